What follows belongs to an exercise in optimizing a design on an open flow for small area and a short achievable clock period; a production flow would make more cautious choices.
RTL that was checked went through simulation tests only; none was proved equivalent to the original.
Runs are listed by start time; runs that overlapped did not see each other's results, and the first one shown may already differ from the original design.
Some runs may be left out. An edit can pass the tests and still lose a function that they never use.
No functional check of the RTL was part of runs 3 to 6.
Power is estimated from default activity; no workload was simulated.

==> design.v <==
`timescale 1ns/10ps
`default_nettype none
package mmu_map_pkg;
   typedef enum logic [1:0] {
      DEV_NONE,
      DEV_ROM,
      DEV_RAM,
      DEV_IO
   } mmu_dev_e;
   typedef struct packed {
      mmu_dev_e                        dev;
      logic [8-3:0] word_idx;
      logic [7:0]                      io_off;
   } mmu_route_t;
endpackage
`default_nettype wire
`timescale 1ns/10ps
`default_nettype none
package mmu_access_pkg;
   typedef logic [3:0] mmu_be_t;
   typedef enum logic [1:0] {
      W_BYTE,
      W_HALF,
      W_WORD,
      W_BAD
   } mmu_width_e;
   typedef struct packed {
      logic [31:0] addr;
      logic [31:0] wdata;
      mmu_be_t     be;
      logic        we;
      logic        is_signed;
   } mmu_dm_req_t;
   typedef struct packed {
      logic [7:0]  addr;
      logic [31:0] wdata;
      logic        en;
      logic        we;
   } mmu_io_req_t;
   typedef struct packed {
      logic [1:0]            dev;
      mmu_be_t               be;
      logic                  is_signed;
   } mmu_load_ctl_t;
   function automatic logic [1:0] mmu_be_width(input logic [3:0] be);
      case (be)
         4'b0001, 4'b0010, 4'b0100, 4'b1000: mmu_be_width = W_BYTE;
         4'b0011, 4'b1100:                   mmu_be_width = W_HALF;
         4'b1111:                            mmu_be_width = W_WORD;
         default:                            mmu_be_width = W_BAD;
      endcase
   endfunction
endpackage
`default_nettype wire
`timescale 1ns/10ps
`default_nettype none
import mmu_map_pkg::*;
module mmu_addr_decode (
   input  logic [31:0]             addr,
   output mmu_map_pkg::mmu_route_t route
);
   logic [31:0] ram_off;
   logic [31:0] io_off;
   logic        in_rom;
   logic        in_ram;
   logic        in_io;
   assign ram_off = addr - 32'h1000_0000;
   assign io_off  = addr - 32'h8000_0000;
   assign in_rom = (addr < 32'h0000_1000);
   assign in_ram = (addr >= 32'h1000_0000) && (addr < 32'h8000_0000);
   assign in_io  = (addr >= 32'h8000_0000) && (addr < (32'h8000_0000 + 32'h0000_0100));
   always_comb begin
      route.word_idx = ram_off[8-1:2];
      route.io_off   = io_off[7:0];
      if (in_rom) begin
         route.dev = DEV_ROM;
      end else if (in_ram) begin
         route.dev = DEV_RAM;
      end else if (in_io) begin
         route.dev = DEV_IO;
      end else begin
         route.dev = DEV_NONE;
      end
   end
endmodule
`default_nettype wire
`timescale 1ns/10ps
`default_nettype none
import mmu_access_pkg::*;
module mmu_store_align (
   input  logic [31:0]              wdata,
   input  mmu_access_pkg::mmu_be_t  be,
   output logic [31:0]              lane_wdata
);
   logic [1:0]    width;
   logic [31:0] lane_mask;
   assign width = mmu_access_pkg::mmu_be_width(be);
   assign lane_mask = {{8{be[3]}}, {8{be[2]}}, {8{be[1]}}, {8{be[0]}}};
   always_comb begin
      case (width)
         W_WORD: begin
            lane_wdata = wdata;
         end
         W_HALF: begin
            lane_wdata = {2{wdata[15:0]}} & lane_mask;
         end
         W_BYTE: begin
            lane_wdata = {4{wdata[7:0]}} & lane_mask;
         end
         default: begin
            lane_wdata = '0;
         end
      endcase
   end
endmodule
`default_nettype wire
`timescale 1ns/10ps
`default_nettype none
module mmu_data_ram (
   input  logic                          clk,
   input  logic [8-3:0] addr,
   input  logic                          we,
   input  mmu_access_pkg::mmu_be_t       be,
   input  logic [31:0]                   wdata,
   output logic [31:0]                   rdata
);
   genvar lane;
   for (lane = 0; lane < 4; lane++) begin : g_lane
      logic [7:0] mem [64];
      logic [7:0] dout;
      logic [7:0] din;
      assign din = wdata[lane*8 +: 8];
      always_ff @(posedge clk) begin
         if (be[lane]) begin
            if (we) begin
               mem[addr] <= din;
               dout      <= din;
            end else begin
               dout      <= mem[addr];
            end
         end
      end
      assign rdata[lane*8 +: 8] = dout;
   end
endmodule
`default_nettype wire
`timescale 1ns/10ps
`default_nettype none
import mmu_map_pkg::*;
import mmu_access_pkg::*;
module mmu_load_extend (
   input  logic                     clk,
   input  logic                     resetb,
   input  mmu_map_pkg::mmu_dev_e    dev,
   input  mmu_access_pkg::mmu_be_t  be,
   input  logic                     is_signed,
   input  logic [31:0]              ram_rdata,
   input  logic [31:0]              io_rdata,
   output logic [31:0]              dm_do
);
   mmu_access_pkg::mmu_load_ctl_t ctl_q;
   logic [1:0]    width;
   logic [31:0]   src;
   logic [15:0]   half_val;
   logic [7:0]    byte_val;
   always_ff @(posedge clk or negedge resetb) begin
      if (!resetb) begin
         ctl_q <= {DEV_NONE, 4'b0000, 1'b0};
      end else begin
         ctl_q <= {dev, be, is_signed};
      end
   end
   assign width = mmu_access_pkg::mmu_be_width(ctl_q.be);
   always_comb begin
      case (ctl_q.dev)
         DEV_RAM: src = ram_rdata;
         DEV_IO:  src = io_rdata;
         default: src = '0;
      endcase
   end
   assign half_val = ctl_q.be[2] ? src[31:16] : src[15:0];
   always_comb begin
      case (ctl_q.be)
         4'b0010: byte_val = src[15:8];
         4'b0100: byte_val = src[23:16];
         4'b1000: byte_val = src[31:24];
         default: byte_val = src[7:0];
      endcase
   end
   always_comb begin
      case (width)
         W_WORD:  dm_do = src;
         W_HALF:  dm_do = {{16{ctl_q.is_signed & half_val[15]}}, half_val};
         W_BYTE:  dm_do = {{24{ctl_q.is_signed & byte_val[7]}}, byte_val};
         default: dm_do = '0;
      endcase
   end
endmodule
`default_nettype wire
`timescale 1ns/10ps
`default_nettype none
import mmu_map_pkg::*;
module mmu_io_port (
   input  logic                         clk,
   input  logic                         resetb,
   input  mmu_map_pkg::mmu_route_t      route,
   input  logic                         we,
   input  logic [31:0]                  lane_wdata,
   output mmu_access_pkg::mmu_io_req_t  io_req
);
   logic        io_hit;
   logic        en_q;
   logic        we_q;
   logic [7:0]  addr_q;
   logic [31:0] wdata_q;
   assign io_hit = (route.dev == DEV_IO);
   always_ff @(posedge clk or negedge resetb) begin
      if (!resetb) begin
         en_q <= 1'b0;
         we_q <= 1'b0;
      end else begin
         en_q <= io_hit;
         we_q <= io_hit & we;
      end
   end
   always_ff @(posedge clk) begin
      addr_q  <= route.io_off;
      wdata_q <= lane_wdata;
   end
   assign io_req = {addr_q, wdata_q, en_q, we_q};
endmodule
`default_nettype wire
`timescale 1ns/10ps
`default_nettype none
import mmu_map_pkg::*;
import mmu_access_pkg::*;
module mmu (
   input  logic                         clk,
   input  logic                         resetb,
   input  logic [31:0]                  im_addr,
   input  logic [31:0]                  im_data,
   output logic [11:2]                  im_addr_out,
   output logic [31:0]                  im_do,
   input  logic [31:0]                  dm_addr,
   input  logic [31:0]                  dm_wdata,
   input  logic [3:0]                   dm_be,
   input  logic                         dm_we,
   input  logic                         dm_is_signed,
   output logic [31:0]                  dm_do,
   input  logic [31:0]                  io_data_read,
   output logic [7:0]                   io_addr,
   output logic [31:0]                  io_wdata,
   output logic                         io_en,
   output logic                         io_we
);
   mmu_access_pkg::mmu_dm_req_t dm_req;
   mmu_access_pkg::mmu_io_req_t io_req;
   mmu_map_pkg::mmu_route_t  route;
   logic [31:0] lane_wdata;
   logic [31:0] ram_rdata;
   logic        store_ok;
   logic        ram_we;
   assign dm_req   = {dm_addr, dm_wdata, dm_be, dm_we, dm_is_signed};
   assign io_addr  = io_req.addr;
   assign io_wdata = io_req.wdata;
   assign io_en    = io_req.en;
   assign io_we    = io_req.we;
   assign im_addr_out = im_addr[11:2];
   always_ff @(posedge clk or negedge resetb) begin
      if (!resetb) begin
         im_do <= 32'h0000_0013;
      end else begin
         im_do <= im_data;
      end
   end
   assign store_ok = dm_req.we && (mmu_access_pkg::mmu_be_width(dm_req.be) != W_BAD);
   assign ram_we   = store_ok && (route.dev == DEV_RAM);
   mmu_addr_decode u_addr_decode (
      .addr  (dm_req.addr),
      .route (route)
   );
   mmu_store_align u_store_align (
      .wdata      (dm_req.wdata),
      .be         (dm_req.be),
      .lane_wdata (lane_wdata)
   );
   mmu_data_ram u_data_ram (
      .clk   (clk),
      .addr  (route.word_idx),
      .we    (ram_we),
      .be    (dm_req.be),
      .wdata (lane_wdata),
      .rdata (ram_rdata)
   );
   mmu_io_port u_io_port (
      .clk        (clk),
      .resetb     (resetb),
      .route      (route),
      .we         (store_ok),
      .lane_wdata (lane_wdata),
      .io_req     (io_req)
   );
   mmu_load_extend u_load_extend (
      .clk       (clk),
      .resetb    (resetb),
      .dev       (route.dev),
      .be        (dm_req.be),
      .is_signed (dm_req.is_signed),
      .ram_rdata (ram_rdata),
      .io_rdata  (io_data_read),
      .dm_do     (dm_do)
   );
endmodule
`default_nettype wire
==> run.sh <==
#!/bin/bash
# synth_recipe.tcl (not shown) runs the flow's synth.tcl, then flattens the netlist and writes it again
# the make line also repeats each setting of config.mk as NAME=value (left out here)
make -C /OpenROAD-flow-scripts/flow DESIGN_CONFIG=/design/flow/config.mk WORK_HOME=/design/flow/orfs CLKGATE_MAP_FILE= SYNTH_SCRIPT=/design/flow/synth_recipe.tcl finish
==> config.mk <==
export PLATFORM = sky130hd
export DESIGN_NAME = mmu
export DESIGN_NICKNAME = mmu
export VERILOG_FILES = /design/flow/design.v
export SDC_FILE = /design/flow/constraint.sdc
export NUM_CORES = 4
export LEC_CHECK = 0
export CAP_MARGIN = 20
export CORE_MARGIN = 2
export CORE_UTILIZATION = 30
export PLACE_DENSITY = 0.5
export SLEW_MARGIN = 20
==> constraint.sdc <==
create_clock -name core_clock -period 4.2 [get_ports {clk}]
set_input_delay 0.8400 -clock core_clock [delete_from_list [all_inputs] [get_ports {clk}]]
set_output_delay 0.8400 -clock core_clock [all_outputs]
set_load 0.01 [all_outputs]
==> results of run 1 <==
[worst max-delay path: stages (launching register included)]
cell and delay [ns]:
dfrtp_2 0.49, buf_4 0.15, mux2_2 0.32, nand2_1 0.11, o22ai_1 0.08, o31a_1 0.34, buf_4 0.16, nand2_1 0.11
o221ai_1 0.24, dlygate4sd2_1 0.38
[metal layers]
layer / vias to the layer above / GRT usage, % / part of all wire, %
li1: 21916 / - / -
met1: 28022 / 28.9 / 40
met2: 2982 / 34.2 / 46
met3: 624 / 4.94 / 9.3
met4: 10 / 9.31 / 4.6
met5: - / 0 / 0.031
[through the flow]
| step | cells | hold WS [ns] |
|---|---|---|
| floorplan | 4994 | 0.544 |
| global placement | 9271 | 0.827 |
| detailed placement | 9271 | 0.835 |
| CTS | 9690 | 0.0782 |
| global route | 9698 | 0.246 |
| finish | 9711 | 0.265 |
[cells in the final DEF, fill, tap and decap left out, types with 96 or more instances in the layout]
| cell | Yosys | layout |
|---|---|---|
| nor2_1 | 395 | 385 |
| edfxtp_1 | 2080 | 2080 |
| clkbuf_16 | 0 | 230 |
| mux2i_1 | 202 | 202 |
| o22ai_1 | 103 | 103 |
| buf_12 | 0 | 96 |
| mux2_2 | 230 | 230 |
| a22oi_1 | 208 | 208 |
| nand2_1 | 230 | 230 |
| a221oi_1 | 252 | 252 |
| buf_4 | 55 | 596 |
| clkdlybuf4s50_1 | 0 | 208 |
| o21ai_0 | 116 | 105 |
[final timing paths]
| path | endpoint | start | slack (ns) | depth (start not counted) |
|---|---|---|---|---|
| worst max-delay path | dm_do[13] | u_load_extend.ctl_q[5] | 0.08 | 9 |
| worst min-delay path | u_io_port.addr_q[3] | dm_addr[3] | 0.27 | 1 |
| worst max register to register | u_data_ram.g_lane[0].dout[5] | u_data_ram.g_lane[0].mem[51][5] | 1.21 | 7 |
| worst min register to register | u_data_ram.g_lane[1].dout[2] | u_data_ram.g_lane[1].mem[6][2] | 0.85 | 3 |
| max in group asynchronous | im_do[1] | resetb | 3.26 | 3 |
| min in group asynchronous | im_do[9] | resetb | 0.39 | 2 |
[registers in the layout, summed over array words and instances (netlist names)]
| name | cells |
|---|---|
| u_data_ram.g_lane.mem | 2048 |
| u_io_port.we_q | 1 |
| u_io_port.en_q | 1 |
| u_io_port.addr_q | 8 |
| u_io_port.wdata_q | 32 |
| u_load_extend.ctl_q | 7 |
| im_do | 32 |
| u_data_ram.g_lane.dout | 32 |
[power breakdown]
group	switching [mW]	internal (mW)
clock	8.56	11.3
combinational	2.24	1.18
sequential	0.0392	23.6
total	10.8	36.1
[what timing repair did]
| action | CTS | global route |
|---|---|---|
| hold buffers | 0 | 1 |
| endpoints found under the hold margin | 0 | 12 |
| setup buffers | 9 | 3 |
| setup endpoints to repair | 32 | 19 |
| gates resized for setup | 41 | 3 |
| pin swaps | 4 | 2 |
[layout make-up]
type / count / area [um^2] / share of cell area [%]
Antenna cell: 15 / 37.5 / 0.0361
Clock buffer: 281 / 5990 / 5.76
Clock inverter: 129 / 1190 / 1.15
Inverter: 7 / 38.8 / 0.0373
Multi-Input combinational cell: 2439 / 18900 / 18.2
Sequential cell: 2161 / 64300 / 61.8
Tap cell: 3743 / 4680 / 4.50
Timing Repair Buffer: 936 / 8820 / 8.49
[kinds of logic after synthesis]
family / after synthesis
buffers and inverters: 394
DFF: 2161
AOI/OAI and AO/OA: 1176
and+or+nand+nor: 749
xor gates and xnor gates: 2
muxes: 512
==> impl_results.md, run 1 <==
- Status: complete, no violations
- Mux cell area share after synthesis: 7.54%
- Core area: 282000 um^2
- Row cnt: 195
- Crit start category: register
- H-tree Lvls: 4
- Adder-cell share of the synthesized area: 0%
- HP Class: in2reg
- Number of global-route vias before repair: 51792
- WP data required: 3.36 ns
- Antenna Nets Post-Route: 0
- Endpoint class of the critical path: primary output
- DRC Markers: 0
- Starting Density: 30.1%
- First-pass GRT wire length: 436000 um
- DRT Wirelength: 322000 um
- Layout Skew: 0.0476 ns
- Placer congestion estimate: 0.923
- Worst-skew pair later-pin latency: 0.89 ns
- Crit share post-route: 98.2%
- Syn avg cell area: 17.0 um^2
- Dpl hpwl: 210000 um
- Area grow syn2layout: 22.7%
- Pin count of the biggest net entering global routing: 66
- Final Setup Violations: 0
- Synth Instances: 4994
- Clk buf depth: 4
- Top cell type's share of synthesized area: 73.7%
- Area after DPL: 96600 um^2
- FF+latch count, synth: 2161
- Worst vdd ir: 0.000319 V
- Total Routing Usage GR: 21.8%
- DR vias/cell: 5.51
- Die Ht: 535 um
- Xor and xnor fraction of the mapped netlist area: 0.0207%
- CP arrival: 3.28 ns
- Nets@finish: 5941
- Max Fclk: 243 MHz
- EDFF count, synth: 2080
- Unrepaired setup endpoints after global routing: no
- Ratio of cells with drive above 1 in the final layout: 23.6%
- Die area: 287000 um^2
- Slew HR: 20.9%
- Synth cell types: 76
- Final Cell Area: 104000 um^2
- Fin util: 36.9%
- Via count: 53554
- Leakage: 30.2 nW
- Grt ovf: 0
- Max Cap Viol: 0
- Detailed Route Iter0 Violations: 6880
- Most common cell in the netlist: edfxtp_1
- CTS tree: built
- Worst-margin pin slew: 1.18 ns
- Clock slew at reported path FFs: 0.06 ns
- Clock Sinks: 2161
- Clock Tree Root: clkbuf_16
- Yosys warnings: 6
- Top area cells in the synthesized netlist: edfxtp_1 74%, mux2_2 3.1%, a221oi_1 2.6%
- # fillers: 26303
- Simple-Gate Fraction of Synth Area: 3.71%
- DR WL/cell: 33.1 um
- Pwr Total: 47.0 mW
- I/O pins: 284
- Final worst slack: 0.0772 ns
- Final-report hold violation count: 0
- Die W: 535 um
- Kind of critical path: reg2out
- Synthesized cell area: 84700 um^2
- Ys async rst share: 1.90%
- Largest family of logic cells by synthesized area: compound AO/OA/AOI/OAI gates
- Max Transition Viols Final: 0
- Sequential area share after synthesis: 75.9%
- Synth area leader: edfxtp_1
- Sum Neg Setup Slack: 0 ns
- Compound-gate portion of the synthesized area: 10.6%
- IO buf count: 241
- Top FF cell, synth: edfxtp_1
- DR pass1 iterations: 6
- Tmin final: 4.12 ns
- Initial antenna violation count: 25
- DP Worst Slack: -0.131 ns
- Pwr/cell area: 452 nW/um^2
- CTS buffer count: 228
- Worst-path maximum fanout: 6
- Post-synth top cells: 2080 x edfxtp_1, 395 x nor2_1, 252 x a221oi_1
==> run 2, diff against run 1 <==
==> design.v (replaced) <==
`timescale 1ns/10ps
`default_nettype none
module mmu (
   input  logic                         clk,
   input  logic                         resetb,
   input  logic [31:0]                  im_addr,
   input  logic [31:0]                  im_data,
   output logic [11:2]                  im_addr_out,
   output logic [31:0]                  im_do,
   input  logic [31:0]                  dm_addr,
   input  logic [31:0]                  dm_wdata,
   input  logic [3:0]                   dm_be,
   input  logic                         dm_we,
   input  logic                         dm_is_signed,
   output logic [31:0]                  dm_do,
   input  logic [31:0]                  io_data_read,
   output logic [7:0]                   io_addr,
   output logic [31:0]                  io_wdata,
   output logic                         io_en,
   output logic                         io_we
);
   assign im_addr_out = im_addr[11:2];
   always_ff @(posedge clk or negedge resetb) begin
      if (!resetb) begin
         im_do <= 32'h0000_0013;
      end else begin
         im_do <= im_data;
      end
   end
   logic in_ram;
   logic in_io;
   logic legal;
   logic be_b;      
   logic be_h;      
   logic be_w;      
   assign in_ram = !dm_addr[31] && (dm_addr[30:28] != 3'b000);
   assign in_io  = (dm_addr[31:8] == 24'h80_0000);
   always_comb begin
      be_b = 1'b0;
      be_h = 1'b0;
      be_w = 1'b0;
      case (dm_be)
         4'b0001, 4'b0010, 4'b0100, 4'b1000: be_b = 1'b1;
         4'b0011, 4'b1100:                   be_h = 1'b1;
         4'b1111:                            be_w = 1'b1;
         default: ;
      endcase
   end
   assign legal = be_b | be_h | be_w;
   logic [31:0] lane_w;
   assign lane_w[7:0]   = dm_wdata[7:0] & {8{dm_be[0] & legal}};
   assign lane_w[15:8]  = (dm_be[0] ? dm_wdata[15:8] : dm_wdata[7:0]) & {8{dm_be[1] & legal}};
   assign lane_w[23:16] = (dm_be[0] ? dm_wdata[23:16] : dm_wdata[7:0]) & {8{dm_be[2] & legal}};
   assign lane_w[31:24] = (dm_be[0] ? dm_wdata[31:24] :
                           dm_be[2] ? dm_wdata[15:8] : dm_wdata[7:0]) & {8{dm_be[3] & legal}};
   logic [63:0]       dec;
   logic              ram_wr;
   logic [63:0][31:0] mem;
   logic [31:0]       rd;
   assign dec    = 64'd1 << dm_addr[7:2];
   assign ram_wr = dm_we && legal && in_ram;
   genvar w, l;
   for (w = 0; w < 64; w++) begin : g_word
      for (l = 0; l < 4; l++) begin : g_lane
         always_ff @(posedge clk) begin
            if (ram_wr && dec[w] && dm_be[l]) begin
               mem[w][l*8 +: 8] <= lane_w[l*8 +: 8];
            end
         end
      end
   end
   always_comb begin
      rd = '0;
      for (int i = 0; i < 64; i++) begin
         rd = rd | (mem[i] & {32{dec[i]}});
      end
   end
   logic [31:0] dout_q;
   always_ff @(posedge clk) begin
      dout_q <= dm_we ? lane_w : rd;
   end
   assign io_wdata = dout_q;
   logic       io_en_q;
   logic       io_we_q;
   logic [7:0] io_addr_q;
   always_ff @(posedge clk or negedge resetb) begin
      if (!resetb) begin
         io_en_q <= 1'b0;
         io_we_q <= 1'b0;
      end else begin
         io_en_q <= in_io;
         io_we_q <= in_io && dm_we && legal;
      end
   end
   always_ff @(posedge clk) begin
      io_addr_q <= dm_addr[7:0];
   end
   assign io_en   = io_en_q;
   assign io_we   = io_we_q;
   assign io_addr = io_addr_q;
   logic       src_ram_q;    
   logic       src_io_q;     
   logic [3:0] lo_q;         
   logic       b1_l1_q;      
   logic       b1_l3_q;      
   logic       word_q;       
   logic [3:0] f1_q;         
   logic [3:0] f2_q;         
   always_ff @(posedge clk or negedge resetb) begin
      if (!resetb) begin
         src_ram_q <= 1'b0;
         src_io_q  <= 1'b0;
      end else begin
         src_ram_q <= in_ram && legal;
         src_io_q  <= in_io && legal;
      end
   end
   always_ff @(posedge clk) begin
      lo_q[0] <= dm_be[0];
      lo_q[1] <= be_b && dm_be[1];
      lo_q[2] <= dm_be[2] && !dm_be[1] && !dm_be[0];
      lo_q[3] <= be_b && dm_be[3];
      b1_l1_q <= dm_be[1] && dm_be[0];
      b1_l3_q <= be_h && dm_be[3];
      word_q  <= be_w;
      f1_q    <= {4{be_b && dm_is_signed}} & dm_be;
      f2_q    <= {be_b && dm_be[3] || be_h && dm_be[3], be_b && dm_be[2],
                  be_b && dm_be[1] || be_h && dm_be[1], be_b && dm_be[0]}
                 & {4{dm_is_signed}};
   end
   function automatic logic [31:0] extend(input logic [31:0] s,
                                          input logic [3:0]  lo,
                                          input logic        b1l1,
                                          input logic        b1l3,
                                          input logic        wd,
                                          input logic [3:0]  f1,
                                          input logic [3:0]  f2);
      logic [31:0] r;
      logic        s1;
      logic        s2;
      r[7:0]   = (s[7:0]   & {8{lo[0]}}) | (s[15:8]  & {8{lo[1]}}) |
                 (s[23:16] & {8{lo[2]}}) | (s[31:24] & {8{lo[3]}});
      s1       = |(f1 & {s[31], s[23], s[15], s[7]});
      s2       = |(f2 & {s[31], s[23], s[15], s[7]});
      r[15:8]  = (s[15:8] & {8{b1l1}}) | (s[31:24] & {8{b1l3}}) | {8{s1}};
      r[31:16] = (s[31:16] & {16{wd}}) | {16{s2}};
      extend   = r;
   endfunction
   logic [31:0] ram_ext;
   logic [31:0] io_ext;
   assign ram_ext = extend(dout_q, lo_q, b1_l1_q, b1_l3_q, word_q, f1_q, f2_q);
   assign io_ext  = extend(io_data_read, lo_q, b1_l1_q, b1_l3_q, word_q, f1_q, f2_q);
   assign dm_do   = (ram_ext & {32{src_ram_q}}) | (io_ext & {32{src_io_q}});
endmodule
`default_nettype wire
--- a/config.mk
+++ b/config.mk
@@ -7,6 +7,6 @@
 export LEC_CHECK = 0
 export CAP_MARGIN = 20
 export CORE_MARGIN = 2
-export CORE_UTILIZATION = 30
-export PLACE_DENSITY = 0.5
+export CORE_UTILIZATION = 50
+export PLACE_DENSITY = 0.6
 export SLEW_MARGIN = 20
==> run 2 against run 1 <==
Net effect:
- non-clock buffer count up 67
- critical endpoint is now dm_do[19]
- setup slack better by 0.12 ns
- synthesized cell count down 4.5%
- clock skew up 0.026 ns
- via count up 7.1%
- synthesized area down 6.1%
- still clean
==> impl_results.md, run 2 <==
- Worst-skew pair later-pin latency: 0.91 ns
- DRT Wirelength: 373000 um
- Top FF cell, synth: edfxtp_1
- Fin util: 62.6%
- Sequential area share after synthesis: 79.8%
- Die area: 162000 um^2
- Total Routing Usage GR: 45.5%
- Critical path, cell by cell: a22oi_1 -> nand2_2 -> buf_4 -> a21oi_1 -> o22ai_1 -> clkdlybuf4s50_1
- Worst-path maximum fanout: 10
- Dpl hpwl: 248000 um
- Mux cell area share after synthesis: 0.781%
- Critical path destination: dm_do[19]
- Placer congestion estimate: 1.05
- Worst setup path startpoint: dout_q[23]
- Most frequent cells in the layout: 2048 x edfxtp_1, 841 x a22oi_1, 578 x buf_4, 318 x nor2_1, 232 x clkdlybuf4s50_1
- WP data required: 3.36 ns
- First-pass GRT wire length: 483000 um
- Worst r2r path cells: 7
- Crit share post-route: 95.2%
- Synth area leader: edfxtp_1
- CP bufs+invs: 2
- # fillers: 11463
- CP arrival: 3.16 ns
- Largest register FFs: 2048
- Status: complete, no violations
- Biggest register: mem
- Top area cells in the synthesized netlist: edfxtp_1 77%, a22oi_1 7.9%, nor2_1 1.7%
- Unrepaired setup endpoints after global routing: no
- Starting Density: 50.3%
- Area grow syn2layout: 24.4%
- FF-to-FF Start: mem[1458]
- Compound-gate portion of the synthesized area: 10.9%
- Clock Tree Root: clkbuf_16
- Pin count of the biggest net entering global routing: 66
- Crit path depth: 6
- Ys async rst share: 1.68%
- Ratio of cells with drive above 1 in the final layout: 20.8%
- Max Fclk: 250 MHz
- Pwr/cell area: 451 nW/um^2
- # hold bufs at CTS: 0
- Sum Neg Setup Slack: 0 ns
- Clock Sinks: 2139
- Met3 Wirelength: 66900 um
- Top Layer Used: met5
- IO buf count: 241
- Post-synth top cells: 2048 x edfxtp_1, 841 x a22oi_1, 370 x nor2_1
- Die W: 403 um
- Most common cell after layout, fill and taps aside: edfxtp_1
- DR pass1 iterations: 7
- Clock slew at reported path FFs: 0.06 ns
- Synth Instances: 4769
- DR vias/cell: 7.22
- Synth cell types: 64
- CTS tree: built
- Setup repair bufs after CTS: 0
- Yosys warnings: 1
- Number of global-route vias before repair: 52226
- Via count: 57371
- Max Transition Viols Final: 0
- Top cell type's share of synthesized area: 77.3%
- Tmin final: 4.00 ns
- Worst vdd ir: 0.000428 V
- Max Cap Viol: 0
- Clk buf depth: 3
- CTS buffer count: 210
- Syn avg cell area: 16.7 um^2
- Slew HR: 9.26%
- Detailed Route Iter0 Violations: 12039
- I/O pins: 284
- H-tree Lvls: 4
- Row cnt: 146
- DRC Markers: 0
- Adder-cell share of the synthesized area: 0%
- Met1 wire length: 124000 um
- CP max stage cell: clkdlybuf4s50_1
- Reg2reg setup slack: 1.48 ns
- Synthesized cell area: 79600 um^2
- FF+latch count, synth: 2139
- Xor and xnor fraction of the mapped netlist area: 0%
- Worst-margin pin slew: 1.32 ns
- Grt ovf: 0
- Final Setup Violations: 0
- DR WL/cell: 46.9 um
- CP delay by family, top: buffers and inverters
- Pwr Total: 44.7 mW
- Antenna Nets Post-Route: 0
- Final-report hold violation count: 0
- EDFF count, synth: 2048
- Simple-Gate Fraction of Synth Area: 6.85%
- HP Class: in2async
- Nets@finish: 5848
- Most common cell in the netlist: edfxtp_1
- WL met2: 153000 um
- CP peak stage delay: 0.63 ns
- Worst hold slack: 0.0146 ns
- Layout Skew: 0.0734 ns
- Core area: 158000 um^2
- Regs by FF count: mem (2048), dout_q (32), im_do (32)
- Reg-to-reg endpoint: dout_q[18]
- Kind of critical path: reg2out
- Die Ht: 403 um
- Leakage: 29.2 nW
- Largest family of logic cells by synthesized area: compound AO/OA/AOI/OAI gates
- Crit start category: register
- Initial antenna violation count: 32
- Endpoint class of the critical path: primary output
-- run 2: kinds of logic (layout without fill, tap and decap cells) --
| logic type | after synthesis | after routing |
|---|---|---|
| compound gates | 1167 | 1167 |
| flops | 2139 | 2139 |
| buf+inv | 308 | 1393 |
| simple gates | 1095 | 1095 |
| other cells | 0 | 18 |
| mux | 60 | 60 |
-- run 2: final cells by class --
| cell class | instances | area, um^2 | share of cell area, % |
|---|---|---|---|
| inverter | 4 | 15.0 | 0.0152 |
| multi-input combinational | 2322 | 15600 | 15.7 |
| sequential | 2139 | 63500 | 64.1 |
| tap | 2072 | 2590 | 2.62 |
| timing repair buffer | 1003 | 10400 | 10.5 |
| clock buffer | 284 | 5710 | 5.77 |
| clock inverter | 102 | 1180 | 1.19 |
| antenna | 18 | 45.0 | 0.0455 |
-- run 2: metal layers --
metal  global-route usage, %  up-vias
li1                        -    21346
met1                    58.8    28547
met2                    63.2     6118
met3                    19.8     1321
met4                    28.0       39
met5                   0.862        -
-- run 2: worst min-delay path by stage --
stage / from / end / cells after the start / slack [ns]
finish: resetb / im_do[9] / 1 / 0.01
global route: resetb / im_do[17] / 1 / 0.07
CTS: resetb / im_do[17] / 1 / 0.02
detailed placement: mem[1991] / dout_q[7] / 4 / 0.62
global placement: mem[1475] / dout_q[3] / 4 / 0.61
floorplan: resetb / im_do[10] / 0 / 0.54
-- run 2: power breakdown --
part | switching, mW | internal (mW)
sequential | 0.151 | 23.4
combinational | 1.50 | 0.748
clock | 8.30 | 10.6
total | 9.95 | 34.7
-- run 2: what timing repair did --
item	in CTS	in global routing
setup endpoints to repair	3	1
resized for setup	3	1
endpoints found under the hold margin	0	0
-- run 2: stage by stage --
stage	instance area, um^2	setup slack [ns]	instances
floorplan	79600	-0.00112	4769
global placement	92100	-0.136	7539
detailed placement	92100	-0.161	7540
CTS	99000	0.125	7926
global route	99000	0.0674	7928
finish	99000	0.200	7944
==> run 3, diff against run 2 <==
--- a/design.v
+++ b/design.v
@@ -75,11 +75,62 @@
          rd = rd | (mem[i] & {32{dec[i]}});
       end
    end
-   logic [31:0] dout_q;
+   logic [3:0] lo;         
+   logic       b1_l1;      
+   logic       b1_l3;      
+   logic       wd;         
+   logic [3:0] f1;         
+   logic [3:0] f2;         
+   assign lo[0] = dm_be[0];
+   assign lo[1] = be_b && dm_be[1];
+   assign lo[2] = dm_be[2] && !dm_be[1] && !dm_be[0];
+   assign lo[3] = be_b && dm_be[3];
+   assign b1_l1 = dm_be[1] && dm_be[0];
+   assign b1_l3 = be_h && dm_be[3];
+   assign wd    = be_w;
+   assign f1    = {4{be_b && dm_is_signed}} & dm_be;
+   assign f2    = {be_b && dm_be[3] || be_h && dm_be[3], be_b && dm_be[2],
+                   be_b && dm_be[1] || be_h && dm_be[1], be_b && dm_be[0]}
+                  & {4{dm_is_signed}};
+   function automatic logic [31:0] extend(input logic [31:0] s,
+                                          input logic [3:0]  lo,
+                                          input logic        b1l1,
+                                          input logic        b1l3,
+                                          input logic        wd,
+                                          input logic [3:0]  f1,
+                                          input logic [3:0]  f2);
+      logic [31:0] r;
+      logic        s1;
+      logic        s2;
+      r[7:0]   = (s[7:0]   & {8{lo[0]}}) | (s[15:8]  & {8{lo[1]}}) |
+                 (s[23:16] & {8{lo[2]}}) | (s[31:24] & {8{lo[3]}});
+      s1       = |(f1 & {s[31], s[23], s[15], s[7]});
+      s2       = |(f2 & {s[31], s[23], s[15], s[7]});
+      r[15:8]  = (s[15:8] & {8{b1l1}}) | (s[31:24] & {8{b1l3}}) | {8{s1}};
+      r[31:16] = (s[31:16] & {16{wd}}) | {16{s2}};
+      extend   = r;
+   endfunction
+   logic [31:0] st_ext;
+   always_comb begin
+      if (be_w) begin
+         st_ext = dm_wdata;
+      end else if (be_h) begin
+         st_ext = {{16{dm_is_signed & dm_wdata[15]}}, dm_wdata[15:0]};
+      end else begin
+         st_ext = {{24{dm_is_signed & dm_wdata[7]}}, dm_wdata[7:0]};
+      end
+   end
+   logic [31:0] res_q;
    always_ff @(posedge clk) begin
-      dout_q <= dm_we ? lane_w : rd;
+      if (!dm_we) begin
+         res_q <= extend(rd, lo, b1_l1, b1_l3, wd, f1, f2);
+      end else if (in_io) begin
+         res_q <= lane_w;
+      end else begin
+         res_q <= st_ext;
+      end
    end
-   assign io_wdata = dout_q;
+   assign io_wdata = res_q;
    logic       io_en_q;
    logic       io_we_q;
    logic [7:0] io_addr_q;
@@ -99,57 +150,34 @@
    assign io_we   = io_we_q;
    assign io_addr = io_addr_q;
    logic       src_ram_q;    
-   logic       src_io_q;     
-   logic [3:0] lo_q;         
-   logic       b1_l1_q;      
-   logic       b1_l3_q;      
-   logic       word_q;       
-   logic [3:0] f1_q;         
-   logic [3:0] f2_q;         
+   logic [3:0] io_lo_q;
+   logic       io_b1_l1_q;
+   logic       io_b1_l3_q;
+   logic       io_wd_q;
+   logic [3:0] io_f1_q;
+   logic [3:0] io_f2_q;
+   logic       io_ok;
+   assign io_ok = in_io && legal;
    always_ff @(posedge clk or negedge resetb) begin
       if (!resetb) begin
-         src_ram_q <= 1'b0;
-         src_io_q  <= 1'b0;
+         src_ram_q  <= 1'b0;
+         io_lo_q    <= '0;
+         io_b1_l1_q <= 1'b0;
+         io_b1_l3_q <= 1'b0;
+         io_wd_q    <= 1'b0;
+         io_f1_q    <= '0;
+         io_f2_q    <= '0;
       end else begin
-         src_ram_q <= in_ram && legal;
-         src_io_q  <= in_io && legal;
+         src_ram_q  <= in_ram && legal;
+         io_lo_q    <= lo & {4{io_ok}};
+         io_b1_l1_q <= b1_l1 && io_ok;
+         io_b1_l3_q <= b1_l3 && io_ok;
+         io_wd_q    <= wd && io_ok;
+         io_f1_q    <= f1 & {4{io_ok}};
+         io_f2_q    <= f2 & {4{io_ok}};
       end
    end
-   always_ff @(posedge clk) begin
-      lo_q[0] <= dm_be[0];
-      lo_q[1] <= be_b && dm_be[1];
-      lo_q[2] <= dm_be[2] && !dm_be[1] && !dm_be[0];
-      lo_q[3] <= be_b && dm_be[3];
-      b1_l1_q <= dm_be[1] && dm_be[0];
-      b1_l3_q <= be_h && dm_be[3];
-      word_q  <= be_w;
-      f1_q    <= {4{be_b && dm_is_signed}} & dm_be;
-      f2_q    <= {be_b && dm_be[3] || be_h && dm_be[3], be_b && dm_be[2],
-                  be_b && dm_be[1] || be_h && dm_be[1], be_b && dm_be[0]}
-                 & {4{dm_is_signed}};
-   end
-   function automatic logic [31:0] extend(input logic [31:0] s,
-                                          input logic [3:0]  lo,
-                                          input logic        b1l1,
-                                          input logic        b1l3,
-                                          input logic        wd,
-                                          input logic [3:0]  f1,
-                                          input logic [3:0]  f2);
-      logic [31:0] r;
-      logic        s1;
-      logic        s2;
-      r[7:0]   = (s[7:0]   & {8{lo[0]}}) | (s[15:8]  & {8{lo[1]}}) |
-                 (s[23:16] & {8{lo[2]}}) | (s[31:24] & {8{lo[3]}});
-      s1       = |(f1 & {s[31], s[23], s[15], s[7]});
-      s2       = |(f2 & {s[31], s[23], s[15], s[7]});
-      r[15:8]  = (s[15:8] & {8{b1l1}}) | (s[31:24] & {8{b1l3}}) | {8{s1}};
-      r[31:16] = (s[31:16] & {16{wd}}) | {16{s2}};
-      extend   = r;
-   endfunction
-   logic [31:0] ram_ext;
-   logic [31:0] io_ext;
-   assign ram_ext = extend(dout_q, lo_q, b1_l1_q, b1_l3_q, word_q, f1_q, f2_q);
-   assign io_ext  = extend(io_data_read, lo_q, b1_l1_q, b1_l3_q, word_q, f1_q, f2_q);
-   assign dm_do   = (ram_ext & {32{src_ram_q}}) | (io_ext & {32{src_io_q}});
+   assign dm_do = (res_q & {32{src_ram_q}}) |
+                  extend(io_data_read, io_lo_q, io_b1_l1_q, io_b1_l3_q, io_wd_q, io_f1_q, io_f2_q);
 endmodule
 `default_nettype wire
--- a/config.mk
+++ b/config.mk
@@ -8,5 +8,8 @@
 export CAP_MARGIN = 20
 export CORE_MARGIN = 2
 export CORE_UTILIZATION = 50
+export CTS_CLUSTER_DIAMETER = 80
+export CTS_CLUSTER_SIZE = 24
 export PLACE_DENSITY = 0.6
+export SETUP_SLACK_MARGIN = 1.5
 export SLEW_MARGIN = 20
==> run 3 against run 2 <==
Net effect:
- sequential power is essentially flat
- utilization is 2.1 points higher
- largest power group unchanged
- design area up 7.6%
- critical path type is now in2reg
- non-clock buffer count grew 275
==> impl_results.md, run 3 <==
- Die area: 169000 um^2
- First-pass GRT wire length: 502000 um
- Kind of critical path: in2reg
- WP data required: 4.87 ns
- Unrepaired setup endpoints after global routing: yes
- FF+latch count, synth: 2138
- Initial antenna violation count: 20
- Pwr/cell area: 374 nW/um^2
- Worst-margin pin slew: 1.18 ns
- Ratio of cells with drive above 1 in the final layout: 29.0%
- Dpl hpwl: 246000 um
- Worst vdd ir: 0.000358 V
- Max Cap Viol: 0
- Crit start category: primary input
- DR pass1 iterations: 11
- DRT Wirelength: 385000 um
- Die W: 411 um
- FF-to-FF Start: mem[1747]
- Largest family of logic cells by synthesized area: simple AND/OR/NAND/NOR gates
- Placer congestion estimate: 1.05
- IO buf count: 241
- Max Transition Viols Final: 0
- Clock Tree Root: clkbuf_16
- Tmin final: 3.22 ns
- I/O pins: 284
- Post-synth top cells: 2048 x edfxtp_1, 940 x nand3_1, 379 x a22oi_1
- Nets@finish: 6648
- Top FF cell, synth: edfxtp_1
- Synth area leader: edfxtp_1
- CP bufs+invs: 6
- Adder-cell share of the synthesized area: 0%
- Via count: 63245
- Clk buf depth: 3
- Core area: 165000 um^2
- Yosys warnings: 1
- Biggest register: mem
- Compound-gate portion of the synthesized area: 6.46%
- CP peak stage delay: 0.49 ns
- Critical path, cell by cell: buf_16 -> buf_16 -> nand4bb_4 -> buf_6 -> nor2_2 -> buf_12 -> a22oi_1 -> buf_4 -> nand3_2 -> nor4_4 -> nand4_1 -> buf_12 -> a221oi_4 -> o211ai_1
- Xor and xnor fraction of the mapped netlist area: 0.0106%
- Synthesized cell area: 82900 um^2
- Endpoint class of the critical path: register
- Clock Sinks: 2138
- Most frequent cells in the layout: 2048 x edfxtp_1, 931 x nand3_1, 598 x buf_4, 361 x a22oi_1, 320 x nand4_1
- Clock slew at reported path FFs: 0.09 ns
- H-tree Lvls: 3
- Synth cell types: 80
- Final-report hold violation count: 0
- CP max stage cell: nand4_1
- Detailed Route Iter0 Violations: 12465
- Top area cells in the synthesized netlist: edfxtp_1 74%, nand3_1 5.7%, a22oi_1 3.4%
- # fillers: 11753
- Syn avg cell area: 15.0 um^2
- Number of global-route vias before repair: 56776
- Row cnt: 149
- Layout Skew: 0.0248 ns
- Max Fclk: 310 MHz
- Antenna Nets Post-Route: 0
- Top cell type's share of synthesized area: 74.2%
- Most common cell after layout, fill and taps aside: edfxtp_1
- CP arrival: 3.89 ns
- HP Class: in2async
- Starting Density: 50.3%
- Simple-Gate Fraction of Synth Area: 13.6%
- Status: complete, no violations
- Slew HR: 21.1%
- Final cell count without fillers: 8771
- Total Routing Usage GR: 44.4%
- Pin count of the biggest net entering global routing: 66
- Area grow syn2layout: 28.6%
- Sequential area share after synthesis: 76.7%
- Grt ovf: 0
- Reg2reg setup slack: 1.25 ns
- Worst r2r path cells: 9
- Regs by FF count: mem (2048), im_do (32), res_q (32)
- Mux cell area share after synthesis: 0.903%
- Crit share post-route: 76.8%
- Most common cell in the netlist: edfxtp_1
- CTS tree: built
- Worst setup path startpoint: dm_addr[6]
- Critical path destination: res_q[3]
- DR WL/cell: 43.9 um
- Largest register FFs: 2048
- DRC Markers: 0
- Die Ht: 411 um
- Worst hold slack: 0.0344 ns
- Dpl cells: 8105
- Worst-path maximum fanout: 11
- CTS buffer count: 113
- EDFF count, synth: 2048
- Final Setup Violations: 0
- Crit path depth: 14
- DR vias/cell: 7.21
- Reg-to-reg endpoint: res_q[3]
- Leakage: 31.5 nW
- Synth Instances: 5517
- CP delay by family, top: simple AND/OR/NAND/NOR gates
- Worst-skew pair later-pin latency: 0.82 ns
- Ys async rst share: 2.34%
-- run 3: cell count changes after synthesis, sizes merged, moves of 30 or more --
cell,previous run,this run
nand3,53,940
a22oi,841,389
nand4,145,320
buf,116,200
a21oi,108,41
o21ai,3,53
nor2,376,327
clkbuf,188,234
o22ai,32,0
a221oi,38,8
-- run 3: cell families after synthesis --
kind of cell	after synthesis
buffers and inverters	439
and+or+nand+nor	2170
xor gates and xnor gates	1
muxes	70
DFF	2138
AOI/OAI and AO/OA	699
-- run 3: worst min path at each step --
stage,end,slack (ns),cells after the start
after floorplan,im_do[10],0.54,0
after global placement,res_q[2],0.89,5
after detailed placement,res_q[2],0.90,5
after CTS,im_do[5],0.24,1
after global routing,im_do[6],0.09,1
final,im_do[5],0.03,1
-- run 3: layer usage --
metal  track usage, %  up-vias  wire [um]
met1             57.4    31952     130000
li1                 -    23939          -
met3             17.1     1403      61900
met5            0.763        -        663
met2             63.0     5921     162000
met4             27.7       30      30300
-- run 3: power breakdown --
group          internal (mW)  switching [mW]  total (mW)  leakage [nW]
clock                   5.75            7.25        13.0          1.83
sequential              23.3          0.0616        23.4          15.7
combinational           1.27            2.17        3.44          14.0
total                   30.3            9.49        39.8          31.5
-- run 3: timing repair --
action / in CTS / in global routing
resized for setup: 458 / 124
setup buffers: 290 / 124
gates cloned: 25 / 10
setup endpoints to repair: 2713 / 936
hold buffers: 0 / 0
pin swaps: 214 / 112
-- run 3: cell type report --
| type | instances | area, um^2 | area share (%) |
|---|---|---|---|
| well taps | 2189 | 2740 | 2.57 |
| repair buffers | 1278 | 15200 | 14.3 |
| clock inverters | 65 | 731 | 0.686 |
| clock buffers | 133 | 3000 | 2.81 |
| multi-input cells | 2944 | 21300 | 20.0 |
| flip-flops and latches | 2138 | 63600 | 59.6 |
| diodes | 19 | 47.5 | 0.0446 |
| inverters | 5 | 21.3 | 0.0200 |
-- run 3: worst register-to-register path: cells and delay by family (launching register included) --
family	cells	cell delay (ns)
simple gates	4	1.14
compound gates	3	0.63
flops	1	0.44
buf+inv	1	0.34
mux	1	0.28
-- run 3: through the flow --
stage               setup TNS, ns  utilization, %  power (mW)  worst slack (ns)  area [um^2]
floorplan                       0               -        25.0              1.20        86000
global placement            -9.31            57.3        26.7            -0.389        94400
detailed placement          -9.44            57.4        26.7            -0.411        94500
CTS                             0            63.3        39.5              1.20       104000
global route                    0            64.6        40.5             0.994       107000
finish                          0            64.7        39.8             0.976       107000
==> run 4, diff against run 3 <==
--- a/design.v
+++ b/design.v
@@ -92,42 +92,56 @@
    assign f2    = {be_b && dm_be[3] || be_h && dm_be[3], be_b && dm_be[2],
                    be_b && dm_be[1] || be_h && dm_be[1], be_b && dm_be[0]}
                   & {4{dm_is_signed}};
-   function automatic logic [31:0] extend(input logic [31:0] s,
-                                          input logic [3:0]  lo,
-                                          input logic        b1l1,
-                                          input logic        b1l3,
-                                          input logic        wd,
-                                          input logic [3:0]  f1,
-                                          input logic [3:0]  f2);
+   function automatic logic [31:0] pick(input logic [31:0] s,
+                                        input logic [3:0]  lo,
+                                        input logic        b1l1,
+                                        input logic        b1l3,
+                                        input logic        wd);
       logic [31:0] r;
-      logic        s1;
-      logic        s2;
       r[7:0]   = (s[7:0]   & {8{lo[0]}}) | (s[15:8]  & {8{lo[1]}}) |
                  (s[23:16] & {8{lo[2]}}) | (s[31:24] & {8{lo[3]}});
-      s1       = |(f1 & {s[31], s[23], s[15], s[7]});
-      s2       = |(f2 & {s[31], s[23], s[15], s[7]});
-      r[15:8]  = (s[15:8] & {8{b1l1}}) | (s[31:24] & {8{b1l3}}) | {8{s1}};
-      r[31:16] = (s[31:16] & {16{wd}}) | {16{s2}};
-      extend   = r;
+      r[15:8]  = (s[15:8] & {8{b1l1}}) | (s[31:24] & {8{b1l3}});
+      r[31:16] = s[31:16] & {16{wd}};
+      pick     = r;
    endfunction
-   logic [31:0] st_ext;
+   function automatic logic fill(input logic [31:0] s, input logic [3:0] f);
+      fill = |(f & {s[31], s[23], s[15], s[7]});
+   endfunction
+   logic [31:0] st_val;
+   logic        st_s1;
+   logic        st_s2;
    always_comb begin
       if (be_w) begin
-         st_ext = dm_wdata;
+         st_val = dm_wdata;
       end else if (be_h) begin
-         st_ext = {{16{dm_is_signed & dm_wdata[15]}}, dm_wdata[15:0]};
-      end else begin
-         st_ext = {{24{dm_is_signed & dm_wdata[7]}}, dm_wdata[7:0]};
-      end
-   end
+         st_val = {16'h0000, dm_wdata[15:0]};
+      end else begin
+         st_val = {24'h00_0000, dm_wdata[7:0]};
+      end
+   end
+   assign st_s1 = dm_is_signed && be_b && dm_wdata[7];
+   assign st_s2 = dm_is_signed && (be_b && dm_wdata[7] || be_h && dm_wdata[15]);
    logic [31:0] res_q;
+   logic        s1_q;         
+   logic        s2_q;         
+   logic        ram_ok;
+   assign ram_ok = in_ram && legal;
    always_ff @(posedge clk) begin
       if (!dm_we) begin
-         res_q <= extend(rd, lo, b1_l1, b1_l3, wd, f1, f2);
+         res_q <= pick(rd, lo, b1_l1, b1_l3, wd);
       end else if (in_io) begin
          res_q <= lane_w;
       end else begin
-         res_q <= st_ext;
+         res_q <= st_val;
+      end
+   end
+   always_ff @(posedge clk or negedge resetb) begin
+      if (!resetb) begin
+         s1_q <= 1'b0;
+         s2_q <= 1'b0;
+      end else begin
+         s1_q <= ram_ok && (dm_we ? st_s1 : fill(rd, f1));
+         s2_q <= ram_ok && (dm_we ? st_s2 : fill(rd, f2));
       end
    end
    assign io_wdata = res_q;
@@ -168,7 +182,7 @@
          io_f1_q    <= '0;
          io_f2_q    <= '0;
       end else begin
-         src_ram_q  <= in_ram && legal;
+         src_ram_q  <= ram_ok;
          io_lo_q    <= lo & {4{io_ok}};
          io_b1_l1_q <= b1_l1 && io_ok;
          io_b1_l3_q <= b1_l3 && io_ok;
@@ -177,7 +191,10 @@
          io_f2_q    <= f2 & {4{io_ok}};
       end
    end
-   assign dm_do = (res_q & {32{src_ram_q}}) |
-                  extend(io_data_read, io_lo_q, io_b1_l1_q, io_b1_l3_q, io_wd_q, io_f1_q, io_f2_q);
+   logic [31:0] io_val;
+   assign io_val = pick(io_data_read, io_lo_q, io_b1_l1_q, io_b1_l3_q, io_wd_q);
+   assign dm_do = (res_q & {32{src_ram_q}}) | io_val |
+                  {{16{s2_q | fill(io_data_read, io_f2_q)}},
+                   {8{s1_q | fill(io_data_read, io_f1_q)}}, 8'h00};
 endmodule
 `default_nettype wire
==> run 4 against run 3 <==
Net effect:
- global-route usage decreased by 8.2 points
- synthesized cell count increased by 5.0%
- sequential power is essentially flat
- worst hold slack better by 0.028 ns
- count of clock-buffer cells in the layout rose by 5
- total power down 1.9%
- critical path depth decreased by 7
==> impl_results.md, run 4 <==
- Worst-path maximum fanout: 7
- Clock Sinks: 2140
- Synth area leader: edfxtp_1
- Biggest register: mem
- Layout Skew: 0.0264 ns
- Worst vdd ir: 0.000343 V
- DR WL/cell: 35.8 um
- CP arrival: 2.41 ns
- Via count: 59945
- CTS buffer count: 111
- Synthesized cell area: 83400 um^2
- Xor and xnor fraction of the mapped netlist area: 0.0105%
- Critical path, cell by cell: dlygate4sd2_1 -> a222oi_1 -> nand2_1 -> buf_6 -> buf_12 -> a221o_1 -> buf_2
- Tmin final: 3.25 ns
- Nets@finish: 6681
- Crit share post-route: 77.5%
- Pwr/cell area: 382 nW/um^2
- Kind of critical path: in2out
- Regs by FF count: mem (2048), im_do (32), res_q (32)
- Reg2reg setup slack: 1.61 ns
- Die W: 412 um
- Ys async rst share: 2.43%
- DRC Markers: 0
- Dpl hpwl: 198000 um
- Endpoint class of the critical path: primary output
- Starting Density: 50.4%
- Die area: 170000 um^2
- Clock slew at reported path FFs: 0.09 ns
- Synth Instances: 5791
- Area grow syn2layout: 22.6%
- Total Routing Usage GR: 36.2%
- WP data required: 3.36 ns
- Clk buf depth: 3
- Initial antenna violation count: 7
- Core area: 165000 um^2
- Row cnt: 149
- CP max stage cell: a222oi_1
- Top area cells in the synthesized netlist: edfxtp_1 74%, nand3_1 9.3%, nand4_1 3.2%
- Unrepaired setup endpoints after global routing: yes
- DR pass1 iterations: 6
- Yosys warnings: 1
- Adder-cell share of the synthesized area: 0%
- Pin count of the biggest net entering global routing: 66
- Top FF cell, synth: edfxtp_1
- # fillers: 12327
- Grt ovf: 0
- Post-synth top cells: 2048 x edfxtp_1, 1541 x nand3_1, 430 x nand4_1
- Most frequent cells in the layout: 2048 x edfxtp_1, 1523 x nand3_1, 567 x buf_4, 430 x nand4_1, 197 x buf_12
- Final-report hold violation count: 0
- Number of global-route vias before repair: 55731
- CP peak stage delay: 0.35 ns
- Max Fclk: 307 MHz
- Worst-skew pair later-pin latency: 0.81 ns
- Max Cap Viol: 0
- Simple-Gate Fraction of Synth Area: 16.9%
- Status: complete, no violations
- IO buf count: 241
- Largest family of logic cells by synthesized area: simple AND/OR/NAND/NOR gates
- Leakage: 29.7 nW
- Most common cell in the netlist: edfxtp_1
- Detailed Route Iter0 Violations: 10262
- Synth cell types: 63
- HP Class: in2async
- CP delay by family, top: buffers and inverters
- FF+latch count, synth: 2140
- CTS tree: built
- Crit start category: primary input
- Final cell count without fillers: 8781
- Top cell type's share of synthesized area: 73.8%
- Slew HR: 45.2%
- Compound-gate portion of the synthesized area: 3.90%
- I/O pins: 284
- Largest register FFs: 2048
- Worst-margin pin slew: 0.821 ns
- Mux cell area share after synthesis: 0.270%
- DRT Wirelength: 314000 um
- Max Transition Viols Final: 0
- # hold bufs at CTS: 0
- Placer congestion estimate: 0.943
- CP bufs+invs: 4
- Die Ht: 412 um
- Sequential area share after synthesis: 76.3%
- Final Cell Area: 102000 um^2
- Ratio of cells with drive above 1 in the final layout: 23.2%
- Most common cell after layout, fill and taps aside: edfxtp_1
- H-tree Lvls: 3
- Clock Tree Root: clkbuf_16
- Antenna Nets Post-Route: 0
- Final Setup Violations: 0
- DR vias/cell: 6.83
- Dpl cells: 8424
- EDFF count, synth: 2048
- Syn avg cell area: 14.4 um^2
- Area after DPL: 94500 um^2
- First-pass GRT wire length: 431000 um
==> run 4: stage by stage <==
step	utilization (%)	setup TNS (ns)	hold WS, ns	total power, mW	worst slack (ns)
floorplan	-	0	0.544	24.9	0.728
global placement	57.2	-121.22	0.886	26.5	-0.871
detailed placement	57.2	-10.86	0.893	26.5	-0.418
CTS	60.9	0	0.206	38.8	0.941
global route	61.8	0	0.0916	39.8	0.853
finish	61.8	0	0.0620	39.1	0.946
==> run 4: final timing paths <==
kind                                  from            to  cells after the start
setup / recovery           io_data_read[7]     dm_do[21]                      7
hold / removal                      resetb      im_do[6]                      1
setup reg to reg                  mem[935]          s2_q                      9
hold reg to reg                   mem[608]      res_q[0]                      6
max in group asynchronous           resetb    io_lo_q[1]                      1
min in group core_clock         dm_addr[4]  io_addr_q[4]                      1
==> run 4: routing by layer <==
metal  global-route usage, %  share of wire [%]  wire, um
met1                    49.2                 36    114000
met2                    54.1                 44    138000
met3                    9.08                 13     42100
met4                    19.1                6.6     20600
met5                       0              0.015        47
==> run 4: what timing repair did <==
action | 4_1_cts | 5_1_grt
gates cloned | 19 | 12
pin swaps | 102 | 111
resized for setup | 484 | 172
endpoints found under the setup margin | 2521 | 325
setup buffers | 93 | 41
==> run 4: logic make-up (layout without fill, tap and decap cells) <==
logic type | Yosys count | after routing
xor gates and xnor gates | 1 | 1
muxes | 21 | 21
AOI/OAI and AO/OA | 407 | 407
other | 0 | 2
DFF | 2140 | 2140
buffers and inverters | 510 | 1306
and+or+nand+nor | 2712 | 2715
==> run 4: cell type report <==
class | instances | area, um^2 | area share (%)
well taps | 2189 | 2740 | 2.68
inverters | 2 | 7.51 | 0.00735
multi-input cells | 3144 | 19900 | 19.5
clock inverters | 52 | 601 | 0.588
repair buffers | 1114 | 12400 | 12.1
clock buffers | 138 | 2920 | 2.86
diodes | 2 | 5.00 | 0.00490
flip-flops and latches | 2140 | 63600 | 62.2
==> run 4: power by group <==
| part | internal (mW) | total [mW] | leakage [nW] | switching, mW |
|---|---|---|---|---|
| Clock | 5.39 | 12.5 | 1.70 | 7.11 |
| Combinational | 1.21 | 3.22 | 12.3 | 2.01 |
| Sequential | 23.3 | 23.3 | 15.7 | 0.0360 |
| Total | 29.9 | 39.1 | 29.7 | 9.15 |
==> run 5, diff against run 4 <==
--- a/design.v
+++ b/design.v
@@ -56,24 +56,42 @@
    logic [63:0]       dec;
    logic              ram_wr;
    logic [63:0][31:0] mem;
+   logic [31:0]       mem_rd;
    logic [31:0]       rd;
+   logic              wb_valid;
+   logic [5:0]        wb_idx;
+   logic [3:0]        wb_be;
+   logic [31:0]       wb_data;
+   logic [63:0]       wb_dec;
+   logic              wb_hit;
    assign dec    = 64'd1 << dm_addr[7:2];
    assign ram_wr = dm_we && legal && in_ram;
+   always_ff @(posedge clk) begin
+      wb_valid <= ram_wr;
+      wb_idx   <= dm_addr[7:2];
+      wb_be    <= dm_be;
+      wb_data  <= lane_w;
+   end
+   assign wb_dec = 64'd1 << wb_idx;
    genvar w, l;
    for (w = 0; w < 64; w++) begin : g_word
       for (l = 0; l < 4; l++) begin : g_lane
          always_ff @(posedge clk) begin
-            if (ram_wr && dec[w] && dm_be[l]) begin
-               mem[w][l*8 +: 8] <= lane_w[l*8 +: 8];
+            if (wb_valid && wb_dec[w] && wb_be[l]) begin
+               mem[w][l*8 +: 8] <= wb_data[l*8 +: 8];
             end
          end
       end
    end
    always_comb begin
-      rd = '0;
+      mem_rd = '0;
       for (int i = 0; i < 64; i++) begin
-         rd = rd | (mem[i] & {32{dec[i]}});
-      end
+         mem_rd = mem_rd | (mem[i] & {32{dec[i]}});
+      end
+   end
+   assign wb_hit = wb_valid && (wb_idx == dm_addr[7:2]);
+   for (l = 0; l < 4; l++) begin : g_fwd
+      assign rd[l*8 +: 8] = (wb_hit && wb_be[l]) ? wb_data[l*8 +: 8] : mem_rd[l*8 +: 8];
    end
    logic [3:0] lo;         
    logic       b1_l1;      
==> run 5 against run 4 <==
Net effect:
- critical path type unchanged
- total power grew 1.9%
- maximum frequency increased by 1.1%
- routed wire length grew 25%
- clock power about the same
- synthesized cell count decreased by 11%
- largest power group unchanged
==> impl_results.md, run 5 <==
- Fin util: 64.0%
- Detailed Route Iter0 Violations: 13023
- Slew HR: 22.0%
- Layout Skew: 0.0413 ns
- Worst vdd ir: 0.000458 V
- CTS buffer count: 110
- Final worst slack: 0.981 ns
- Die Ht: 411 um
- DR vias/cell: 7.24
- CP max stage cell: clkdlybuf4s50_1
- Pwr Total: 39.8 mW
- Critical path, cell by cell: clkdlybuf4s50_1 -> a21oi_1 -> nand2_1 -> buf_8 -> a221o_1 -> dlygate4sd2_1
- Most common cell after layout, fill and taps aside: edfxtp_1
- EDFF count, synth: 2048
- CP peak stage delay: 0.53 ns
- Unrepaired setup endpoints after global routing: yes
- Ratio of cells with drive above 1 in the final layout: 30.0%
- Synth area leader: edfxtp_1
- Yosys warnings: 1
- Dpl cells: 7946
- DR WL/cell: 45.8 um
- Area grow syn2layout: 27.1%
- Kind of critical path: in2out
- Antenna Nets Post-Route: 0
- Final Setup Violations: 0
- DR pass1 iterations: 8
- Tmin final: 3.22 ns
- WP data required: 3.36 ns
- HP Class: in2async
- Synth Instances: 5170
- Max Fclk: 311 MHz
- Synth cell types: 81
- DRT Wirelength: 392000 um
- Starting Density: 50.3%
- IO buf count: 241
- Final cell count without fillers: 8553
- Nets@finish: 6433
- Worst r2r path cells: 10
- Via count: 61929
- Crit start category: primary input
- CTS tree: built
- DP Worst Slack: -0.294 ns
- Biggest register: mem
- Post-synth top cells: 2048 x edfxtp_1, 662 x a22oi_1, 295 x nand3_1
- Clk buf depth: 3
- Most common cell in the netlist: edfxtp_1
- # hold bufs at CTS: 0
- Worst-skew pair later-pin latency: 0.83 ns
- Grt ovf: 0
- H-tree Lvls: 3
- Dpl hpwl: 259000 um
- Total Routing Usage GR: 45.3%
- Row cnt: 149
- Max Cap Viol: 0
- Crit path depth: 6
- DRC Markers: 0
- CP bufs+invs: 3
- Placer congestion estimate: 1.00
- Top area cells in the synthesized netlist: edfxtp_1 74%, a22oi_1 6.0%, dfxtp_1 1.9%
- Die area: 169000 um^2
- Largest register FFs: 2048
- Pwr/cell area: 378 nW/um^2
- Endpoint class of the critical path: primary output
- First-pass GRT wire length: 507000 um
- Sequential area share after synthesis: 77.6%
- Clock slew at reported path FFs: 0.09 ns
- Top cell type's share of synthesized area: 74.2%
- Syn avg cell area: 16.0 um^2
- Status: complete, no violations
- Initial antenna violation count: 28
- Final-report hold violation count: 0
- CP arrival: 2.38 ns
- Clock Sinks: 2177
- Worst-path maximum fanout: 16
- I/O pins: 284
- Most frequent cells in the layout: 2048 x edfxtp_1, 743 x buf_4, 611 x a22oi_1, 273 x nand3_1, 190 x clkdlybuf4s50_1
- Clock Tree Root: clkbuf_16
- CP delay by family, top: buffers and inverters
- Top FF cell, synth: edfxtp_1
- Max Transition Viols Final: 0
- Pin count of the biggest net entering global routing: 67
- Core area: 165000 um^2
- Worst-margin pin slew: 1.17 ns
- Synthesized cell area: 82900 um^2
- Ys async rst share: 2.39%
- Number of global-route vias before repair: 56110
- FF+latch count, synth: 2177
- Leakage: 32.2 nW
- Crit share post-route: 76.6%
- Die W: 411 um
## run 5: cell count changes in the layout (fill, tap and decap cells not counted), moves of 41 or more
cell     before  now
nand3_1    1523  273
a22oi_1     151  611
nand4_1     430  187
buf_4       567  743
nor2_2      118    5
and3_1       45  141
nor3_1        5   96
buf_6        80  165
and2_1       28   93
nor3_2        1   66
mux2i_1       9   51
nor2_1      159  117
buf_12      197  156
## run 5: worst paths after layout
| check | startpoint | endpoint | slack (ns) |
|---|---|---|---|
| max in group asynchronous | resetb | src_ram_q | 3.61 |
| min in group core_clock | dm_addr[6] | wb_idx[4] | 0.33 |
| max | io_data_read[23] | dm_do[20] | 0.98 |
| max reg2reg | mem[29] | res_q[13] | 1.13 |
| min | resetb | s1_q | 0.07 |
| min reg2reg | wb_data[16] | mem[848] | 0.62 |
## run 5: worst register-to-register path: stages, from the launching register on
cell and delay, ns:
edfxtp_1 0.42, mux2i_1 0.16, or3_1 0.36, nand4_1 0.17, nor4_2 0.28, nand4_1 0.56
mux2i_1 0.38, buf_4 0.23, buf_6 0.12, nor2_1 0.04, o31a_1 0.24
## run 5: cell families (layout without fill, tap and decap cells)
logic type	count (synthesis)	after routing	synth area share, %
AO/OA/AOI/OAI	1025	1025	9.44
XOR/XNOR	7	7	0.0739
buffers and inverters	388	1563	1.96
flip-flops	2177	2177	77.6
multiplexers	80	80	1.02
other	0	18	0
AND/OR/NAND/NOR	1493	1494	9.92
## run 5: stage by stage
step / hold slack, ns / TNS [ns] / area, um^2
floorplan: 0.544 / 0 / 83600
global placement: 0.609 / -3.03 / 94200
detailed placement: 0.613 / -2.13 / 94200
CTS: 0.0738 / 0 / 104000
global route: 0.124 / 0 / 105000
finish: 0.0690 / 0 / 105000
## run 5: routing by layer
| layer | wire [um] | global-route usage, % | vias to the layer above |
|---|---|---|---|
| met4 | 34900 | 30.2 | 12 |
| met2 | 160000 | 62.4 | 6451 |
| met3 | 65900 | 17.6 | 1504 |
| li1 | - | - | 23232 |
| met5 | 109 | 0 | - |
| met1 | 131000 | 59.5 | 30730 |
## run 5: repair_timing
action,in CTS,in global routing
resized for setup,665,263
setup buffers,301,68
gates cloned,22,5
pin swaps,212,165
endpoints found under the setup margin,796,371
## run 5: power breakdown
part	total [mW]	internal (mW)	switching [mW]
combinational	3.48	1.42	2.06
clock	12.5	5.26	7.29
sequential	23.8	23.7	0.113
total	39.8	30.4	9.46
## run 5: layout make-up
type | instances | area, um^2
inverters | 8 | 33.8
clock inverters | 35 | 458
diodes | 18 | 45.0
fillers | 11846 | 59400
flip-flops and latches | 2177 | 64400
clock buffers | 158 | 2960
repair buffers | 1362 | 14200
well taps | 2189 | 2740
multi-input cells | 2606 | 20500
==> run 6, diff against run 5 <==
==> flow/run.sh (new file) <==
#!/bin/bash
# Layout: the standard flow (standard synthesis unchanged), with two
# changes to how the layout is built:
#  - the port buffers are buf_2 cells instead of the delay-cell buffer
#    that buffer_ports picks by default;
#  - clock tree synthesis runs without dummy loads.
# Each tool's full output stays in orfs/logs/; make's output goes to
# run_make.log in this folder.
set -euo pipefail
CTS="-sink_clustering_enable -repair_clock_nets -sink_clustering_size 24 -sink_clustering_max_diameter 80 -dont_use_dummy_load"
bash standard.sh \
  "BUFFER_PORTS_ARGS=-buffer_cell sky130_fd_sc_hd__buf_2" \
  "CTS_ARGS=$CTS" \
  finish > run_make.log 2>&1
==> standard.sh (new file) <==
#!/bin/bash
# synth_recipe.tcl (not shown) runs the flow's synth.tcl, then flattens the netlist and writes it again
# the make line also repeats each setting of config.mk as NAME=value (left out here)
make -C /OpenROAD-flow-scripts/flow DESIGN_CONFIG=/design/flow/config.mk WORK_HOME=/design/flow/orfs CLKGATE_MAP_FILE= SYNTH_SCRIPT=/design/flow/synth_recipe.tcl "${@:-finish}"
removed: run.sh
==> run 6 against run 5 <==
Net effect:
- worst hold slack got worse by 0.030 ns
- design area decreased by 2.3%
- largest power group unchanged
- sequential cell count unchanged
- first-iteration DRC count increased by 3.0%
- largest cell class unchanged
- critical endpoint is now res_q[1]
- still clean
- sequential share of layout area increased by 1.4 points
- synthesized cell count unchanged
==> impl_results.md, run 6 <==
- Status: complete, no violations
- CP peak stage delay: 0.57 ns
- I/O pins: 284
- Tmin final: 3.19 ns
- EDFF count, synth: 2048
- Worst-path maximum fanout: 11
- Most common cell after layout, fill and taps aside: edfxtp_1
- IO buf count: 241
- DRT Wirelength: 385000 um
- Biggest register: mem
- Detailed Route Iter0 Violations: 13409
- Final cell count without fillers: 8391
- CP max stage cell: or4_4
- H-tree Lvls: 3
- Clock Sinks: 2177
- Nets@finish: 6364
- Clock slew at reported path FFs: 0.09 ns
- Row cnt: 149
- Critical path, cell by cell: buf_16 -> buf_8 -> nand4_1 -> buf_6 -> nor2_4 -> buf_8 -> a22oi_2 -> nand4_1 -> or4_4 -> o31ai_4 -> buf_6 -> o22ai_1 -> or3_1
- Ys async rst share: 2.39%
- Synth Instances: 5170
- Kind of critical path: in2reg
- Worst hold slack: 0.0386 ns
- Max Fclk: 313 MHz
- Dpl cells: 7913
- Total Routing Usage GR: 44.6%
- Top cell type's share of synthesized area: 74.2%
- Largest register FFs: 2048
- Crit start category: primary input
- Ratio of cells with drive above 1 in the final layout: 32.7%
- DR WL/cell: 45.9 um
- Endpoint class of the critical path: register
- Top FF cell, synth: edfxtp_1
- Worst vdd ir: 0.000496 V
- Die W: 411 um
- Number of global-route vias before repair: 55308
- Clk buf depth: 3
- Crit share post-route: 76.1%
- Most common cell in the netlist: edfxtp_1
- WP data required: 4.84 ns
- DR vias/cell: 7.35
- Die area: 169000 um^2
- Unrepaired setup endpoints after global routing: yes
- Dpl hpwl: 260000 um
- Fin util: 62.5%
- Max Cap Viol: 0
- Syn avg cell area: 16.0 um^2
- Yosys warnings: 1
- Leakage: 31.5 nW
- Pin count of the biggest net entering global routing: 67
- # fillers: 12082
- Pwr Total: 38.3 mW
- Synth area leader: edfxtp_1
- Pwr/cell area: 372 nW/um^2
- Worst-skew pair later-pin latency: 0.81 ns
- HP Class: in2async
- Worst-margin pin slew: 1.07 ns
- DRC Markers: 0
- Synth cell types: 81
- Placer congestion estimate: 1.03
- Post-synth top cells: 2048 x edfxtp_1, 662 x a22oi_1, 295 x nand3_1
- Register area: 64400 um^2
- Area grow syn2layout: 24.2%
- Clock Tree Root: clkbuf_16
- Antenna Nets Post-Route: 0
- Top area cells in the synthesized netlist: edfxtp_1 74%, a22oi_1 6.0%, dfxtp_1 1.9%
- First-pass GRT wire length: 500000 um
- CP arrival: 3.83 ns
- Area of the multi-input gates: 20500 um^2
- Max Transition Viols Final: 0
- Final worst slack: 1.01 ns
- Core area: 165000 um^2
- Most frequent cells in the layout: 2048 x edfxtp_1, 696 x buf_4, 594 x a22oi_1, 279 x nand3_1, 230 x buf_2
- CTS buffer count: 109
- Layout Skew: 0.0859 ns
- Final-report hold violation count: 0
- FF+latch count, synth: 2177
- Via count: 61642
- Slew HR: 28.5%
- DR pass1 iterations: 9
- Die Ht: 411 um
- CTS tree: built
- Grt ovf: 0
- Final Setup Violations: 0
- Sequential area share after synthesis: 77.6%
- DP Worst Slack: -0.205 ns
- Initial antenna violation count: 16
- Starting Density: 50.3%
- Synthesized cell area: 82900 um^2
[run 6: cell families after synthesis]
kind of cell | synth area share (%)
flip-flops | 77.6
AND/OR/NAND/NOR | 9.92
AO/OA/AOI/OAI | 9.44
buffers and inverters | 1.96
multiplexers | 1.02
XOR/XNOR | 0.0739
[run 6: metrics by stage]
stage	area (um^2)	TNS [ns]
6_report	103000	0
5_1_grt	103000	0
4_1_cts	101000	0
3_5_place_dp	92900	-0.886
3_3_place_gp	92800	-0.779
2_1_floorplan	83600	0
[run 6: final timing paths]
check                                  from  cells after the start  slack, ns           end
max in group asynchronous            resetb                      2       3.55      im_do[0]
worst min-delay path                 resetb                      1       0.04    io_b1_l1_q
worst min register to register  wb_data[16]                      2       0.65     res_q[16]
worst max register to register     mem[681]                     10       1.33      res_q[1]
worst max-delay path             dm_addr[7]                     13       1.01      res_q[1]
min in group core_clock          dm_addr[1]                      1       0.16  io_addr_q[1]
[run 6: final cells by class]
| cell class | instances | share of cell area, % |
|---|---|---|
| multi-input combinational | 2606 | 19.9 |
| antenna | 8 | 0.0194 |
| tap | 2189 | 2.66 |
| timing repair buffer | 1294 | 12.2 |
| clock buffer | 109 | 2.65 |
| sequential | 2177 | 62.5 |
| inverter | 8 | 0.0292 |
[run 6: metal layers]
layer	track usage, %	vias up	share of wire [%]
li1	-	22961	-
met1	59.5	30920	34
met2	62.3	6349	41
met3	16.4	1406	17
met4	26.9	6	8.3
met5	0.226	-	0.014
[run 6: critical path: cells and delay by family]
family / cells / cell delay (ns)
compound gates: 3 / 0.61
buf+inv: 5 / 0.81
simple gates: 5 / 1.53
[run 6: timing repair]
item                                    CTS  global route
gates resized for setup                 577           246
setup buffers                           259            88
endpoints found under the setup margin  911           201
gates cloned                             12             2
hold buffers                              0             0
pin swaps                               174           185
[run 6: where the power goes]
group          switching (mW)  internal, mW  total [mW]
Combinational            1.95          1.26        3.21
Clock                    6.67          4.61        11.3
Sequential              0.157          23.7        23.8
==> run 7, diff against run 6 <==
--- a/design.v
+++ b/design.v
@@ -1,3 +1,25 @@
+`timescale 1ns/10ps
+`default_nettype none
+module mmu_out_bit0 (
+   input  logic       r,
+   input  logic [3:0] sel,
+   input  logic [3:0] d,
+   output logic       y
+);
+   assign y = r | (|(sel & d));
+endmodule
+module mmu_out_bit (
+   input  logic       r,
+   input  logic       s,
+   input  logic [1:0] w,
+   input  logic [1:0] d,
+   input  logic [3:0] f,
+   input  logic [3:0] m,
+   output logic       y
+);
+   assign y = r | s | (|(w & d)) | (|(f & m));
+endmodule
+`default_nettype wire
 `timescale 1ns/10ps
 `default_nettype none
 module mmu (
@@ -144,25 +166,18 @@
    logic        s2_q;         
    logic        ram_ok;
    assign ram_ok = in_ram && legal;
-   always_ff @(posedge clk) begin
-      if (!dm_we) begin
-         res_q <= pick(rd, lo, b1_l1, b1_l3, wd);
-      end else if (in_io) begin
-         res_q <= lane_w;
-      end else begin
-         res_q <= st_val;
-      end
-   end
-   always_ff @(posedge clk or negedge resetb) begin
-      if (!resetb) begin
-         s1_q <= 1'b0;
-         s2_q <= 1'b0;
-      end else begin
-         s1_q <= ram_ok && (dm_we ? st_s1 : fill(rd, f1));
-         s2_q <= ram_ok && (dm_we ? st_s2 : fill(rd, f2));
-      end
-   end
-   assign io_wdata = res_q;
+   always_ff @(posedge clk or negedge resetb) begin
+      if (!resetb) begin
+         res_q <= '0;
+         s1_q  <= 1'b0;
+         s2_q  <= 1'b0;
+      end else begin
+         res_q <= !ram_ok ? 32'h0 : dm_we ? st_val : pick(rd, lo, b1_l1, b1_l3, wd);
+         s1_q  <= ram_ok && (dm_we ? st_s1 : fill(rd, f1));
+         s2_q  <= ram_ok && (dm_we ? st_s2 : fill(rd, f2));
+      end
+   end
+   assign io_wdata = wb_data;
    logic       io_en_q;
    logic       io_we_q;
    logic [7:0] io_addr_q;
@@ -181,7 +196,6 @@
    assign io_en   = io_en_q;
    assign io_we   = io_we_q;
    assign io_addr = io_addr_q;
-   logic       src_ram_q;    
    logic [3:0] io_lo_q;
    logic       io_b1_l1_q;
    logic       io_b1_l3_q;
@@ -192,7 +206,6 @@
    assign io_ok = in_io && legal;
    always_ff @(posedge clk or negedge resetb) begin
       if (!resetb) begin
-         src_ram_q  <= 1'b0;
          io_lo_q    <= '0;
          io_b1_l1_q <= 1'b0;
          io_b1_l3_q <= 1'b0;
@@ -200,7 +213,6 @@
          io_f1_q    <= '0;
          io_f2_q    <= '0;
       end else begin
-         src_ram_q  <= ram_ok;
          io_lo_q    <= lo & {4{io_ok}};
          io_b1_l1_q <= b1_l1 && io_ok;
          io_b1_l3_q <= b1_l3 && io_ok;
@@ -209,10 +221,38 @@
          io_f2_q    <= f2 & {4{io_ok}};
       end
    end
-   logic [31:0] io_val;
-   assign io_val = pick(io_data_read, io_lo_q, io_b1_l1_q, io_b1_l3_q, io_wd_q);
-   assign dm_do = (res_q & {32{src_ram_q}}) | io_val |
-                  {{16{s2_q | fill(io_data_read, io_f2_q)}},
-                   {8{s1_q | fill(io_data_read, io_f1_q)}}, 8'h00};
+   logic [3:0] io_msb;
+   assign io_msb = {io_data_read[31], io_data_read[23], io_data_read[15], io_data_read[7]};
+   genvar b;
+   for (b = 0; b < 8; b++) begin : g_out0
+      mmu_out_bit0 u_bit (
+         .r   (res_q[b]),
+         .sel (io_lo_q),
+         .d   ({io_data_read[24+b], io_data_read[16+b], io_data_read[8+b], io_data_read[b]}),
+         .y   (dm_do[b])
+      );
+   end
+   for (b = 8; b < 16; b++) begin : g_out1
+      mmu_out_bit u_bit (
+         .r   (res_q[b]),
+         .s   (s1_q),
+         .w   ({io_b1_l3_q, io_b1_l1_q}),
+         .d   ({io_data_read[16+b], io_data_read[b]}),
+         .f   (io_f1_q),
+         .m   (io_msb),
+         .y   (dm_do[b])
+      );
+   end
+   for (b = 16; b < 32; b++) begin : g_out2
+      mmu_out_bit u_bit (
+         .r   (res_q[b]),
+         .s   (s2_q),
+         .w   ({1'b0, io_wd_q}),
+         .d   ({1'b0, io_data_read[b]}),
+         .f   (io_f2_q),
+         .m   (io_msb),
+         .y   (dm_do[b])
+      );
+   end
 endmodule
 `default_nettype wire
--- a/config.mk
+++ b/config.mk
@@ -8,8 +8,7 @@
 export CAP_MARGIN = 20
 export CORE_MARGIN = 2
 export CORE_UTILIZATION = 50
-export CTS_CLUSTER_DIAMETER = 80
-export CTS_CLUSTER_SIZE = 24
 export PLACE_DENSITY = 0.6
 export SETUP_SLACK_MARGIN = 1.5
 export SLEW_MARGIN = 20
+export SYNTH_HIERARCHICAL = 1
==> run 7 against run 6 <==
Net effect:
- highest routed layer unchanged
- critical path depth grew 3
- sequential share of layout area is 1.7 points higher
- non-clock buffer count shrank 210
- design area is 2.4% lower
- largest cell class unchanged
- routed wire length decreased by 3.0%
- sequential power hardly changed
- synthesized cell count fell by 3.0%
- worst hold slack better by 0.079 ns
- combinational power is 17% lower
- still clean on timing, DRC and antenna
==> impl_results.md, run 7 <==
- Simple-Gate Fraction of Synth Area: 8.93%
- Clock slew at reported path FFs: 0.09 ns
- Clock Sinks: 2176
- Nets@finish: 6102
- Row cnt: 148
- Reg power frac: 63.0%
- # hold bufs at CTS: 0
- Most common cell in the netlist: edfxtp_1
- Clock share of power: 29.9%
- Worst-margin pin slew: 1.26 ns
- Int Power: 29.3 mW
- DR pass1 iterations: 9
- Largest register FFs: 2048
- DRT Wirelength: 374000 um
- Yosys warnings: 7
- Sum Neg Setup Slack: 0 ns
- Most common cell after layout, fill and taps aside: edfxtp_1
- Die Ht: 410 um
- Mux cell area share after synthesis: 0.246%
- Compound-gate portion of the synthesized area: 10.7%
- Antenna Nets Post-Route: 0
- Largest family of logic cells by synthesized area: compound AO/OA/AOI/OAI gates
- CP arrival: 3.78 ns
- WP data required: 4.86 ns
- FF+latch count, synth: 2176
- Worst-skew pair later-pin latency: 0.80 ns
- EDFF count, synth: 2048
- Kind of critical path: in2reg
- Die W: 410 um
- Total Routing Usage GR: 43.9%
- Top FF cell, synth: edfxtp_1
- Max Fclk: 321 MHz
- Biggest register: mem
- Via count: 58634
- Ys async rst share: 3.81%
- Final-report hold violation count: 0
- Starting Density: 50.4%
- IO buf count: 241
- Logic pwr share: 7.1%
- Number of global-route vias before repair: 53150
- Sequential area share after synthesis: 78.4%
- DR vias/cell: 7.21
- Core area: 163000 um^2
- Slew HR: 16.2%
- I/O pins: 284
- # fillers: 11961
- Endpoint class of the critical path: register
- Dpl hpwl: 248000 um
- Clock Tree Root: clkbuf_16
- Fin util: 61.6%
- Post-synth top cells: 2048 x edfxtp_1, 842 x a22oi_1, 290 x and2_1
- Area grow syn2layout: 22.2%
- Grt ovf: 0
- Synth Instances: 5015
- Area after DPL: 91100 um^2
- Status: complete, no violations
- DRC Markers: 0
- Switching share of power: 22.4%
- Clk buf depth: 3
- Most frequent cells in the layout: 2048 x edfxtp_1, 736 x a22oi_1, 519 x buf_4, 232 x buf_2, 180 x buf_12
- Synthesized cell area: 82300 um^2
- Die area: 168000 um^2
- Adder-cell share of the synthesized area: 0%
- Crit start category: primary input
- Register area: 64600 um^2
- Final Cell Area: 101000 um^2
- Detailed Route Iter0 Violations: 11915
- Xor and xnor fraction of the mapped netlist area: 0.0745%
- Top cell type's share of synthesized area: 74.7%
- Top area cells in the synthesized netlist: edfxtp_1 75%, a22oi_1 7.7%, dfrtp_1 2.4%
- Synth cell types: 78
- Unrepaired setup endpoints after global routing: yes
- Worst vdd ir: 0.000330 V
- Synth area leader: edfxtp_1
- Net Switching: 8.47 mW
- Layout Skew: 0.0789 ns
- First-pass GRT wire length: 486000 um
- Area of the multi-input gates: 19600 um^2
- Max Transition Viols Final: 0
- CTS tree: built
- Pin count of the biggest net entering global routing: 67
- Tmin final: 3.12 ns
- Max Cap Viol: 0
- Worst-path maximum fanout: 7
- Initial antenna violation count: 37
- Ratio of cells with drive above 1 in the final layout: 30.4%
- Placer congestion estimate: 1.04
- Final Setup Violations: 0
- Leakage: 30.9 nW
- HP Class: in2async
- Syn avg cell area: 16.4 um^2
- Pwr/cell area: 375 nW/um^2
- H-tree Lvls: 3
- CTS buffer count: 109
- DR WL/cell: 45.9 um
- Crit share post-route: 74.2%
run 7: metal layers:
| metal | vias to the layer above | track usage [%] | part of all wire [%] |
|---|---|---|---|
| li1 | 22071 | - | - |
| met1 | 29447 | 56.8 | 34 |
| met2 | 5767 | 62.4 | 42 |
| met3 | 1311 | 16.8 | 17 |
| met4 | 38 | 27.0 | 7.7 |
| met5 | - | 0 | 0.11 |
run 7: area by class of cell:
cell class,count,share of cell area (%)
antenna,29,0.0722
tap,2175,2.71
multi-input combinational,2554,19.5
sequential,2176,64.2
clock buffer,109,2.71
inverter,9,0.0336
timing repair buffer,1084,10.8
run 7: kinds of logic after synthesis:
kind of cell,after synthesis
XOR/XNOR,7
buffers and inverters,317
other,1
AO/OA/AOI/OAI,1155
AND/OR/NAND/NOR,1339
multiplexers,20
flip-flops,2176
run 7: power by group through the flow:
| stage | Combinational (mW) | Sequential, mW | Clock, mW |
|---|---|---|---|
| after global routing | 2.67 | 23.8 | 11.8 |
| after floorplan | 0.739 | 24.3 | 0 |
| after detailed placement | 2.10 | 24.3 | 0 |
| after CTS | 2.47 | 23.8 | 11.1 |
| after global placement | 2.09 | 24.3 | 0 |
| final | 2.66 | 23.8 | 11.3 |
run 7: worst paths after layout:
check,from,end,slack (ns),cells after the start
setup reg to reg,wb_idx[4],s2_q,1.26,11
max in group asynchronous,resetb,im_do[0],3.17,2
hold reg to reg,wb_data[13],mem[1261],0.59,0
hold / removal,resetb,res_q[19],0.12,1
setup / recovery,dm_addr[4],res_q[1],1.08,16
min in group core_clock,im_data[22],im_do[22],0.14,1
run 7: worst max-delay path: stages:
cell and delay (ns):
buf_16 0.13, buf_12 0.14, buf_6 0.11, nand4b_1 0.10
buf_4 0.15, buf_6 0.11, nor2_4 0.12, buf_4 0.19
a2111oi_4 0.36, buf_4 0.21, nand3_4 0.10, nor4_4 0.35
a41o_1 0.26, buf_12 0.18, nor2_1 0.06, o31a_1 0.32
run 7: metrics by stage:
stage / power [mW] / cells / hold WS, ns / setup slack (ns)
after floorplan: 25.1 / 5046 / 0.544 / 1.10
after global placement: 26.3 / 7677 / 0.548 / -0.413
after detailed placement: 26.4 / 7677 / 0.553 / -0.424
after CTS: 37.4 / 8067 / 0.105 / 1.23
after global routing: 38.3 / 8111 / 0.132 / 1.11
final: 37.7 / 8136 / 0.117 / 1.08
run 7: what timing repair did:
item	in CTS	in global routing
setup endpoints to repair	1613	587
pin swaps	238	147
gates cloned	16	2
setup buffers	265	38
gates resized for setup	681	145
run 7: modules after synthesis, one instance, submodules excluded:
module | flip-flops and latches | cell area, um^2 | cells inside
mmu_out_bit | 0 | 30.0 | 4
mmu_out_bit0 | 0 | 18.8 | 3
mmu | 2176 | 81400 | 4895
==> run 8, diff against run 7 <==
--- a/design.v
+++ b/design.v
@@ -1,23 +1,23 @@
 `timescale 1ns/10ps
 `default_nettype none
 module mmu_out_bit0 (
-   input  logic       r,
+   input  logic [1:0] r,
    input  logic [3:0] sel,
    input  logic [3:0] d,
    output logic       y
 );
-   assign y = r | (|(sel & d));
+   assign y = (|r) | (|(sel & d));
 endmodule
 module mmu_out_bit (
-   input  logic       r,
-   input  logic       s,
+   input  logic [1:0] r,
+   input  logic [1:0] s,
    input  logic [1:0] w,
    input  logic [1:0] d,
    input  logic [3:0] f,
    input  logic [3:0] m,
    output logic       y
 );
-   assign y = r | s | (|(w & d)) | (|(f & m));
+   assign y = (|r) | (|s) | (|(w & d)) | (|(f & m));
 endmodule
 `default_nettype wire
 `timescale 1ns/10ps
@@ -78,7 +78,9 @@
    logic [63:0]       dec;
    logic              ram_wr;
    logic [63:0][31:0] mem;
-   logic [31:0]       mem_rd;
+   logic [31:0]       mem_rd_a;     
+   logic [31:0]       mem_rd_b;     
+   logic [31:0]       rd_b;
    logic [31:0]       rd;
    logic              wb_valid;
    logic [5:0]        wb_idx;
@@ -106,14 +108,17 @@
       end
    end
    always_comb begin
-      mem_rd = '0;
-      for (int i = 0; i < 64; i++) begin
-         mem_rd = mem_rd | (mem[i] & {32{dec[i]}});
+      mem_rd_a = '0;
+      mem_rd_b = '0;
+      for (int i = 0; i < 32; i++) begin
+         mem_rd_a = mem_rd_a | (mem[i] & {32{dec[i]}});
+         mem_rd_b = mem_rd_b | (mem[32+i] & {32{dec[32+i]}});
       end
    end
    assign wb_hit = wb_valid && (wb_idx == dm_addr[7:2]);
    for (l = 0; l < 4; l++) begin : g_fwd
-      assign rd[l*8 +: 8] = (wb_hit && wb_be[l]) ? wb_data[l*8 +: 8] : mem_rd[l*8 +: 8];
+      assign rd[l*8 +: 8]   = (wb_hit && wb_be[l]) ? wb_data[l*8 +: 8] : mem_rd_a[l*8 +: 8];
+      assign rd_b[l*8 +: 8] = (wb_hit && wb_be[l]) ? 8'h00 : mem_rd_b[l*8 +: 8];
    end
    logic [3:0] lo;         
    logic       b1_l1;      
@@ -162,19 +167,28 @@
    assign st_s1 = dm_is_signed && be_b && dm_wdata[7];
    assign st_s2 = dm_is_signed && (be_b && dm_wdata[7] || be_h && dm_wdata[15]);
    logic [31:0] res_q;
+   logic [31:0] res_b_q;
    logic        s1_q;         
    logic        s2_q;         
+   logic        s1_b_q;
+   logic        s2_b_q;
    logic        ram_ok;
    assign ram_ok = in_ram && legal;
    always_ff @(posedge clk or negedge resetb) begin
       if (!resetb) begin
-         res_q <= '0;
-         s1_q  <= 1'b0;
-         s2_q  <= 1'b0;
+         res_q   <= '0;
+         res_b_q <= '0;
+         s1_q    <= 1'b0;
+         s2_q    <= 1'b0;
+         s1_b_q  <= 1'b0;
+         s2_b_q  <= 1'b0;
       end else begin
          res_q <= !ram_ok ? 32'h0 : dm_we ? st_val : pick(rd, lo, b1_l1, b1_l3, wd);
          s1_q  <= ram_ok && (dm_we ? st_s1 : fill(rd, f1));
          s2_q  <= ram_ok && (dm_we ? st_s2 : fill(rd, f2));
+         res_b_q <= (ram_ok && !dm_we) ? pick(rd_b, lo, b1_l1, b1_l3, wd) : 32'h0;
+         s1_b_q  <= ram_ok && !dm_we && fill(rd_b, f1);
+         s2_b_q  <= ram_ok && !dm_we && fill(rd_b, f2);
       end
    end
    assign io_wdata = wb_data;
@@ -226,7 +240,7 @@
    genvar b;
    for (b = 0; b < 8; b++) begin : g_out0
       mmu_out_bit0 u_bit (
-         .r   (res_q[b]),
+         .r   ({res_b_q[b], res_q[b]}),
          .sel (io_lo_q),
          .d   ({io_data_read[24+b], io_data_read[16+b], io_data_read[8+b], io_data_read[b]}),
          .y   (dm_do[b])
@@ -234,8 +248,8 @@
    end
    for (b = 8; b < 16; b++) begin : g_out1
       mmu_out_bit u_bit (
-         .r   (res_q[b]),
-         .s   (s1_q),
+         .r   ({res_b_q[b], res_q[b]}),
+         .s   ({s1_b_q, s1_q}),
          .w   ({io_b1_l3_q, io_b1_l1_q}),
          .d   ({io_data_read[16+b], io_data_read[b]}),
          .f   (io_f1_q),
@@ -245,8 +259,8 @@
    end
    for (b = 16; b < 32; b++) begin : g_out2
       mmu_out_bit u_bit (
-         .r   (res_q[b]),
-         .s   (s2_q),
+         .r   ({res_b_q[b], res_q[b]}),
+         .s   ({s2_b_q, s2_q}),
          .w   ({1'b0, io_wd_q}),
          .d   ({1'b0, io_data_read[b]}),
          .f   (io_f2_q),
==> run 8 against run 7 <==
Net effect:
- still clean on timing, DRC and antenna
- via count fell by 2.9%
- first-iteration DRC count fell by 2.8%
- design area fell by 0.53%
- largest cell class unchanged
==> impl_results.md, run 8 <==
- Synthesized cell area: 84000 um^2
- Slew HR: 31.5%
- Yosys warnings: 7
- Final Cell Area: 100000 um^2
- CTS buffer count: 109
- Largest register FFs: 2048
- Sum Neg Setup Slack: 0 ns
- Clock slew at reported path FFs: 0.10 ns
- Final Setup Violations: 0
- Reg power frac: 63.3%
- IO buf count: 241
- Logic pwr share: 7.0%
- Most common cell after layout, fill and taps aside: edfxtp_1
- Crit share post-route: 70.0%
- Detailed Route Iter0 Violations: 11582
- Die area: 171000 um^2
- Placer congestion estimate: 0.964
- # hold bufs at CTS: 0
- Most frequent cells in the layout: 2048 x edfxtp_1, 739 x a22oi_1, 531 x buf_4, 234 x buf_2, 164 x nand2_1
- Pwr/cell area: 381 nW/um^2
- Row cnt: 150
- CTS tree: built
- Worst r2r path cells: 4
- DRC Markers: 0
- Endpoint class of the critical path: register
- Max Cap Viol: 0
- H-tree Lvls: 3
- CP peak stage delay: 0.61 ns
- Grt ovf: 0
- Synth area leader: edfxtp_1
- Ratio of cells with drive above 1 in the final layout: 28.8%
- EDFF count, synth: 2048
- Worst-skew pair later-pin latency: 0.78 ns
- WP data required: 4.92 ns
- Status: complete, no violations
- Dpl hpwl: 217000 um
- Pin count of the biggest net entering global routing: 68
- Unrepaired setup endpoints after global routing: yes
- Antenna Nets Post-Route: 0
- FF+latch count, synth: 2210
- Starting Density: 50.3%
- Int Power: 29.5 mW
- Critical path, cell by cell: buf_16 -> or4b_4 -> nor2_4 -> buf_12 -> a22o_1 -> a221oi_2 -> nand4_1 -> o32a_1 -> buf_12 -> a221oi_2 -> nor3_1 -> buf_4
- Nets@finish: 6050
- HP Class: in2async
- Synth cell types: 83
- Die W: 414 um
- Number of global-route vias before repair: 51673
- Top FF cell, synth: edfxtp_1
- Tmin final: 2.94 ns
- CP bufs+invs: 4
- First-pass GRT wire length: 438000 um
- CP arrival: 3.66 ns
- Clk buf depth: 3
- Crit start category: primary input
- Sequential area share after synthesis: 77.8%
- DR WL/cell: 41.0 um
- DR vias/cell: 7.03
- Post-synth top cells: 2048 x edfxtp_1, 789 x a22oi_1, 206 x and2_1
- Biggest register: mem
- Worst vdd ir: 0.000341 V
- Max Transition Viols Final: 0
- Max Fclk: 340 MHz
- Via count: 56939
- Top area cells in the synthesized netlist: edfxtp_1 73%, a22oi_1 7.1%, dfrtp_1 3.4%
- Net Switching: 8.57 mW
- DR pass1 iterations: 6
- Ys async rst share: 5.29%
- Syn avg cell area: 16.7 um^2
- Top cell type's share of synthesized area: 73.3%
- Total Routing Usage GR: 37.7%
- Clock share of power: 29.7%
- I/O pins: 284
- Area grow syn2layout: 19.1%
- CP delay by family, top: simple AND/OR/NAND/NOR gates
- Kind of critical path: in2reg
- Final-report hold violation count: 0
- Initial antenna violation count: 14
- Worst-margin pin slew: 1.02 ns
- Area after DPL: 91200 um^2
- Reg2reg setup slack: 1.35 ns
- Clock Sinks: 2210
- Clock Tree Root: clkbuf_16
- Leakage: 30.1 nW
- CP max stage cell: nor2_4
- Die Ht: 414 um
- Core area: 167000 um^2
- # fillers: 12382
- Most common cell in the netlist: edfxtp_1
- Reg-to-reg endpoint: mem[1]
- Switching share of power: 22.5%
- Synth Instances: 5041
- Worst-path maximum fanout: 8
- FF-to-FF Start: wb_idx[1]
- DRT Wirelength: 332000 um
- Layout Skew: 0.0881 ns
## run 8: cell types whose count changed after synthesis, moves of 77 or more
cell	previous run	this run
a221oi_1	21	105
a22o_1	24	122
and2_1	290	206
and3_1	166	71
clkbuf_1	222	123
nand3_1	156	61
nor3_1	40	117
## run 8: cells by family after synthesis
family | after synthesis | synth area share (%)
xor+xnor | 7 | 0.0820
buf+inv | 308 | 1.83
compound gates | 1249 | 11.4
flops | 2210 | 77.8
other cells | 1 | 0.00447
simple gates | 1228 | 8.41
mux | 38 | 0.471
## run 8: worst max path at each step
stage / start / cells after the start / endpoint / slack, ns
floorplan: dm_addr[3] / 12 / res_q[6] / 1.33
global placement: dm_addr[2] / 12 / res_b_q[6] / -0.20
CTS: s2_b_q / 4 / dm_do[26] / 1.22
global route: s2_b_q / 3 / dm_do[30] / 1.22
detailed placement: dm_addr[2] / 12 / res_b_q[6] / -0.24
finish: dm_addr[5] / 12 / res_q[9] / 1.26
## run 8: power groups by stage
stage	logic [mW]	clock network (mW)	registers, mW
global route	2.70	11.9	24.1
global placement	2.06	0	24.6
detailed placement	2.09	0	24.6
CTS	2.37	11.2	24.1
finish	2.66	11.3	24.1
floorplan	0.813	0	24.7
## run 8: layout make-up
type	instances	area, um^2	share of cell area [%]
diodes	15	37.5	0.0375
clock buffers	109	2730	2.73
inverters	7	26.3	0.0263
multi-input cells	2559	20000	20.0
flip-flops and latches	2210	65400	65.4
well taps	2204	2760	2.76
repair buffers	995	8970	8.97
## run 8: timing repair
| item | CTS | global route |
|---|---|---|
| hold endpoints to repair | 0 | 0 |
| pin swaps | 129 | 177 |
| gates resized for setup | 361 | 318 |
| cloned | 6 | 7 |
| setup endpoints to repair | 1256 | 902 |
| setup buffers | 181 | 112 |
## run 8: metal layers
metal / track usage [%] / part of all wire (%) / vias to the layer above
met5: 0 / 0.038 / -
met4: 16.4 / 5.5 / 8
met3: 10.9 / 16 / 799
met2: 54.7 / 43 / 4933
met1: 53.3 / 36 / 29016
li1: - / - / 22183
## run 8: metrics by stage
step | total power, mW | instances | util [%] | setup slack, ns | hold slack (ns)
CTS | 37.7 | 7965 | 58.4 | 1.22 | 0.108
finish | 38.1 | 8099 | 59.9 | 1.26 | 0.140
global placement | 26.7 | 7667 | 54.6 | -0.200 | 0.579
detailed placement | 26.7 | 7669 | 54.6 | -0.238 | 0.572
floorplan | 25.5 | 5072 | - | 1.33 | 0.544
global route | 38.8 | 8087 | 59.8 | 1.22 | 0.149
## run 8: modules after synthesis, one instance, submodules excluded
| module | flops+latches | copies in the design | cells inside | area [um^2] |
|---|---|---|---|---|
| mmu | 2210 | 1 | 4897 | 82800 |
| mmu_out_bit0 | 0 | 8 | 3 | 21.3 |
| mmu_out_bit | 0 | 24 | 5 | 41.3 |
==> run 9, diff against run 8 <==
--- a/config.mk
+++ b/config.mk
@@ -9,6 +9,7 @@
 export CORE_MARGIN = 2
 export CORE_UTILIZATION = 50
 export PLACE_DENSITY = 0.6
-export SETUP_SLACK_MARGIN = 1.5
+export SETUP_SLACK_MARGIN = 2.0
 export SLEW_MARGIN = 20
 export SYNTH_HIERARCHICAL = 1
+export TNS_END_PERCENT = 20
==> run 9 against run 8 <==
Net effect:
- largest cell class unchanged
- sequential cell count stayed put
- largest power group unchanged
- worst hold slack worse by 0.031 ns
- via count is 3.9% higher
- routed wire length is 6.2% higher
- count of clock-buffer cells in the layout is 4 higher
- global-route usage is 1.8 points higher
- combinational power is about 10% higher
==> impl_results.md, run 9 <==
- Synth Instances: 5041
- # fillers: 11871
- Initial antenna violation count: 28
- Sum Neg Setup Slack: 0 ns
- Yosys warnings: 7
- Endpoint class of the critical path: primary output
- Max Cap Viol: 0
- DR WL/cell: 42.5 um
- CP max stage cell: dfrtp_4
- Die area: 171000 um^2
- Synth area leader: edfxtp_1
- Syn avg cell area: 16.7 um^2
- Clock slew at reported path FFs: 0.08 ns
- Top FF cell, synth: edfxtp_1
- Grt ovf: 0
- Post-synth top cells: 2048 x edfxtp_1, 789 x a22oi_1, 206 x and2_1
- Layout Skew: 0.145 ns
- Pwr Total: 38.6 mW
- Clock Sinks: 2210
- Crit start category: register
- # hold bufs at CTS: 0
- Starting Density: 50.3%
- Pin count of the biggest net entering global routing: 68
- DRT Wirelength: 352000 um
- Fin util: 62.7%
- Worst-path maximum fanout: 7
- Synth cell types: 83
- Area grow syn2layout: 24.7%
- Core area: 167000 um^2
- Unrepaired setup endpoints after global routing: yes
- Final Setup Violations: 0
- Final-report hold violation count: 0
- Ys async rst share: 5.29%
- Number of global-route vias before repair: 53210
- CP arrival: 2.14 ns
- Worst vdd ir: 0.000351 V
- Row cnt: 150
- Synthesized cell area: 84000 um^2
- Max Transition Viols Final: 0
- H-tree Lvls: 3
- Crit share post-route: 71.0%
- Top cell type's share of synthesized area: 73.3%
- Total Routing Usage GR: 39.5%
- Final Cell Area: 105000 um^2
- Biggest register: mem
- DP Worst Slack: -0.0694 ns
- WP data required: 3.36 ns
- DR pass1 iterations: 9
- Dpl hpwl: 214000 um
- CTS buffer count: 113
- Clock Tree Root: clkbuf_16
- Final worst slack: 1.22 ns
- Leakage: 32.0 nW
- Status: complete, no violations
- HP Class: in2reg
- CP peak stage delay: 0.55 ns
- Most common cell in the netlist: edfxtp_1
- Max Fclk: 335 MHz
- Top area cells in the synthesized netlist: edfxtp_1 73%, a22oi_1 7.1%, dfrtp_1 3.4%
- Antenna Nets Post-Route: 0
- Via count: 59178
- Pwr/cell area: 369 nW/um^2
- Critical path, cell by cell: buf_8 -> nor4_4 -> nand4_1 -> buf_2
- Die Ht: 414 um
- I/O pins: 284
- Worst-margin pin slew: 1.07 ns
- Nets@finish: 6230
- EDFF count, synth: 2048
- Clk buf depth: 3
- Die W: 414 um
- Final cell count without fillers: 8282
- Slew HR: 28.8%
- DR vias/cell: 7.15
- Kind of critical path: reg2out
- Register area: 65400 um^2
- Tmin final: 2.98 ns
- IO buf count: 241
- DRC Markers: 0
- First-pass GRT wire length: 456000 um
- Dpl cells: 7612
- CTS tree: built
- Ratio of cells with drive above 1 in the final layout: 34.2%
- Most frequent cells in the layout: 2048 x edfxtp_1, 671 x a22oi_1, 537 x buf_4, 223 x buf_2, 167 x buf_12
- Area after DPL: 90800 um^2
- Largest register FFs: 2048
- Sequential area share after synthesis: 77.8%
- Area of the multi-input gates: 21400 um^2
- Worst hold slack: 0.109 ns
- Detailed Route Iter0 Violations: 10925
- Worst-skew pair later-pin latency: 0.88 ns
- FF+latch count, synth: 2210
- Placer congestion estimate: 0.950
- Most common cell after layout, fill and taps aside: edfxtp_1
-- run 9: changes by cell type in the layout (fill, tap and decap cells not counted), moves of 15 or more --
cell	previous run	this run
buf_6	88	159
a22oi_1	739	671
a22oi_2	50	118
buf_12	110	167
and2_2	92	47
and2_4	3	44
buf_16	8	38
a221oi_1	67	38
a221oi_2	35	63
nor2_1	143	122
nand2_1	164	145
buf_8	20	36
a21oi_1	72	57
-- run 9: layer usage --
| metal | up-vias | wire (um) | track usage [%] |
|---|---|---|---|
| met5 | - | 193 | 0.198 |
| met4 | 24 | 20300 | 18.1 |
| met3 | 990 | 59300 | 13.6 |
| met2 | 5544 | 149000 | 56.5 |
| met1 | 30049 | 124000 | 54.5 |
| li1 | 22571 | - | - |
-- run 9: final cells by class --
cell class	instances	area share, %
Antenna cell	18	0.0430
Clock buffer	113	2.70
Inverter	7	0.0251
Multi-Input combinational cell	2556	20.4
Sequential cell	2210	62.5
Tap cell	2204	2.63
Timing Repair Buffer	1174	11.7
-- run 9: cells by family after synthesis --
| family | after synthesis | synth area share [%] |
|---|---|---|
| DFF | 2210 | 77.8 |
| and+or+nand+nor | 1228 | 8.41 |
| xor gates and xnor gates | 7 | 0.0820 |
| muxes | 38 | 0.471 |
| other | 1 | 0.00447 |
| AOI/OAI and AO/OA | 1249 | 11.4 |
| buffers and inverters | 308 | 1.83 |
-- run 9: power by group --
group	internal, mW	switching [mW]	total (mW)
clock network	4.77	6.78	11.5
logic	1.06	1.87	2.93
registers	24.0	0.128	24.1
total	29.8	8.78	38.6
-- run 9: worst paths after layout --
kind | start | to | slack [ns] | cells after the start
max in group asynchronous | resetb | s2_b_q | 3.14 | 2
setup / recovery | s2_b_q | dm_do[30] | 1.22 | 4
hold reg to reg | wb_data[21] | mem[789] | 0.56 | 0
hold / removal | im_data[1] | im_do[1] | 0.11 | 1
setup reg to reg | wb_idx[0] | mem[933] | 1.40 | 6
min in group asynchronous | resetb | res_q[10] | 0.12 | 1
-- run 9: critical path, delay by kind of cell, from the launching register on --
| kind | cells | cell delay [ns] |
|---|---|---|
| buffers and inverters | 2 | 0.37 |
| DFF | 1 | 0.55 |
| and+or+nand+nor | 2 | 0.45 |
-- run 9: what timing repair did --
item / in CTS / in global routing
gates resized for setup: 838 / 333
pin swaps: 297 / 255
setup buffers: 360 / 135
setup endpoints to repair: 2142 / 1577
cloned: 36 / 8
hold endpoints to repair: 0 / 0
-- run 9: per-module statistics from Yosys (local to each module, per instance) --
module        cell area (um^2)  copies in the design
mmu                      82800                     1
mmu_out_bit               41.3                    24
mmu_out_bit0              21.3                     8
==> run 10, diff against run 9 <==
--- a/config.mk
+++ b/config.mk
@@ -9,7 +9,7 @@
 export CORE_MARGIN = 2
 export CORE_UTILIZATION = 50
 export PLACE_DENSITY = 0.6
-export SETUP_SLACK_MARGIN = 2.0
+export SETUP_SLACK_MARGIN = 1.8
 export SLEW_MARGIN = 20
 export SYNTH_HIERARCHICAL = 1
-export TNS_END_PERCENT = 20
+export TNS_END_PERCENT = 50
==> run 10 against run 9 <==
Net effect:
- still clean on timing, DRC and antenna
- non-clock buffer count decreased by 56
- setup slack worse by 0.17 ns
- sequential cell count unchanged
- critical path depth unchanged
- largest cell class unchanged
- worst hold slack worse by 0.082 ns
- total power down 0.14%
- critical path type unchanged
==> impl_results.md, run 10 <==
- Status: complete, no violations
- Grt ovf: 0
- FF-to-FF Start: wb_idx[4]
- Clock Tree Root: clkbuf_16
- Synth Instances: 5041
- Top cell type's share of synthesized area: 73.3%
- CP arrival: 2.31 ns
- CP bufs+invs: 2
- Die W: 414 um
- Sum Neg Setup Slack: 0 ns
- Final-report hold violation count: 0
- Antenna Nets Post-Route: 0
- Starting Density: 50.3%
- Net Switching: 8.75 mW
- Detailed Route Iter0 Violations: 11421
- Clock slew at reported path FFs: 0.10 ns
- Die Ht: 414 um
- CP peak stage delay: 0.52 ns
- Final Setup Violations: 0
- Int Power: 29.8 mW
- Ys async rst share: 5.29%
- I/O pins: 284
- Critical path, cell by cell: buf_6 -> nor4_4 -> nand4_1 -> buf_2
- WP data required: 3.36 ns
- Area grow syn2layout: 23.1%
- CTS buffer count: 113
- Core area: 167000 um^2
- Synth cell types: 83
- Nets@finish: 6178
- Total Routing Usage GR: 39.8%
- FF+latch count, synth: 2210
- Endpoint class of the critical path: primary output
- HP Class: in2async
- Most frequent cells in the layout: 2048 x edfxtp_1, 666 x a22oi_1, 527 x buf_4, 233 x buf_2, 160 x nand4_1
- CP max stage cell: dfrtp_4
- Post-synth top cells: 2048 x edfxtp_1, 789 x a22oi_1, 206 x and2_1
- DRC Markers: 0
- Layout Skew: 0.0928 ns
- Biggest register: mem
- Tmin final: 3.15 ns
- Kind of critical path: reg2out
- Final worst slack: 1.05 ns
- Pin count of the biggest net entering global routing: 82
- Unrepaired setup endpoints after global routing: yes
- Clock Sinks: 2210
- Leakage: 31.4 nW
- Worst r2r path cells: 9
- Max Transition Viols Final: 0
- CTS tree: built
- Pwr Total: 38.5 mW
- Worst vdd ir: 0.000354 V
- Max Cap Viol: 0
- Logic pwr share: 7.5%
- Reg2reg setup slack: 1.53 ns
- Clk buf depth: 3
- Top FF cell, synth: edfxtp_1
- Via count: 58486
- DR vias/cell: 7.10
- Crit start category: register
- Clock share of power: 29.9%
- DRT Wirelength: 350000 um
- Number of global-route vias before repair: 52882
- Die area: 171000 um^2
- Sequential area share after synthesis: 77.8%
- CP delay by family, top: simple AND/OR/NAND/NOR gates
- Initial antenna violation count: 33
- Top area cells in the synthesized netlist: edfxtp_1 73%, a22oi_1 7.1%, dfrtp_1 3.4%
- Largest register FFs: 2048
- Worst-path maximum fanout: 4
- Placer congestion estimate: 0.971
- Crit share post-route: 75.0%
- Synthesized cell area: 84000 um^2
- Row cnt: 150
- Most common cell after layout, fill and taps aside: edfxtp_1
- Slew HR: 35.3%
- Pwr/cell area: 373 nW/um^2
- Ratio of cells with drive above 1 in the final layout: 34.3%
- IO buf count: 241
- Yosys warnings: 7
- DR pass1 iterations: 7
- Switching share of power: 22.7%
- DR WL/cell: 42.5 um
- Dpl hpwl: 219000 um
- Worst-skew pair later-pin latency: 0.80 ns
- Reg-to-reg endpoint: res_q[13]
- Worst-margin pin slew: 0.964 ns
- Most common cell in the netlist: edfxtp_1
- DP Worst Slack: 0.0259 ns
- Syn avg cell area: 16.7 um^2
- Worst setup path startpoint: s1_b_q
- Synth area leader: edfxtp_1
- First-pass GRT wire length: 458000 um
- H-tree Lvls: 3
- Reg power frac: 62.5%
- Max Fclk: 318 MHz
- Fin util: 61.9%
- EDFF count, synth: 2048
## run 10: kinds of logic after synthesis
| logic type | after synthesis | share of synthesized area (%) |
|---|---|---|
| AND/OR/NAND/NOR | 1228 | 8.41 |
| AO/OA/AOI/OAI | 1249 | 11.4 |
| flip-flops | 2210 | 77.8 |
| multiplexers | 38 | 0.471 |
| XOR/XNOR | 7 | 0.0820 |
| buffers and inverters | 308 | 1.83 |
| other | 1 | 0.00447 |
## run 10: final cells by class
cell class | instances | area, um^2
flip-flops and latches | 2210 | 65400
fillers | 12098 | 63700
multi-input cells | 2560 | 21100
repair buffers | 1118 | 11200
clock buffers | 113 | 2830
well taps | 2204 | 2760
diodes | 21 | 52.6
inverters | 7 | 26.3
## run 10: through the flow
stage / hold slack (ns) / std cells / instance area [um^2]
6_report: 0.0274 / 8233 / 103000
5_1_grt: 0.0612 / 8222 / 103000
4_1_cts: 0.00933 / 8110 / 101000
3_5_place_dp: 0.587 / 7636 / 91000
3_3_place_gp: 0.582 / 7635 / 90900
2_1_floorplan: 0.544 / 5072 / 84800
## run 10: worst reg2reg max path, stage by stage, from the launching register on
cell and delay, ns:
dfxtp_2 0.54, xnor2_1 0.17, nand2_1 0.15, or4_4 0.71, nand4_1 0.33, o21a_1 0.20
buf_6 0.14, buf_4 0.12, nand2_2 0.05, a211oi_2 0.20
## run 10: Yosys stat by module (local to each module, per instance)
module	area, um^2	cells
mmu_out_bit	41.3	5
mmu	82800	4897
mmu_out_bit0	21.3	3
## run 10: power groups by stage
| stage | Clock [mW] | Sequential, mW | Combinational (mW) |
|---|---|---|---|
| finish | 11.5 | 24.1 | 2.90 |
| global route | 12.1 | 24.1 | 2.91 |
| CTS | 11.4 | 24.1 | 2.60 |
| detailed placement | 0 | 24.6 | 2.06 |
| global placement | 0 | 24.6 | 2.04 |
| floorplan | 0 | 24.7 | 0.812 |
## run 10: worst max-delay path by stage
stage	endpoint	slack (ns)	cells past startpoint
floorplan	res_q[6]	1.33	12
global placement	res_q[12]	-0.14	10
detailed placement	res_b_q[4]	0.03	13
CTS	dm_do[12]	1.10	4
global route	dm_do[15]	1.04	4
finish	dm_do[10]	1.05	4
## run 10: routing by layer
| layer | part of all wire, % | wire [um] | track usage, % | up-vias |
|---|---|---|---|---|
| met5 | 0.064 | 224 | 0 | - |
| met4 | 6.4 | 22600 | 20.3 | 12 |
| met3 | 16 | 56600 | 12.8 | 949 |
| met1 | 36 | 125000 | 55.6 | 29569 |
| li1 | - | - | - | 22455 |
| met2 | 42 | 145000 | 55.9 | 5501 |
## run 10: timing repair
action | CTS | global route
setup buffers | 334 | 97
pin swaps | 290 | 200
resized for setup | 809 | 313
hold buffers | 0 | 0
setup endpoints to repair | 1850 | 1437
gates cloned | 27 | 5

[port drivers added, routing unchanged]
How much do the figures lean on ideal ports? The routed layouts below were timed once more, with nothing changed but the port constraints.
Step 1: set_driving_cell puts a clkbuf_16 on clk and a buf_2 on each other input, an assumption about the parent block.
Step 2 adds t to the input delays and takes it off the output delays; t is the mean of the earliest and latest rising clock arrival at the registers after step 1. Input paths then give back, and output paths get back, about the clock's delay inside the block.
Slacks: no drivers / after step 1 / after step 2; pairs: no drivers / after step 1.
run	t (ns)	setup WS [ns]	hold WS [ns]	clock arrival spread, ns	worst slew at a driven data input, ns	pins driven straight from the clock port
run 1	0.977	0.077 / -0.021 / -0.242	0.265 / 0.208 / 0.845	0.079 / 0.079	0.18	1
run 2	0.964	0.200 / 0.115 / -0.541	0.015 / -0.047 / 0.629	0.078 / 0.077	0.13	1
run 3	0.888	0.976 / 0.864 / -0.024	0.034 / -0.020 / 0.868	0.032 / 0.032	0.27	1
run 4	0.869	0.946 / 0.884 / 0.413	0.062 / 0.003 / 0.872	0.045 / 0.045	0.09	1
run 5	0.894	0.981 / 0.804 / -0.090	0.069 / 0.010 / 0.624	0.043 / 0.044	0.37	1
run 6	0.852	1.006 / 0.920 / 0.069	0.039 / -0.033 / 0.646	0.111 / 0.111	0.26	1
run 7	0.840	1.082 / 0.996 / 0.156	0.117 / 0.062 / 0.586	0.080 / 0.080	0.29	1
run 8	0.838	1.258 / 1.106 / 0.268	0.140 / 0.072 / 0.604	0.110 / 0.110	0.34	1
run 9	0.887	1.219 / 1.138 / 0.362	0.109 / 0.052 / 0.555	0.150 / 0.150	0.29	1
run 10	0.848	1.052 / 0.963 / 0.157	0.027 / -0.032 / 0.574	0.096 / 0.097	0.32	1
Met with ideal ports but missed after step 2: setup timing in run 1, run 2, run 3 and run 5. The setup slack of run 5, which loses most, moves by -0.177 ns with the drivers and by -1.071 ns with both steps.
